From an optimization exercise on the open Yosys and OpenROAD flow, aimed at small area, a short achievable clock period and few clock cycles per item; shortcuts taken in it are not production practice. Function was checked by simulation only, so behaviour that the tests miss may differ from the original. Runs are listed by start time; runs that overlapped did not see each other's results, and the first one shown may already differ from the original design. Some runs may be left out. An edit can pass the tests and still lose a function that they never use.

==> flow/design.v <==
module matrix_mac_engine #(
  parameter int DATA_WIDTH = 32,
  parameter int MAX_DIM = 4,
  parameter int ACC_WIDTH = 2*DATA_WIDTH + $clog2(MAX_DIM)
) (
  input  logic clk,
  input  logic rst_n,
  input  logic in_valid,
  output logic in_ready,
  input  logic [$clog2(MAX_DIM+1)-1:0] cfg_dim,
  input  logic [MAX_DIM-1:0][MAX_DIM-1:0][DATA_WIDTH-1:0] matrix_A,
  input  logic [MAX_DIM-1:0][MAX_DIM-1:0][DATA_WIDTH-1:0] matrix_B,
  output logic [MAX_DIM-1:0][MAX_DIM-1:0][DATA_WIDTH-1:0] matrix_C,
  output logic out_valid,
  input  logic out_ready,
  output logic busy
);
  localparam int CW = $clog2(MAX_DIM+1);
  localparam int IW = $clog2(MAX_DIM);
  localparam int PW = 2*DATA_WIDTH;
  typedef enum logic [1:0] {IDLE, CALC, DONE} state_t;
  state_t state;
  logic [MAX_DIM-1:0][MAX_DIM-1:0][DATA_WIDTH-1:0] a_r, b_r;
  logic [IW-1:0] i, j, k, n_m1;
  logic [ACC_WIDTH-1:0] acc, sum;
  logic [PW-1:0] prod;
  logic [DATA_WIDTH-1:0] res;
  logic [CW-1:0] dim;
  always_comb begin
    dim = (cfg_dim == '0 || cfg_dim > CW'(MAX_DIM)) ? CW'(MAX_DIM) : cfg_dim;
    prod = PW'(a_r[i][k]) * PW'(b_r[k][j]);
    sum = acc + ACC_WIDTH'(prod);
    res = sum[DATA_WIDTH-1:0];
  end
  always_ff @(posedge clk) begin
    if (!rst_n) begin
      state <= IDLE;
      in_ready <= 1'b1;
      out_valid <= 1'b0;
      busy <= 1'b0;
      matrix_C <= '0;
      acc <= '0;
      i <= '0;
      j <= '0;
      k <= '0;
    end else begin
      case (state)
        IDLE: if (in_valid) begin
          a_r <= matrix_A;
          b_r <= matrix_B;
          n_m1 <= IW'(dim - CW'(1));
          matrix_C <= '0;
          acc <= '0;
          i <= '0;
          j <= '0;
          k <= '0;
          state <= CALC;
          in_ready <= 1'b0;
          busy <= 1'b1;
        end
        CALC: if (k == n_m1) begin
          matrix_C[i][j] <= res;
          acc <= '0;
          k <= '0;
          if (j == n_m1) begin
            j <= '0;
            if (i == n_m1) begin
              i <= '0;
              state <= DONE;
              out_valid <= 1'b1;
            end else begin
              i <= i + IW'(1);
            end
          end else begin
            j <= j + IW'(1);
          end
        end else begin
          acc <= sum;
          k <= k + IW'(1);
        end
        DONE: if (out_ready) begin
          state <= IDLE;
          out_valid <= 1'b0;
          busy <= 1'b0;
          in_ready <= 1'b1;
        end
        default: state <= IDLE;
      endcase
    end
  end
endmodule
==> flow/run.sh <==
#!/bin/bash
# synth_recipe.tcl (not shown) runs the flow's synth.tcl, then flattens the netlist and writes it again
# the make line also repeats each setting of config.mk as NAME=value (left out here)
make -C /OpenROAD-flow-scripts/flow DESIGN_CONFIG=/design/flow/config.mk WORK_HOME=/design/flow/orfs CLKGATE_MAP_FILE= SYNTH_SCRIPT=/design/flow/synth_recipe.tcl finish
==> flow/constraint.sdc <==
create_clock -name core_clock -period 12.0 [get_ports {clk}]
set_input_delay 2.4000 -clock core_clock [delete_from_list [all_inputs] [get_ports {clk}]]
set_output_delay 2.4000 -clock core_clock [all_outputs]
set_load 0.01 [all_outputs]
==> flow/config.mk <==
export PLATFORM = sky130hd
export DESIGN_NAME = matrix_mac_engine
export DESIGN_NICKNAME = matrix_mac_engine
export VERILOG_FILES = /design/flow/design.v
export SDC_FILE = /design/flow/constraint.sdc
export NUM_CORES = 4
export LEC_CHECK = 0
export CAP_MARGIN = 20
export CORE_MARGIN = 2
export CORE_UTILIZATION = 40
export SLEW_MARGIN = 20
==> results of run 1 <==
cell families after synthesis:
kind of cell	share of synthesized area, %
AOI/OAI and AO/OA	7.15
muxes	8.14
DFF	54.7
adders and majority gates	13.6
and+or+nand+nor	10.2
xor gates and xnor gates	1.18
buffers and inverters	5.01
per-layer routing:
metal  vias up  global-route usage [%]  wire (um)
li1      23400                       -          -
met5         -                       0        417
met2      2889                    56.3     163000
met3       590                    8.82      28800
met1     28200                    39.9     122000
met4        66                    13.3      13800
state kept, by name, summed over array words and instances, names as in the netlist:
name       cells
a_r          512
b_r          512
matrix_C     512
acc           32
i              2
j              2
k              2
n_m1           2
state          2
busy           1
in_ready       1
out_valid      1
cell type report:
type | count | area (um2) | share of cell area (%)
diodes | 41 | 103 | 0.101
clock buffers | 232 | 4800 | 4.74
clock inverters | 77 | 651 | 0.643
inverters | 551 | 2070 | 2.04
multi-input cells | 3306 | 31400 | 31.1
flip-flops and latches | 1581 | 41900 | 41.5
well taps | 2511 | 3140 | 3.11
repair buffers | 1726 | 17000 | 16.8
worst max-delay path: cells and delay by family (launching register included):
family | cells | cell delay (ns)
xor+xnor | 1 | 0.54
fa+ha+maj | 9 | 4.01
flops | 1 | 0.86
compound gates | 7 | 1.96
simple gates | 6 | 0.98
buf+inv | 11 | 1.80
mux | 1 | 0.60
cell usage in the layout (no fill, tap or decap), types with 9 or more instances in the layout:
master | Yosys | routed
o21ai_1 | 17 | 15
a32oi_1 | 61 | 61
nor2b_1 | 411 | 407
nor2_2 | 1 | 9
a21oi_2 | 1 | 9
ha_1 | 133 | 132
clkbuf_8 | 0 | 16
o21ai_0 | 60 | 55
xnor2_2 | 2 | 14
buf_12 | 4 | 13
a21oi_1 | 63 | 47
mux4_2 | 254 | 254
o22ai_1 | 9 | 9
nor2_1 | 367 | 355
clkbuf_1 | 284 | 39
a21boi_0 | 98 | 98
dfxtp_1 | 555 | 549
fa_1 | 438 | 438
diode_2 | 0 | 41
inv_1 | 546 | 545
a22oi_1 | 338 | 338
a21o_1 | 19 | 19
o21a_1 | 10 | 10
buf_4 | 9 | 165
clkdlybuf4s50_1 | 0 | 1544
and2_1 | 57 | 55
edfxtp_1 | 1026 | 1026
nand2b_1 | 73 | 73
clkinv_2 | 0 | 19
nand3_1 | 195 | 195
nor3_1 | 20 | 19
clkbuf_16 | 0 | 177
xor2_1 | 19 | 11
xnor2_1 | 64 | 52
or2_2 | 44 | 43
o211ai_1 | 14 | 14
clkinv_1 | 3 | 35
mux2i_1 | 31 | 31
nand2_1 | 391 | 391
per-stage QoR:
stage	instances	cell area (um2)
6_report	10000	101000
5_1_grt	10000	101000
4_1_cts	9984	101000
3_5_place_dp	9675	95600
3_3_place_gp	9672	95500
2_1_floorplan	5817	76600
worst max path at each step:
stage	slack [ns]	to	startpoint	depth (start not counted)
6_report	1.04	matrix_C[319]	j[0]	35
5_1_grt	0.49	matrix_C[319]	j[0]	36
4_1_cts	0.98	matrix_C[319]	j[0]	35
3_5_place_dp	0.99	matrix_C[319]	j[0]	35
3_3_place_gp	1.05	matrix_C[351]	j[0]	35
2_1_floorplan	1.26	a_r[0]	rst_n	4
==> impl_metrics.env, run 1 <==
export IMPL_outcome="complete, no violations"
export IMPL_drc=0
export IMPL_drive_gt1_share_pct=11.1
export IMPL_min_to="matrix_C[275]"
export IMPL_first_iter_violations=5855
export IMPL_cp_arrival_ns=11.72
export IMPL_syn_inst=5817
export IMPL_track_usage_pct=33.1
export IMPL_routed_wl_um=328000
export IMPL_port_buffers=1545
export IMPL_layout_setup_ws_ns=1.04
export IMPL_die_h_um=442
export IMPL_yosysTopAreaCell="edfxtp_1"
export IMPL_coreArea_mm2=0.190
export IMPL_worstSetupPathType="reg2reg"
export IMPL_avgViaCountPerCell=5.51
export IMPL_gp_congestion=0.949
export IMPL_cts_buffers_inserted=171
export IMPL_dieArea_mm2=0.195
export IMPL_r2r_start="j[0]"
export IMPL_ant_nets=0
export IMPL_whs_ns=0.473
export IMPL_initial_core_util_pct=40.3
export IMPL_grt_pass1_wl_um=449000
export IMPL_maxCapViolations=0
export IMPL_hold_class="reg2reg"
export IMPL_rsz0062_at_grt="false"
export IMPL_cts_root_buf="clkbuf_16"
export IMPL_synth_top_cell_area_share_pct=40.2
export IMPL_drv_slew=0
export IMPL_async_reset_ff_share_pct=0
export IMPL_critPathMaxStageDelay_ns=0.86
export IMPL_crit_required_ns=12.76
export IMPL_io_pins=1546
export IMPL_r2r_slack_ns=1.04
export IMPL_ys_dominant_reg_cell="edfxtp_1"
export IMPL_cts_resized=0
export IMPL_grt_overflow=0
export IMPL_synth_common_cells="edfxtp_1, dfxtp_1, inv_1, fa_1, nor2b_1"
export IMPL_setup_tns_ns=0
export IMPL_synth_edf_count=1026
export IMPL_synthToLayoutAreaGrowth_pct=32.0
export IMPL_hold_buffers=0
export IMPL_grt_start_max_net_pins=279
export IMPL_fin_crit_sh_pct=91.3
export IMPL_yosysUniqueCellTypes=78
export IMPL_post_cts_buffers=0
export IMPL_synth_most_common_cell="edfxtp_1"
export IMPL_fin_nets=8939
export IMPL_yosysSeqAreaShare_pct=54.7
export IMPL_fmax_mhz=91.2
export IMPL_end_kind="flip-flop"
export IMPL_rr_worst_depth=35
export IMPL_worst_pin_slew_ns=1.29
export IMPL_synth_area_leaders="edfxtp_1, dfxtp_1, fa_1"
export IMPL_path_clk_slew_ns=0.06
export IMPL_cts_sinks=1581
export IMPL_ys_warn_count=1
export IMPL_ys_seq_elements=1581
export IMPL_r2r_end="matrix_C[319]"
export IMPL_antenna_found_initial=106
export IMPL_synth_area_mm2=0.0766
export IMPL_cts_path_max_buffers=3
export IMPL_cp_slowest_cell="dfxtp_4"
export IMPL_die_width_um=442
export IMPL_cts_tree="done"
export IMPL_start_kind="flip-flop"
export IMPL_relSlewSlack_pct=13.7
export IMPL_syn_avg_cell_area_um2=13.2
export IMPL_grt_pass1_vias=55000
export IMPL_setup_violations=0
export IMPL_finClkSkew_ns=0.0576
export IMPL_avgRoutedWirePerCell_um=32.7
export IMPL_period_needed_ns=10.96
export IMPL_htree_levels=4
export IMPL_hold_path_startpoint="matrix_C[275]"
export IMPL_dp_hpwl_um=255000
export IMPL_insertion_delay_ns=0.87
export IMPL_place_ws_ns=0.992
export IMPL_fillers=16300
export IMPL_path_common_cell="fa_1"
export IMPL_num_vias=55200
export IMPL_first_pass_iters=8
export IMPL_finalHoldViolations=0
export IMPL_utilization_pct=53.2
export IMPL_holdPathStages=2
export IMPL_path_max_fanout=27
export IMPL_num_rows=160
Testbench counts, summed over its fixed seeds: cycles 18,523, items 384.
Power of run 1 is not shown: default switching activity piles up to over one toggle a cycle in this logic, so the estimate is an artifact.
--- run 2: outline of the changes from run 1 ---
flow/design.v: 91 -> 2520 lines; modules unchanged: 0
  matrix_mac_engine: edited, 91 -> 152 lines
  mm_dot_s0: new, 2133 lines, shown in part
  mm_dot_s1: new, 224 lines
  mm_bpp: new, 3 lines
  mm_fa: new, 4 lines
  mm_ha: new, 4 lines
==> module matrix_mac_engine as of run 2 <==
module matrix_mac_engine #(
  parameter int DATA_WIDTH = 32,
  parameter int MAX_DIM = 4,
  parameter int ACC_WIDTH = 2*DATA_WIDTH + $clog2(MAX_DIM)
) (
  input  logic clk,
  input  logic rst_n,
  input  logic in_valid,
  output logic in_ready,
  input  logic [$clog2(MAX_DIM+1)-1:0] cfg_dim,
  input  logic [MAX_DIM-1:0][MAX_DIM-1:0][DATA_WIDTH-1:0] matrix_A,
  input  logic [MAX_DIM-1:0][MAX_DIM-1:0][DATA_WIDTH-1:0] matrix_B,
  output logic [MAX_DIM-1:0][MAX_DIM-1:0][DATA_WIDTH-1:0] matrix_C,
  output logic out_valid,
  input  logic out_ready,
  output logic busy
);
  localparam int NQ = 282;
  logic [3:1][3:0][31:0] a_r;        
  logic [3:0][3:0][31:0] b_r;        
  logic [1:0] ab_nm1;                
  logic a_pend;                      
  logic [1:0] a_ptr;                 
  logic [3:0][31:0] p0_x;
  logic p0_v, p0_first, p0_last;
  logic [1:0] p0_row, p0_nm1;
  logic [3:0][NQ-1:0] p1_q;
  logic p1_v, p1_first, p1_last;
  logic [1:0] p1_row, p1_nm1;
  logic [1:0] in_nm1;
  always_comb begin
    case (cfg_dim)
      3'd1: in_nm1 = 2'd0;
      3'd2: in_nm1 = 2'd1;
      3'd3: in_nm1 = 2'd2;
      default: in_nm1 = 2'd3;
    endcase
  end
  logic [3:0][NQ-1:0] s1_q;
  logic [3:0][31:0] s2_z;
  for (genvar j = 0; j < 4; j++) begin : g_col
    mm_dot_s0 u_s0 (
      .x0(p0_x[0]), .x1(p0_x[1]), .x2(p0_x[2]), .x3(p0_x[3]),
      .y0(b_r[0][j]), .y1(b_r[1][j]), .y2(b_r[2][j]), .y3(b_r[3][j]),
      .q(s1_q[j])
    );
    mm_dot_s1 u_s1 (.q(p1_q[j]), .z(s2_z[j]));
  end
  logic stall, commit, p0_load;
  assign stall = p1_v & p1_first & out_valid & ~out_ready;
  assign commit = p1_v & ~stall;
  assign p0_load = ~(p0_v & stall);
  logic [3:0][31:0] p0_src;
  logic [1:0] p0_src_nm1;
  always_comb begin
    if (in_ready) begin
      p0_src = matrix_A[0];
      p0_src_nm1 = in_nm1;
    end else begin
      case (a_ptr)
        2'd1: p0_src = a_r[1];
        2'd2: p0_src = a_r[2];
        default: p0_src = a_r[3];
      endcase
      p0_src_nm1 = ab_nm1;
    end
  end
  logic [3:0][31:0] p0_src_m;
  assign p0_src_m[0] = p0_src[0];
  assign p0_src_m[1] = (p0_src_nm1 >= 2'd1) ? p0_src[1] : '0;
  assign p0_src_m[2] = (p0_src_nm1 >= 2'd2) ? p0_src[2] : '0;
  assign p0_src_m[3] = (p0_src_nm1 == 2'd3) ? p0_src[3] : '0;
  logic a_pend_n, p0_v_n, p0_first_n, p0_last_n, p1_v_n, p1_first_n, p1_last_n;
  logic ov_n, busy_n, in_ready_n;
  logic [1:0] a_ptr_n, p0_row_n, p0_nm1_n, p1_row_n, p1_nm1_n;
  always_comb begin
    if (stall) begin
      p1_v_n = p1_v; p1_first_n = p1_first; p1_last_n = p1_last;
      p1_row_n = p1_row; p1_nm1_n = p1_nm1;
    end else begin
      p1_v_n = p0_v; p1_first_n = p0_first; p1_last_n = p0_last;
      p1_row_n = p0_row; p1_nm1_n = p0_nm1;
    end
    a_pend_n = a_pend; a_ptr_n = a_ptr;
    p0_v_n = p0_v; p0_first_n = p0_first; p0_last_n = p0_last;
    p0_row_n = p0_row; p0_nm1_n = p0_nm1;
    if (p0_load) begin
      if (in_ready) begin
        p0_v_n = in_valid; p0_first_n = 1'b1; p0_last_n = (in_nm1 == 2'd0);
        p0_row_n = 2'd0; p0_nm1_n = in_nm1;
        a_pend_n = in_valid & (in_nm1 != 2'd0); a_ptr_n = 2'd1;
      end else if (a_pend) begin
        p0_v_n = 1'b1; p0_first_n = 1'b0; p0_last_n = (a_ptr == ab_nm1);
        p0_row_n = a_ptr; p0_nm1_n = ab_nm1;
        a_pend_n = (a_ptr != ab_nm1); a_ptr_n = a_ptr + 2'd1;
      end else begin
        p0_v_n = 1'b0;
      end
    end
    ov_n = out_valid & ~out_ready;
    if (commit & p1_last) ov_n = 1'b1;
    busy_n = a_pend_n | p0_v_n | p1_v_n | ov_n;
    in_ready_n = ~a_pend_n & (~p0_v_n | (p0_last_n & ~(ov_n & p1_v_n & p1_first_n)));
  end
  always_ff @(posedge clk) begin
    if (!rst_n) begin
      a_pend <= 1'b0;
      p0_v <= 1'b0;
      p1_v <= 1'b0;
      out_valid <= 1'b0;
      busy <= 1'b0;
      in_ready <= 1'b1;
    end else begin
      a_pend <= a_pend_n;
      p0_v <= p0_v_n;
      p1_v <= p1_v_n;
      out_valid <= ov_n;
      busy <= busy_n;
      in_ready <= in_ready_n;
    end
  end
  always_ff @(posedge clk) begin
    a_ptr <= a_ptr_n;
    p0_first <= p0_first_n;
    p0_last <= p0_last_n;
    p0_row <= p0_row_n;
    p0_nm1 <= p0_nm1_n;
    p1_first <= p1_first_n;
    p1_last <= p1_last_n;
    p1_row <= p1_row_n;
    p1_nm1 <= p1_nm1_n;
    if (in_ready) begin
      a_r <= matrix_A[3:1];
      ab_nm1 <= in_nm1;
      b_r <= b_in;
    end
    if (p0_load) p0_x <= p0_src_m;
    if (!stall) p1_q <= s1_q;
  end
  logic [3:0][3:0][31:0] b_in;
  for (genvar k = 0; k < 4; k++) begin : g_bk
    for (genvar j = 0; j < 4; j++) begin : g_bj
      assign b_in[k][j] = (2'(j) > in_nm1) ? '0 : matrix_B[k][j];
    end
  end
  for (genvar r = 0; r < 4; r++) begin : g_c
    always_ff @(posedge clk) begin
      if (commit && p1_row == 2'(r)) matrix_C[r] <= s2_z;
      else if (commit && p1_first && 2'(r) > p1_nm1) matrix_C[r] <= '0;
    end
  end
endmodule
==> module mm_dot_s0 as of run 2, first 28 of 2133 lines <==
module mm_dot_s0 (
  input logic [31:0] x0, x1, x2, x3,
  input logic [31:0] y0, y1, y2, y3,
  output logic [281:0] q
);
  wire o0_0 = y0[0] ^ 1'b0;
  wire t0_0 = (y0[1] & ~y0[0] & ~1'b0) | (~y0[1] & y0[0] & 1'b0);
  wire n0_0 = y0[1];
  wire p0_0_0; mm_bpp up0_0_0 (x0[0], 1'b0, o0_0, t0_0, n0_0, p0_0_0);
  wire p0_0_1; mm_bpp up0_0_1 (x0[1], x0[0], o0_0, t0_0, n0_0, p0_0_1);
  wire p0_0_2; mm_bpp up0_0_2 (x0[2], x0[1], o0_0, t0_0, n0_0, p0_0_2);
  wire p0_0_3; mm_bpp up0_0_3 (x0[3], x0[2], o0_0, t0_0, n0_0, p0_0_3);
  wire p0_0_4; mm_bpp up0_0_4 (x0[4], x0[3], o0_0, t0_0, n0_0, p0_0_4);
  wire p0_0_5; mm_bpp up0_0_5 (x0[5], x0[4], o0_0, t0_0, n0_0, p0_0_5);
  wire p0_0_6; mm_bpp up0_0_6 (x0[6], x0[5], o0_0, t0_0, n0_0, p0_0_6);
  wire p0_0_7; mm_bpp up0_0_7 (x0[7], x0[6], o0_0, t0_0, n0_0, p0_0_7);
  wire p0_0_8; mm_bpp up0_0_8 (x0[8], x0[7], o0_0, t0_0, n0_0, p0_0_8);
  wire p0_0_9; mm_bpp up0_0_9 (x0[9], x0[8], o0_0, t0_0, n0_0, p0_0_9);
  wire p0_0_10; mm_bpp up0_0_10 (x0[10], x0[9], o0_0, t0_0, n0_0, p0_0_10);
  wire p0_0_11; mm_bpp up0_0_11 (x0[11], x0[10], o0_0, t0_0, n0_0, p0_0_11);
  wire p0_0_12; mm_bpp up0_0_12 (x0[12], x0[11], o0_0, t0_0, n0_0, p0_0_12);
  wire p0_0_13; mm_bpp up0_0_13 (x0[13], x0[12], o0_0, t0_0, n0_0, p0_0_13);
  wire p0_0_14; mm_bpp up0_0_14 (x0[14], x0[13], o0_0, t0_0, n0_0, p0_0_14);
  wire p0_0_15; mm_bpp up0_0_15 (x0[15], x0[14], o0_0, t0_0, n0_0, p0_0_15);
  wire p0_0_16; mm_bpp up0_0_16 (x0[16], x0[15], o0_0, t0_0, n0_0, p0_0_16);
  wire p0_0_17; mm_bpp up0_0_17 (x0[17], x0[16], o0_0, t0_0, n0_0, p0_0_17);
  wire p0_0_18; mm_bpp up0_0_18 (x0[18], x0[17], o0_0, t0_0, n0_0, p0_0_18);
  wire p0_0_19; mm_bpp up0_0_19 (x0[19], x0[18], o0_0, t0_0, n0_0, p0_0_19);
==> module mm_dot_s1 as of run 2 <==
module mm_dot_s1 (
  input logic [281:0] q,
  output logic [31:0] z
);
  wire w1693, w1694; mm_fa uw1693 (q[0], q[1], q[2], w1693, w1694);
  wire w1695, w1696; mm_fa uw1695 (q[12], q[13], q[14], w1695, w1696);
  wire w1697, w1698; mm_ha uw1697 (q[15], q[16], w1697, w1698);
  wire w1699, w1700; mm_fa uw1699 (q[21], q[22], q[23], w1699, w1700);
  wire w1701, w1702; mm_fa uw1701 (q[24], q[25], q[26], w1701, w1702);
  wire w1703, w1704; mm_ha uw1703 (q[27], q[28], w1703, w1704);
  wire w1705, w1706; mm_fa uw1705 (q[30], q[31], q[32], w1705, w1706);
  wire w1707, w1708; mm_fa uw1707 (q[33], q[34], q[35], w1707, w1708);
  wire w1709, w1710; mm_fa uw1709 (q[36], q[37], q[38], w1709, w1710);
  wire w1711, w1712; mm_fa uw1711 (q[39], q[40], q[41], w1711, w1712);
  wire w1713, w1714; mm_fa uw1713 (q[42], q[43], q[44], w1713, w1714);
  wire w1715, w1716; mm_fa uw1715 (q[45], q[46], q[47], w1715, w1716);
  wire w1717, w1718; mm_fa uw1717 (q[48], q[49], q[50], w1717, w1718);
  wire w1719, w1720; mm_fa uw1719 (q[51], q[52], q[53], w1719, w1720);
  wire w1721, w1722; mm_fa uw1721 (q[54], q[55], q[56], w1721, w1722);
  wire w1723, w1724; mm_fa uw1723 (q[57], q[58], q[59], w1723, w1724);
  wire w1725, w1726; mm_fa uw1725 (q[60], q[61], q[62], w1725, w1726);
  wire w1727, w1728; mm_fa uw1727 (q[63], q[64], q[65], w1727, w1728);
  wire w1729, w1730; mm_fa uw1729 (q[66], q[67], q[68], w1729, w1730);
  wire w1731, w1732; mm_fa uw1731 (q[69], q[70], q[71], w1731, w1732);
  wire w1733, w1734; mm_fa uw1733 (q[72], q[73], q[74], w1733, w1734);
  wire w1735, w1736; mm_fa uw1735 (q[75], q[76], q[77], w1735, w1736);
  wire w1737, w1738; mm_fa uw1737 (q[78], q[79], q[80], w1737, w1738);
  wire w1739, w1740; mm_fa uw1739 (q[81], q[82], q[83], w1739, w1740);
  wire w1741, w1742; mm_fa uw1741 (q[84], q[85], q[86], w1741, w1742);
  wire w1743, w1744; mm_fa uw1743 (q[87], q[88], q[89], w1743, w1744);
  wire w1745, w1746; mm_fa uw1745 (q[90], q[91], q[92], w1745, w1746);
  wire w1747, w1748; mm_fa uw1747 (q[93], q[94], q[95], w1747, w1748);
  wire w1749, w1750; mm_fa uw1749 (q[96], q[97], q[98], w1749, w1750);
  wire w1751, w1752; mm_fa uw1751 (q[99], q[100], q[101], w1751, w1752);
  wire w1753, w1754; mm_fa uw1753 (q[102], q[103], q[104], w1753, w1754);
  wire w1755, w1756; mm_fa uw1755 (q[105], q[106], q[107], w1755, w1756);
  wire w1757, w1758; mm_fa uw1757 (q[108], q[109], q[110], w1757, w1758);
  wire w1759, w1760; mm_fa uw1759 (q[111], q[112], q[113], w1759, w1760);
  wire w1761, w1762; mm_fa uw1761 (q[114], q[115], q[116], w1761, w1762);
  wire w1763, w1764; mm_fa uw1763 (q[117], q[118], q[119], w1763, w1764);
  wire w1765, w1766; mm_fa uw1765 (q[120], q[121], q[122], w1765, w1766);
  wire w1767, w1768; mm_fa uw1767 (q[123], q[124], q[125], w1767, w1768);
  wire w1769, w1770; mm_fa uw1769 (q[126], q[127], q[128], w1769, w1770);
  wire w1771, w1772; mm_fa uw1771 (q[129], q[130], q[131], w1771, w1772);
  wire w1773, w1774; mm_fa uw1773 (q[132], q[133], q[134], w1773, w1774);
  wire w1775, w1776; mm_fa uw1775 (q[135], q[136], q[137], w1775, w1776);
  wire w1777, w1778; mm_fa uw1777 (q[138], q[139], q[140], w1777, w1778);
  wire w1779, w1780; mm_fa uw1779 (q[141], q[142], q[143], w1779, w1780);
  wire w1781, w1782; mm_fa uw1781 (q[144], q[145], q[146], w1781, w1782);
  wire w1783, w1784; mm_fa uw1783 (q[147], q[148], q[149], w1783, w1784);
  wire w1785, w1786; mm_fa uw1785 (q[150], q[151], q[152], w1785, w1786);
  wire w1787, w1788; mm_fa uw1787 (q[153], q[154], q[155], w1787, w1788);
  wire w1789, w1790; mm_fa uw1789 (q[156], q[157], q[158], w1789, w1790);
  wire w1791, w1792; mm_fa uw1791 (q[159], q[160], q[161], w1791, w1792);
  wire w1793, w1794; mm_fa uw1793 (q[162], q[163], q[164], w1793, w1794);
  wire w1795, w1796; mm_fa uw1795 (q[165], q[166], q[167], w1795, w1796);
  wire w1797, w1798; mm_fa uw1797 (q[168], q[169], q[170], w1797, w1798);
  wire w1799, w1800; mm_fa uw1799 (q[171], q[172], q[173], w1799, w1800);
  wire w1801, w1802; mm_fa uw1801 (q[174], q[175], q[176], w1801, w1802);
  wire w1803, w1804; mm_fa uw1803 (q[177], q[178], q[179], w1803, w1804);
  wire w1805, w1806; mm_fa uw1805 (q[180], q[181], q[182], w1805, w1806);
  wire w1807, w1808; mm_fa uw1807 (q[183], q[184], q[185], w1807, w1808);
  wire w1809, w1810; mm_fa uw1809 (q[186], q[187], q[188], w1809, w1810);
  wire w1811, w1812; mm_fa uw1811 (q[189], q[190], q[191], w1811, w1812);
  wire w1813, w1814; mm_fa uw1813 (q[192], q[193], q[194], w1813, w1814);
  wire w1815, w1816; mm_fa uw1815 (q[195], q[196], q[197], w1815, w1816);
  wire w1817, w1818; mm_fa uw1817 (q[198], q[199], q[200], w1817, w1818);
  wire w1819, w1820; mm_fa uw1819 (q[201], q[202], q[203], w1819, w1820);
  wire w1821, w1822; mm_fa uw1821 (q[204], q[205], q[206], w1821, w1822);
  wire w1823, w1824; mm_fa uw1823 (q[207], q[208], q[209], w1823, w1824);
  wire w1825, w1826; mm_fa uw1825 (q[210], q[211], q[212], w1825, w1826);
  wire w1827, w1828; mm_fa uw1827 (q[213], q[214], q[215], w1827, w1828);
  wire w1829, w1830; mm_fa uw1829 (q[216], q[217], q[218], w1829, w1830);
  wire w1831, w1832; mm_fa uw1831 (q[219], q[220], q[221], w1831, w1832);
  wire w1833, w1834; mm_fa uw1833 (q[222], q[223], q[224], w1833, w1834);
  wire w1835, w1836; mm_fa uw1835 (q[225], q[226], q[227], w1835, w1836);
  wire w1837, w1838; mm_fa uw1837 (q[228], q[229], q[230], w1837, w1838);
  wire w1839, w1840; mm_fa uw1839 (q[231], q[232], q[233], w1839, w1840);
  wire w1841, w1842; mm_fa uw1841 (q[234], q[235], q[236], w1841, w1842);
  wire w1843, w1844; mm_fa uw1843 (q[237], q[238], q[239], w1843, w1844);
  wire w1845, w1846; mm_fa uw1845 (q[240], q[241], q[242], w1845, w1846);
  wire w1847, w1848; mm_fa uw1847 (q[243], q[244], q[245], w1847, w1848);
  wire w1849, w1850; mm_fa uw1849 (q[246], q[247], q[248], w1849, w1850);
  wire w1851, w1852; mm_fa uw1851 (q[249], q[250], q[251], w1851, w1852);
  wire w1853, w1854; mm_fa uw1853 (q[252], q[253], q[254], w1853, w1854);
  wire w1855, w1856; mm_fa uw1855 (q[255], q[256], q[257], w1855, w1856);
  wire w1857, w1858; mm_fa uw1857 (q[258], q[259], q[260], w1857, w1858);
  wire w1859, w1860; mm_fa uw1859 (q[261], q[262], q[263], w1859, w1860);
  wire w1861, w1862; mm_fa uw1861 (q[264], q[265], q[266], w1861, w1862);
  wire w1863, w1864; mm_fa uw1863 (q[267], q[268], q[269], w1863, w1864);
  wire w1865, w1866; mm_fa uw1865 (q[270], q[271], q[272], w1865, w1866);
  wire w1867, w1868; mm_fa uw1867 (q[273], q[274], q[275], w1867, w1868);
  wire w1869, w1870; mm_fa uw1869 (q[276], q[277], q[278], w1869, w1870);
  wire w1871, w1872; mm_fa uw1871 (q[279], q[280], q[281], w1871, w1872);
  wire w1873, w1874; mm_fa uw1873 (q[3], q[4], q[5], w1873, w1874);
  wire w1875, w1876; mm_fa uw1875 (q[8], q[9], q[10], w1875, w1876);
  wire w1877, w1878; mm_fa uw1877 (q[17], q[18], q[19], w1877, w1878);
  wire w1879, w1880; mm_ha uw1879 (q[20], w1695, w1879, w1880);
  wire w1881, w1882; mm_fa uw1881 (q[29], w1699, w1701, w1881, w1882);
  wire w1883, w1884; mm_fa uw1883 (w1703, w1696, w1698, w1883, w1884);
  wire w1885, w1886; mm_fa uw1885 (w1705, w1707, w1709, w1885, w1886);
  wire w1887, w1888; mm_fa uw1887 (w1700, w1702, w1704, w1887, w1888);
  wire w1889, w1890; mm_fa uw1889 (w1711, w1713, w1715, w1889, w1890);
  wire w1891, w1892; mm_fa uw1891 (w1706, w1708, w1710, w1891, w1892);
  wire w1893, w1894; mm_fa uw1893 (w1717, w1719, w1721, w1893, w1894);
  wire w1895, w1896; mm_fa uw1895 (w1712, w1714, w1716, w1895, w1896);
  wire w1897, w1898; mm_fa uw1897 (w1723, w1725, w1727, w1897, w1898);
  wire w1899, w1900; mm_fa uw1899 (w1718, w1720, w1722, w1899, w1900);
  wire w1901, w1902; mm_fa uw1901 (w1729, w1731, w1733, w1901, w1902);
  wire w1903, w1904; mm_fa uw1903 (w1724, w1726, w1728, w1903, w1904);
  wire w1905, w1906; mm_fa uw1905 (w1735, w1737, w1739, w1905, w1906);
  wire w1907, w1908; mm_fa uw1907 (w1730, w1732, w1734, w1907, w1908);
  wire w1909, w1910; mm_fa uw1909 (w1741, w1743, w1745, w1909, w1910);
  wire w1911, w1912; mm_fa uw1911 (w1736, w1738, w1740, w1911, w1912);
  wire w1913, w1914; mm_fa uw1913 (w1747, w1749, w1751, w1913, w1914);
  wire w1915, w1916; mm_fa uw1915 (w1742, w1744, w1746, w1915, w1916);
  wire w1917, w1918; mm_fa uw1917 (w1753, w1755, w1757, w1917, w1918);
  wire w1919, w1920; mm_fa uw1919 (w1748, w1750, w1752, w1919, w1920);
  wire w1921, w1922; mm_fa uw1921 (w1759, w1761, w1763, w1921, w1922);
  wire w1923, w1924; mm_fa uw1923 (w1754, w1756, w1758, w1923, w1924);
  wire w1925, w1926; mm_fa uw1925 (w1765, w1767, w1769, w1925, w1926);
  wire w1927, w1928; mm_fa uw1927 (w1760, w1762, w1764, w1927, w1928);
  wire w1929, w1930; mm_fa uw1929 (w1771, w1773, w1775, w1929, w1930);
  wire w1931, w1932; mm_fa uw1931 (w1766, w1768, w1770, w1931, w1932);
  wire w1933, w1934; mm_fa uw1933 (w1777, w1779, w1781, w1933, w1934);
  wire w1935, w1936; mm_fa uw1935 (w1772, w1774, w1776, w1935, w1936);
  wire w1937, w1938; mm_fa uw1937 (w1783, w1785, w1787, w1937, w1938);
  wire w1939, w1940; mm_fa uw1939 (w1778, w1780, w1782, w1939, w1940);
  wire w1941, w1942; mm_fa uw1941 (w1789, w1791, w1793, w1941, w1942);
  wire w1943, w1944; mm_fa uw1943 (w1784, w1786, w1788, w1943, w1944);
  wire w1945, w1946; mm_fa uw1945 (w1795, w1797, w1799, w1945, w1946);
  wire w1947, w1948; mm_fa uw1947 (w1790, w1792, w1794, w1947, w1948);
  wire w1949, w1950; mm_fa uw1949 (w1801, w1803, w1805, w1949, w1950);
  wire w1951, w1952; mm_fa uw1951 (w1796, w1798, w1800, w1951, w1952);
  wire w1953, w1954; mm_fa uw1953 (w1807, w1809, w1811, w1953, w1954);
  wire w1955, w1956; mm_fa uw1955 (w1802, w1804, w1806, w1955, w1956);
  wire w1957, w1958; mm_fa uw1957 (w1813, w1815, w1817, w1957, w1958);
  wire w1959, w1960; mm_fa uw1959 (w1808, w1810, w1812, w1959, w1960);
  wire w1961, w1962; mm_fa uw1961 (w1819, w1821, w1823, w1961, w1962);
  wire w1963, w1964; mm_fa uw1963 (w1814, w1816, w1818, w1963, w1964);
  wire w1965, w1966; mm_fa uw1965 (w1825, w1827, w1829, w1965, w1966);
  wire w1967, w1968; mm_fa uw1967 (w1820, w1822, w1824, w1967, w1968);
  wire w1969, w1970; mm_fa uw1969 (w1831, w1833, w1835, w1969, w1970);
  wire w1971, w1972; mm_fa uw1971 (w1826, w1828, w1830, w1971, w1972);
  wire w1973, w1974; mm_fa uw1973 (w1837, w1839, w1841, w1973, w1974);
  wire w1975, w1976; mm_fa uw1975 (w1832, w1834, w1836, w1975, w1976);
  wire w1977, w1978; mm_fa uw1977 (w1843, w1845, w1847, w1977, w1978);
  wire w1979, w1980; mm_fa uw1979 (w1838, w1840, w1842, w1979, w1980);
  wire w1981, w1982; mm_fa uw1981 (w1849, w1851, w1853, w1981, w1982);
  wire w1983, w1984; mm_fa uw1983 (w1844, w1846, w1848, w1983, w1984);
  wire w1985, w1986; mm_fa uw1985 (w1855, w1857, w1859, w1985, w1986);
  wire w1987, w1988; mm_fa uw1987 (w1850, w1852, w1854, w1987, w1988);
  wire w1989, w1990; mm_fa uw1989 (w1861, w1863, w1865, w1989, w1990);
  wire w1991, w1992; mm_fa uw1991 (w1856, w1858, w1860, w1991, w1992);
  wire w1993, w1994; mm_fa uw1993 (w1867, w1869, w1871, w1993, w1994);
  wire w1995, w1996; mm_fa uw1995 (w1862, w1864, w1866, w1995, w1996);
  wire w1997, w1998; mm_ha uw1997 (q[6], q[7], w1997, w1998);
  wire w1999, w2000; mm_fa uw1999 (q[11], w1694, w1875, w1999, w2000);
  wire w2001, w2002; mm_fa uw2001 (w1697, w1877, w1879, w2001, w2002);
  wire w2003, w2004; mm_fa uw2003 (w1881, w1883, w1878, w2003, w2004);
  wire w2005, w2006; mm_fa uw2005 (w1885, w1887, w1882, w2005, w2006);
  wire w2007, w2008; mm_fa uw2007 (w1889, w1891, w1886, w2007, w2008);
  wire w2009, w2010; mm_fa uw2009 (w1893, w1895, w1890, w2009, w2010);
  wire w2011, w2012; mm_fa uw2011 (w1897, w1899, w1894, w2011, w2012);
  wire w2013, w2014; mm_fa uw2013 (w1901, w1903, w1898, w2013, w2014);
  wire w2015, w2016; mm_fa uw2015 (w1905, w1907, w1902, w2015, w2016);
  wire w2017, w2018; mm_fa uw2017 (w1909, w1911, w1906, w2017, w2018);
  wire w2019, w2020; mm_fa uw2019 (w1913, w1915, w1910, w2019, w2020);
  wire w2021, w2022; mm_fa uw2021 (w1917, w1919, w1914, w2021, w2022);
  wire w2023, w2024; mm_fa uw2023 (w1921, w1923, w1918, w2023, w2024);
  wire w2025, w2026; mm_fa uw2025 (w1925, w1927, w1922, w2025, w2026);
  wire w2027, w2028; mm_fa uw2027 (w1929, w1931, w1926, w2027, w2028);
  wire w2029, w2030; mm_fa uw2029 (w1933, w1935, w1930, w2029, w2030);
  wire w2031, w2032; mm_fa uw2031 (w1937, w1939, w1934, w2031, w2032);
  wire w2033, w2034; mm_fa uw2033 (w1941, w1943, w1938, w2033, w2034);
  wire w2035, w2036; mm_fa uw2035 (w1945, w1947, w1942, w2035, w2036);
  wire w2037, w2038; mm_fa uw2037 (w1949, w1951, w1946, w2037, w2038);
  wire w2039, w2040; mm_fa uw2039 (w1953, w1955, w1950, w2039, w2040);
  wire w2041, w2042; mm_fa uw2041 (w1957, w1959, w1954, w2041, w2042);
  wire w2043, w2044; mm_fa uw2043 (w1961, w1963, w1958, w2043, w2044);
  wire w2045, w2046; mm_fa uw2045 (w1965, w1967, w1962, w2045, w2046);
  wire w2047, w2048; mm_fa uw2047 (w1969, w1971, w1966, w2047, w2048);
  wire w2049, w2050; mm_fa uw2049 (w1973, w1975, w1970, w2049, w2050);
  wire w2051, w2052; mm_fa uw2051 (w1977, w1979, w1974, w2051, w2052);
  wire w2053, w2054; mm_fa uw2053 (w1981, w1983, w1978, w2053, w2054);
  wire w2055, w2056; mm_fa uw2055 (w1985, w1987, w1982, w2055, w2056);
  wire w2057, w2058; mm_fa uw2057 (w1989, w1991, w1986, w2057, w2058);
  wire w2059, w2060; mm_fa uw2059 (w1993, w1995, w1990, w2059, w2060);
  wire w2061, w2062; mm_ha uw2061 (w1693, w1873, w2061, w2062);
  wire w2063, w2064; mm_fa uw2063 (w1874, w1999, w1998, w2063, w2064);
  wire w2065, w2066; mm_fa uw2065 (w1876, w2001, w2000, w2065, w2066);
  wire w2067, w2068; mm_fa uw2067 (w1880, w2003, w2002, w2067, w2068);
  wire w2069, w2070; mm_fa uw2069 (w1884, w2005, w2004, w2069, w2070);
  wire w2071, w2072; mm_fa uw2071 (w1888, w2007, w2006, w2071, w2072);
  wire w2073, w2074; mm_fa uw2073 (w1892, w2009, w2008, w2073, w2074);
  wire w2075, w2076; mm_fa uw2075 (w1896, w2011, w2010, w2075, w2076);
  wire w2077, w2078; mm_fa uw2077 (w1900, w2013, w2012, w2077, w2078);
  wire w2079, w2080; mm_fa uw2079 (w1904, w2015, w2014, w2079, w2080);
  wire w2081, w2082; mm_fa uw2081 (w1908, w2017, w2016, w2081, w2082);
  wire w2083, w2084; mm_fa uw2083 (w1912, w2019, w2018, w2083, w2084);
  wire w2085, w2086; mm_fa uw2085 (w1916, w2021, w2020, w2085, w2086);
  wire w2087, w2088; mm_fa uw2087 (w1920, w2023, w2022, w2087, w2088);
  wire w2089, w2090; mm_fa uw2089 (w1924, w2025, w2024, w2089, w2090);
  wire w2091, w2092; mm_fa uw2091 (w1928, w2027, w2026, w2091, w2092);
  wire w2093, w2094; mm_fa uw2093 (w1932, w2029, w2028, w2093, w2094);
  wire w2095, w2096; mm_fa uw2095 (w1936, w2031, w2030, w2095, w2096);
  wire w2097, w2098; mm_fa uw2097 (w1940, w2033, w2032, w2097, w2098);
  wire w2099, w2100; mm_fa uw2099 (w1944, w2035, w2034, w2099, w2100);
  wire w2101, w2102; mm_fa uw2101 (w1948, w2037, w2036, w2101, w2102);
  wire w2103, w2104; mm_fa uw2103 (w1952, w2039, w2038, w2103, w2104);
  wire w2105, w2106; mm_fa uw2105 (w1956, w2041, w2040, w2105, w2106);
  wire w2107, w2108; mm_fa uw2107 (w1960, w2043, w2042, w2107, w2108);
  wire w2109, w2110; mm_fa uw2109 (w1964, w2045, w2044, w2109, w2110);
  wire w2111, w2112; mm_fa uw2111 (w1968, w2047, w2046, w2111, w2112);
  wire w2113, w2114; mm_fa uw2113 (w1972, w2049, w2048, w2113, w2114);
  wire w2115, w2116; mm_fa uw2115 (w1976, w2051, w2050, w2115, w2116);
  wire w2117, w2118; mm_fa uw2117 (w1980, w2053, w2052, w2117, w2118);
  wire w2119, w2120; mm_fa uw2119 (w1984, w2055, w2054, w2119, w2120);
  wire w2121, w2122; mm_fa uw2121 (w1988, w2057, w2056, w2121, w2122);
  wire w2123, w2124; mm_fa uw2123 (w1992, w2059, w2058, w2123, w2124);
  wire [31:0] s0 = {w2123, w2121, w2119, w2117, w2115, w2113, w2111, w2109, w2107, w2105, w2103, w2101, w2099, w2097, w2095, w2093, w2091, w2089, w2087, w2085, w2083, w2081, w2079, w2077, w2075, w2073, w2071, w2069, w2067, w2065, w2063, w1997};
  wire [31:0] s1 = {w2122, w2120, w2118, w2116, w2114, w2112, w2110, w2108, w2106, w2104, w2102, w2100, w2098, w2096, w2094, w2092, w2090, w2088, w2086, w2084, w2082, w2080, w2078, w2076, w2074, w2072, w2070, w2068, w2066, w2064, w2062, w2061};
  assign z = s0 + s1;
endmodule
==> module mm_bpp as of run 2 <==
module mm_bpp (input logic x1, x0, one, two, neg, output logic p);
  assign p = ((x1 & one) | (x0 & two)) ^ neg;
endmodule
==> module mm_fa as of run 2 <==
module mm_fa (input logic a, b, c, output logic s, co);
  assign s = a ^ b ^ c;
  assign co = (a & b) | (a & c) | (b & c);
endmodule
==> module mm_ha as of run 2 <==
module mm_ha (input logic a, b, output logic s, co);
  assign s = a ^ b;
  assign co = a & b;
endmodule
--- a/flow/config.mk
+++ b/flow/config.mk
@@ -10,2 +10,4 @@
 export CORE_UTILIZATION = 40
 export SLEW_MARGIN = 20
+export SYNTH_HIERARCHICAL = 1
+export SYNTH_MINIMUM_KEEP_SIZE = 0
==> run 2 against run 1 <==
Net effect:
- design area increased to 3.3 times the previous value
- core utilization decreased by 7.1 points
- count of clock-buffer cells in the layout increased by 167
- sequential cell count increased by 1105
- global-route usage increased by 5.2 points
==> impl_metrics.env, run 2 <==
export IMPL_hold_buffers=0
export IMPL_num_rows=312
export IMPL_ys_dominant_reg_cell="edfxtp_1"
export IMPL_synth_area_mm2=0.289
export IMPL_use_met2_pct=56.5
export IMPL_initial_core_util_pct=40.1
export IMPL_avgViaCountPerCell=6.34
export IMPL_path_clk_slew_ns=0.06
export IMPL_cts_resized=0
export IMPL_startpoint="b_r[67]"
export IMPL_path_max_fanout=30
export IMPL_die_width_um=854
export IMPL_dieArea_mm2=0.730
export IMPL_track_usage_pct=38.3
export IMPL_utilization_pct=46.1
export IMPL_largest_reg_flops=1128
export IMPL_gp_congestion=1.03
export IMPL_first_iter_violations=25800
export IMPL_synth_most_common_cell="xnor2_1"
export IMPL_synth_edf_count=2676
export IMPL_grt_pass1_wl_um=1890000
export IMPL_use_met1_pct=44.1
export IMPL_synth_top_cell_area_share_pct=28.4
export IMPL_syn_avg_cell_area_um2=14.2
export IMPL_antenna_found_initial=134
export IMPL_setup_violations=0
export IMPL_top_register="p1_q"
export IMPL_relSlewSlack_pct=15.3
export IMPL_instances_no_fill=32400
export IMPL_layout_setup_ws_ns=5.98
export IMPL_cts_root_buf="clkbuf_16"
export IMPL_maxCapViolations=0
export IMPL_rr_worst_depth=12
export IMPL_rsz0062_at_grt="false"
export IMPL_reg_largest_list="p1_q: 1128 flops, b_r: 512 flops, matrix_C: 512 flops"
export IMPL_async_reset_ff_share_pct=0
export IMPL_r2r_end="p1_q[838]"
export IMPL_cp_arrival_ns=6.81
export IMPL_grt_pass1_vias=212000
export IMPL_io_pins=1546
export IMPL_fin_crit_sh_pct=50.2
export IMPL_cts_sinks=2686
export IMPL_r2r_start="b_r[67]"
export IMPL_endpoint="p1_q[838]"
export IMPL_worstSetupPathType="reg2reg"
export IMPL_synth_common_cells="xnor2_1, a22oi_2, fa_1, edfxtp_1, buf_4"
export IMPL_port_buffers=1545
export IMPL_end_kind="flip-flop"
export IMPL_grt_overflow=0
export IMPL_drive_gt1_share_pct=28.0
export IMPL_routed_wl_um=1420000
export IMPL_worst_pin_slew_ns=1.27
export IMPL_finClkSkew_ns=0.150
export IMPL_outcome="complete, no violations"
export IMPL_synth_area_leaders="fa_1, edfxtp_1, a22oi_2"
export IMPL_post_cts_buffers=0
export IMPL_place_ws_ns=5.64
export IMPL_yosysTopAreaCell="fa_1"
export IMPL_layout_common_cells="xnor2_1, a22oi_2, fa_1, edfxtp_1, clkdlybuf4s50_1"
export IMPL_yosysSeqAreaShare_pct=27.8
export IMPL_htree_levels=5
export IMPL_grt_start_max_net_pins=210
export IMPL_dp_cells=31600
export IMPL_ys_warn_count=7
export IMPL_coreArea_mm2=0.721
export IMPL_synthToLayoutAreaGrowth_pct=14.9
export IMPL_hold_class="reg2reg"
export IMPL_avgRoutedWirePerCell_um=44.0
export IMPL_cts_path_max_buffers=4
export IMPL_drv_slew=0
export IMPL_fmax_mhz=166
export IMPL_crit_required_ns=12.78
export IMPL_layout_commonest_cell="xnor2_1"
export IMPL_finalHoldViolations=0
export IMPL_first_pass_iters=6
export IMPL_start_kind="flip-flop"
export IMPL_die_h_um=854
export IMPL_yosysUniqueCellTypes=69
export IMPL_num_vias=205000
export IMPL_cts_buffers_inserted=340
export IMPL_r2r_slack_ns=5.98
export IMPL_met3_usage_pct=13.0
export IMPL_fin_nets=27800
export IMPL_syn_inst=20400
export IMPL_cts_tree="done"
export IMPL_insertion_delay_ns=1.15
export IMPL_ys_seq_elements=2686
export IMPL_ant_nets=0
export IMPL_whs_ns=0.424
export IMPL_top_usage_layer="met2"
export IMPL_period_needed_ns=6.02
export IMPL_dp_hpwl_um=1060000
export IMPL_drc=0
-- run 2: cells by family after synthesis --
| logic type | count (synthesis) | synth area share (%) |
|---|---|---|
| compound gates | 5302 | 20.9 |
| xor+xnor | 4707 | 14.3 |
| fa+ha+maj | 4378 | 29.6 |
| buf+inv | 1370 | 3.28 |
| flops | 2686 | 27.8 |
| other cells | 4 | 0.00519 |
| simple gates | 1994 | 4.10 |
-- run 2: modules after synthesis, one instance, submodules excluded --
module,cells inside,flip-flops and latches
mm_ha,1,0
mm_bpp,2,0
mm_dot_s0,527,0
mm_fa,1,0
matrix_mac_engine,4409,2686
mm_dot_s1,243,0
-- run 2: worst min path at each step --
stage                          from   endpoint  slack, ns  cells past startpoint
after detailed placement  p0_nm1[1]  p1_nm1[1]       0.41                      0
after floorplan           p0_nm1[0]  p1_nm1[0]       0.40                      0
after global routing      p0_nm1[0]  p1_nm1[0]       0.43                      0
after global placement    p0_nm1[0]  p1_nm1[0]       0.41                      0
final                     p0_nm1[0]  p1_nm1[0]       0.42                      0
after CTS                 p0_nm1[1]  p1_nm1[1]       0.42                      0
-- run 2: metal layers --
metal	share of wire, %	wire [um]
met2	43	611000
met5	0.042	594
met4	11	162000
met3	11	163000
met1	34	489000
-- run 2: layout make-up --
class,instances,area [um2]
Antenna cell,175,438
Clock inverter,221,2500
Clock buffer,399,8800
Sequential cell,2686,80600
Timing Repair Buffer,2648,24500
Tap cell,9577,12000
Inverter,29,113
Fill cell,64900,389000
Multi-Input combinational cell,16600,203000
-- run 2: stage by stage --
stage	setup TNS [ns]	cell area [um2]
2_1_floorplan	-9247.52	290000
3_3_place_gp	0	320000
3_5_place_dp	0	321000
4_1_cts	0	332000
5_1_grt	0	332000
6_report	0	332000
-- run 2: worst max-delay path: stages, from the launching register on --
cell and delay (ns):
edfxtp_1 0.83, buf_4 0.52, nand2b_1 0.16, o22ai_4 0.16, buf_4 0.46, a22oi_2 0.12
xnor2_1 0.25, fa_1 0.49, fa_1 0.60, fa_1 0.46, fa_1 0.78, fa_1 0.48
fa_1 0.43
Testbench counts for the RTL of run 2, summed over its fixed seeds: cycles 1,330, items 384.
Power of run 2 is left out for the same reason.
--- run 3: outline of the changes from run 2 ---
flow/design.v: 2520 -> 2333 lines; modules unchanged: 3
  matrix_mac_engine: edited, 152 -> 163 lines
  mm_dot_s0: edited, 2133 -> 2026 lines, shown in part
  mm_dot_s1: edited, 224 -> 133 lines
==> module matrix_mac_engine, changes in run 3 <==
@@ -16,7 +16,7 @@
   output logic busy
 );
-  localparam int NQ = 282;
+  localparam int NQ = 167;
   logic [3:1][3:0][31:0] a_r;        
-  logic [3:0][3:0][31:0] b_r;        
+  logic [3:0][3:0][47:0] e_r;        
   logic [1:0] ab_nm1;                
   logic a_pend;                      
@@ -42,5 +42,5 @@
     mm_dot_s0 u_s0 (
       .x0(p0_x[0]), .x1(p0_x[1]), .x2(p0_x[2]), .x3(p0_x[3]),
-      .y0(b_r[0][j]), .y1(b_r[1][j]), .y2(b_r[2][j]), .y3(b_r[3][j]),
+      .e0(e_r[0][j]), .e1(e_r[1][j]), .e2(e_r[2][j]), .e3(e_r[3][j]),
       .q(s1_q[j])
     );
@@ -133,13 +133,24 @@
       a_r <= matrix_A[3:1];
       ab_nm1 <= in_nm1;
-      b_r <= b_in;
+      e_r <= e_in;
     end
     if (p0_load) p0_x <= p0_src_m;
     if (!stall) p1_q <= s1_q;
   end
-  logic [3:0][3:0][31:0] b_in;
+  function automatic logic [47:0] booth_enc(input logic [31:0] y);
+    logic [32:0] yy;
+    logic [47:0] e;
+    yy = {y, 1'b0};
+    for (int i = 0; i < 16; i++) begin
+      e[3*i] = yy[2*i+1] ^ yy[2*i];
+      e[3*i+1] = (yy[2*i+2] & ~yy[2*i+1] & ~yy[2*i]) | (~yy[2*i+2] & yy[2*i+1] & yy[2*i]);
+      e[3*i+2] = yy[2*i+2];
+    end
+    booth_enc = e;
+  endfunction
+  logic [3:0][3:0][47:0] e_in;
   for (genvar k = 0; k < 4; k++) begin : g_bk
     for (genvar j = 0; j < 4; j++) begin : g_bj
-      assign b_in[k][j] = (2'(j) > in_nm1) ? '0 : matrix_B[k][j];
+      assign e_in[k][j] = (2'(j) > in_nm1) ? '0 : booth_enc(matrix_B[k][j]);
     end
   end
==> module mm_dot_s0 as of run 3, first 26 of 2026 lines <==
module mm_dot_s0 (
  input logic [31:0] x0, x1, x2, x3,
  input logic [47:0] e0, e1, e2, e3,
  output logic [166:0] q
);
  wire p0_0_0; mm_bpp up0_0_0 (x0[0], 1'b0, e0[0], e0[1], e0[2], p0_0_0);
  wire p0_0_1; mm_bpp up0_0_1 (x0[1], x0[0], e0[0], e0[1], e0[2], p0_0_1);
  wire p0_0_2; mm_bpp up0_0_2 (x0[2], x0[1], e0[0], e0[1], e0[2], p0_0_2);
  wire p0_0_3; mm_bpp up0_0_3 (x0[3], x0[2], e0[0], e0[1], e0[2], p0_0_3);
  wire p0_0_4; mm_bpp up0_0_4 (x0[4], x0[3], e0[0], e0[1], e0[2], p0_0_4);
  wire p0_0_5; mm_bpp up0_0_5 (x0[5], x0[4], e0[0], e0[1], e0[2], p0_0_5);
  wire p0_0_6; mm_bpp up0_0_6 (x0[6], x0[5], e0[0], e0[1], e0[2], p0_0_6);
  wire p0_0_7; mm_bpp up0_0_7 (x0[7], x0[6], e0[0], e0[1], e0[2], p0_0_7);
  wire p0_0_8; mm_bpp up0_0_8 (x0[8], x0[7], e0[0], e0[1], e0[2], p0_0_8);
  wire p0_0_9; mm_bpp up0_0_9 (x0[9], x0[8], e0[0], e0[1], e0[2], p0_0_9);
  wire p0_0_10; mm_bpp up0_0_10 (x0[10], x0[9], e0[0], e0[1], e0[2], p0_0_10);
  wire p0_0_11; mm_bpp up0_0_11 (x0[11], x0[10], e0[0], e0[1], e0[2], p0_0_11);
  wire p0_0_12; mm_bpp up0_0_12 (x0[12], x0[11], e0[0], e0[1], e0[2], p0_0_12);
  wire p0_0_13; mm_bpp up0_0_13 (x0[13], x0[12], e0[0], e0[1], e0[2], p0_0_13);
  wire p0_0_14; mm_bpp up0_0_14 (x0[14], x0[13], e0[0], e0[1], e0[2], p0_0_14);
  wire p0_0_15; mm_bpp up0_0_15 (x0[15], x0[14], e0[0], e0[1], e0[2], p0_0_15);
  wire p0_0_16; mm_bpp up0_0_16 (x0[16], x0[15], e0[0], e0[1], e0[2], p0_0_16);
  wire p0_0_17; mm_bpp up0_0_17 (x0[17], x0[16], e0[0], e0[1], e0[2], p0_0_17);
  wire p0_0_18; mm_bpp up0_0_18 (x0[18], x0[17], e0[0], e0[1], e0[2], p0_0_18);
  wire p0_0_19; mm_bpp up0_0_19 (x0[19], x0[18], e0[0], e0[1], e0[2], p0_0_19);
  wire p0_0_20; mm_bpp up0_0_20 (x0[20], x0[19], e0[0], e0[1], e0[2], p0_0_20);
==> module mm_dot_s1 as of run 3 <==
module mm_dot_s1 (
  input logic [166:0] q,
  output logic [31:0] z
);
  wire w1863, w1864; mm_ha uw1863 (q[5], q[6], w1863, w1864);
  wire w1865, w1866; mm_ha uw1865 (q[8], q[9], w1865, w1866);
  wire w1867, w1868; mm_ha uw1867 (q[10], q[11], w1867, w1868);
  wire w1869, w1870; mm_ha uw1869 (q[12], q[13], w1869, w1870);
  wire w1871, w1872; mm_fa uw1871 (q[14], q[15], q[16], w1871, w1872);
  wire w1873, w1874; mm_ha uw1873 (q[17], w1870, w1873, w1874);
  wire w1875, w1876; mm_fa uw1875 (q[18], q[19], q[20], w1875, w1876);
  wire w1877, w1878; mm_ha uw1877 (w1872, w1874, w1877, w1878);
  wire w1879, w1880; mm_fa uw1879 (q[21], q[22], q[23], w1879, w1880);
  wire w1881, w1882; mm_ha uw1881 (w1876, w1879, w1881, w1882);
  wire w1883, w1884; mm_fa uw1883 (q[24], q[25], q[26], w1883, w1884);
  wire w1885, w1886; mm_fa uw1885 (q[27], q[28], w1880, w1885, w1886);
  wire w1887, w1888; mm_ha uw1887 (w1883, w1882, w1887, w1888);
  wire w1889, w1890; mm_fa uw1889 (q[29], q[30], q[31], w1889, w1890);
  wire w1891, w1892; mm_fa uw1891 (q[32], w1884, w1889, w1891, w1892);
  wire w1893, w1894; mm_ha uw1893 (w1886, w1891, w1893, w1894);
  wire w1895, w1896; mm_fa uw1895 (q[33], q[34], q[35], w1895, w1896);
  wire w1897, w1898; mm_fa uw1897 (q[36], w1890, w1895, w1897, w1898);
  wire w1899, w1900; mm_ha uw1899 (w1892, w1897, w1899, w1900);
  wire w1901, w1902; mm_fa uw1901 (q[37], q[38], q[39], w1901, w1902);
  wire w1903, w1904; mm_fa uw1903 (q[40], w1896, w1901, w1903, w1904);
  wire w1905, w1906; mm_ha uw1905 (w1898, w1903, w1905, w1906);
  wire w1907, w1908; mm_fa uw1907 (q[41], q[42], q[43], w1907, w1908);
  wire w1909, w1910; mm_fa uw1909 (q[44], q[45], q[46], w1909, w1910);
  wire w1911, w1912; mm_fa uw1911 (w1902, w1907, w1909, w1911, w1912);
  wire w1913, w1914; mm_ha uw1913 (w1904, w1911, w1913, w1914);
  wire w1915, w1916; mm_fa uw1915 (q[47], q[48], q[49], w1915, w1916);
  wire w1917, w1918; mm_fa uw1917 (q[50], q[51], w1908, w1917, w1918);
  wire w1919, w1920; mm_fa uw1919 (w1910, w1915, w1917, w1919, w1920);
  wire w1921, w1922; mm_ha uw1921 (w1912, w1914, w1921, w1922);
  wire w1923, w1924; mm_fa uw1923 (q[52], q[53], q[54], w1923, w1924);
  wire w1925, w1926; mm_fa uw1925 (q[55], q[56], w1916, w1925, w1926);
  wire w1927, w1928; mm_fa uw1927 (w1923, w1918, w1925, w1927, w1928);
  wire w1929, w1930; mm_ha uw1929 (w1920, w1927, w1929, w1930);
  wire w1931, w1932; mm_fa uw1931 (q[57], q[58], q[59], w1931, w1932);
  wire w1933, w1934; mm_fa uw1933 (q[60], q[61], w1924, w1933, w1934);
  wire w1935, w1936; mm_fa uw1935 (w1931, w1926, w1933, w1935, w1936);
  wire w1937, w1938; mm_ha uw1937 (w1928, w1935, w1937, w1938);
  wire w1939, w1940; mm_fa uw1939 (q[62], q[63], q[64], w1939, w1940);
  wire w1941, w1942; mm_fa uw1941 (q[65], q[66], q[67], w1941, w1942);
  wire w1943, w1944; mm_fa uw1943 (q[68], w1932, w1939, w1943, w1944);
  wire w1945, w1946; mm_fa uw1945 (w1941, w1934, w1943, w1945, w1946);
  wire w1947, w1948; mm_ha uw1947 (w1936, w1945, w1947, w1948);
  wire w1949, w1950; mm_fa uw1949 (q[69], q[70], q[71], w1949, w1950);
  wire w1951, w1952; mm_fa uw1951 (q[72], q[73], q[74], w1951, w1952);
  wire w1953, w1954; mm_fa uw1953 (w1940, w1942, w1949, w1953, w1954);
  wire w1955, w1956; mm_fa uw1955 (w1951, w1944, w1953, w1955, w1956);
  wire w1957, w1958; mm_ha uw1957 (w1946, w1955, w1957, w1958);
  wire w1959, w1960; mm_fa uw1959 (q[75], q[76], q[77], w1959, w1960);
  wire w1961, w1962; mm_fa uw1961 (q[78], q[79], q[80], w1961, w1962);
  wire w1963, w1964; mm_fa uw1963 (q[81], q[82], w1950, w1963, w1964);
  wire w1965, w1966; mm_fa uw1965 (w1952, w1959, w1961, w1965, w1966);
  wire w1967, w1968; mm_fa uw1967 (w1954, w1963, w1965, w1967, w1968);
  wire w1969, w1970; mm_ha uw1969 (w1956, w1967, w1969, w1970);
  wire w1971, w1972; mm_fa uw1971 (q[83], q[84], q[85], w1971, w1972);
  wire w1973, w1974; mm_fa uw1973 (q[86], q[87], q[88], w1973, w1974);
  wire w1975, w1976; mm_fa uw1975 (q[89], w1960, w1962, w1975, w1976);
  wire w1977, w1978; mm_fa uw1977 (w1971, w1973, w1964, w1977, w1978);
  wire w1979, w1980; mm_fa uw1979 (w1975, w1966, w1977, w1979, w1980);
  wire w1981, w1982; mm_ha uw1981 (w1968, w1970, w1981, w1982);
  wire w1983, w1984; mm_fa uw1983 (q[90], q[91], q[92], w1983, w1984);
  wire w1985, w1986; mm_fa uw1985 (q[93], q[94], q[95], w1985, w1986);
  wire w1987, w1988; mm_fa uw1987 (q[96], w1972, w1974, w1987, w1988);
  wire w1989, w1990; mm_fa uw1989 (w1983, w1985, w1976, w1989, w1990);
  wire w1991, w1992; mm_fa uw1991 (w1987, w1978, w1989, w1991, w1992);
  wire w1993, w1994; mm_ha uw1993 (w1980, w1991, w1993, w1994);
  wire w1995, w1996; mm_fa uw1995 (q[100], q[101], q[102], w1995, w1996);
  wire w1997, w1998; mm_fa uw1997 (q[103], q[97], q[98], w1997, w1998);
  wire w1999, w2000; mm_fa uw1999 (q[99], w1984, w1986, w1999, w2000);
  wire w2001, w2002; mm_fa uw2001 (w1995, w1997, w1988, w2001, w2002);
  wire w2003, w2004; mm_fa uw2003 (w1999, w1990, w2001, w2003, w2004);
  wire w2005, w2006; mm_ha uw2005 (w1992, w2003, w2005, w2006);
  wire w2007, w2008; mm_fa uw2007 (q[104], q[105], q[106], w2007, w2008);
  wire w2009, w2010; mm_fa uw2009 (q[107], q[108], q[109], w2009, w2010);
  wire w2011, w2012; mm_fa uw2011 (q[110], q[111], q[112], w2011, w2012);
  wire w2013, w2014; mm_fa uw2013 (w1996, w1998, w2007, w2013, w2014);
  wire w2015, w2016; mm_fa uw2015 (w2009, w2011, w2000, w2015, w2016);
  wire w2017, w2018; mm_fa uw2017 (w2013, w2002, w2015, w2017, w2018);
  wire w2019, w2020; mm_ha uw2019 (w2004, w2017, w2019, w2020);
  wire w2021, w2022; mm_fa uw2021 (q[113], q[114], q[115], w2021, w2022);
  wire w2023, w2024; mm_fa uw2023 (q[116], q[117], q[118], w2023, w2024);
  wire w2025, w2026; mm_fa uw2025 (q[119], q[120], w2008, w2025, w2026);
  wire w2027, w2028; mm_fa uw2027 (w2010, w2012, w2021, w2027, w2028);
  wire w2029, w2030; mm_fa uw2029 (w2023, w2014, w2025, w2029, w2030);
  wire w2031, w2032; mm_fa uw2031 (w2027, w2016, w2029, w2031, w2032);
  wire w2033, w2034; mm_ha uw2033 (w2018, w2031, w2033, w2034);
  wire w2035, w2036; mm_fa uw2035 (q[121], q[122], q[123], w2035, w2036);
  wire w2037, w2038; mm_fa uw2037 (q[124], q[125], q[126], w2037, w2038);
  wire w2039, w2040; mm_fa uw2039 (q[127], q[128], w2022, w2039, w2040);
  wire w2041, w2042; mm_fa uw2041 (w2024, w2035, w2037, w2041, w2042);
  wire w2043, w2044; mm_fa uw2043 (w2026, w2028, w2039, w2043, w2044);
  wire w2045, w2046; mm_fa uw2045 (w2041, w2030, w2043, w2045, w2046);
  wire w2047, w2048; mm_ha uw2047 (w2032, w2045, w2047, w2048);
  wire w2049, w2050; mm_fa uw2049 (q[129], q[130], q[131], w2049, w2050);
  wire w2051, w2052; mm_fa uw2051 (q[132], q[133], q[134], w2051, w2052);
  wire w2053, w2054; mm_fa uw2053 (q[135], q[136], w2036, w2053, w2054);
  wire w2055, w2056; mm_fa uw2055 (w2038, w2049, w2051, w2055, w2056);
  wire w2057, w2058; mm_fa uw2057 (w2040, w2053, w2042, w2057, w2058);
  wire w2059, w2060; mm_fa uw2059 (w2055, w2044, w2057, w2059, w2060);
  wire w2061, w2062; mm_ha uw2061 (w2046, w2059, w2061, w2062);
  wire w2063, w2064; mm_fa uw2063 (q[137], q[138], q[139], w2063, w2064);
  wire w2065, w2066; mm_fa uw2065 (q[140], q[141], q[142], w2065, w2066);
  wire w2067, w2068; mm_fa uw2067 (q[143], q[144], q[145], w2067, w2068);
  wire w2069, w2070; mm_fa uw2069 (q[146], w2050, w2052, w2069, w2070);
  wire w2071, w2072; mm_fa uw2071 (w2063, w2065, w2067, w2071, w2072);
  wire w2073, w2074; mm_fa uw2073 (w2054, w2069, w2056, w2073, w2074);
  wire w2075, w2076; mm_fa uw2075 (w2071, w2058, w2073, w2075, w2076);
  wire w2077, w2078; mm_ha uw2077 (w2060, w2075, w2077, w2078);
  wire w2079, w2080; mm_fa uw2079 (q[147], q[148], q[149], w2079, w2080);
  wire w2081, w2082; mm_fa uw2081 (q[150], q[151], q[152], w2081, w2082);
  wire w2083, w2084; mm_fa uw2083 (q[153], q[154], q[155], w2083, w2084);
  wire w2085, w2086; mm_fa uw2085 (w2064, w2066, w2068, w2085, w2086);
  wire w2087, w2088; mm_fa uw2087 (w2079, w2081, w2083, w2087, w2088);
  wire w2089, w2090; mm_fa uw2089 (w2070, w2072, w2085, w2089, w2090);
  wire w2091, w2092; mm_fa uw2091 (w2087, w2074, w2089, w2091, w2092);
  wire w2093, w2094; mm_ha uw2093 (w2076, w2091, w2093, w2094);
  wire w2095, w2096; mm_fa uw2095 (q[156], q[157], q[158], w2095, w2096);
  wire w2097, w2098; mm_fa uw2097 (q[159], q[160], q[161], w2097, w2098);
  wire w2099, w2100; mm_fa uw2099 (q[162], q[163], q[164], w2099, w2100);
  wire w2101, w2102; mm_fa uw2101 (q[165], q[166], w2080, w2101, w2102);
  wire w2103, w2104; mm_fa uw2103 (w2082, w2084, w2095, w2103, w2104);
  wire w2105, w2106; mm_fa uw2105 (w2097, w2099, w2086, w2105, w2106);
  wire w2107, w2108; mm_fa uw2107 (w2101, w2088, w2103, w2107, w2108);
  wire w2109, w2110; mm_fa uw2109 (w2105, w2090, w2107, w2109, w2110);
  wire w2111 = w2092 ^ w2109;
  wire [31:0] s0 = {w2094, w2078, w2062, w2048, w2034, w2020, w2006, w1994, w1982, w1979, w1958, w1948, w1938, w1930, w1922, w1919, w1906, w1900, w1894, w1888, w1885, w1878, w1875, w1871, w1868, w1866, w1864, q[7], q[4], q[3], q[2], q[0]};
  wire [31:0] s1 = {w2111, w2093, w2077, w2061, w2047, w2033, w2019, w2005, w1993, w1981, w1969, w1957, w1947, w1937, w1929, w1921, w1913, w1905, w1899, w1893, w1887, w1881, w1877, w1873, w1869, w1867, w1865, w1863, 1'b0, 1'b0, 1'b0, q[1]};
  assign z = s0 + s1;
endmodule
==> run 3 against run 2 <==
Net effect:
- maximum frequency is 0.77% higher
- hold slack better by 0.022 ns
- count of clock-buffer cells in the layout is 23 lower
- final cell count is 2.6% lower
- critical path type unchanged
==> impl_metrics.env, run 3 <==
export IMPL_track_usage_pct=41.4
export IMPL_port_buffers=1545
export IMPL_fmax_mhz=167
export IMPL_yosysSeqAreaShare_pct=26.7
export IMPL_synthToLayoutAreaGrowth_pct=14.8
export IMPL_initial_core_util_pct=40.2
export IMPL_start_kind="flip-flop"
export IMPL_period_needed_ns=5.98
export IMPL_grt_pass1_vias=215000
export IMPL_cts_root_buf="clkbuf_16"
export IMPL_setup_violations=0
export IMPL_maxCapViolations=0
export IMPL_dp_cells=30800
export IMPL_synth_edf_count=2472
export IMPL_top_register="e_r"
export IMPL_drv_slew=0
export IMPL_rsz0062_at_grt="false"
export IMPL_instances_no_fill=31500
export IMPL_path_clk_slew_ns=0.06
export IMPL_avgViaCountPerCell=6.72
export IMPL_outcome="complete, no violations"
export IMPL_setup_tns_ns=0
export IMPL_path_max_fanout=60
export IMPL_top_usage_layer="met2"
export IMPL_utilization_pct=46.1
export IMPL_grt_overflow=0
export IMPL_use_met2_pct=58.0
export IMPL_io_pins=1546
export IMPL_synth_area_mm2=0.279
export IMPL_ant_nets=0
export IMPL_drc=0
export IMPL_dp_hpwl_um=1050000
export IMPL_ys_warn_count=7
export IMPL_crit_required_ns=12.90
export IMPL_avgRoutedWirePerCell_um=47.4
export IMPL_async_reset_ff_share_pct=0
export IMPL_fin_crit_sh_pct=49.8
export IMPL_use_met1_pct=47.6
export IMPL_worst_pin_slew_ns=1.46
export IMPL_synth_top_cell_area_share_pct=29.5
export IMPL_num_vias=212000
export IMPL_hold_class="reg2reg"
export IMPL_cts_buffers_inserted=317
export IMPL_layout_commonest_cell="xnor2_1"
export IMPL_htree_levels=5
export IMPL_grt_pass1_wl_um=1970000
export IMPL_finalHoldViolations=0
export IMPL_end_kind="flip-flop"
export IMPL_reg_largest_list="e_r: 768 flops, p1_q: 668 flops, matrix_C: 512 flops"
export IMPL_cts_sinks=2482
export IMPL_insertion_delay_ns=1.16
export IMPL_fin_nets=27200
export IMPL_syn_inst=19700
export IMPL_gp_congestion=1.02
export IMPL_hold_buffers=0
export IMPL_relSlewSlack_pct=2.51
export IMPL_first_iter_violations=30200
export IMPL_drive_gt1_share_pct=27.3
export IMPL_coreArea_mm2=0.695
export IMPL_cp_arrival_ns=6.88
export IMPL_whs_ns=0.445
export IMPL_post_cts_buffers=0
export IMPL_num_rows=306
export IMPL_yosysUniqueCellTypes=61
export IMPL_cts_path_max_buffers=4
export IMPL_synth_area_leaders="fa_1, edfxtp_1, a22oi_2"
export IMPL_layout_common_cells="xnor2_1, a22oi_2, fa_1, edfxtp_1, clkdlybuf4s50_1"
export IMPL_die_h_um=839
export IMPL_die_width_um=839
export IMPL_worstSetupPathType="reg2reg"
export IMPL_ys_dominant_reg_cell="edfxtp_1"
export IMPL_antenna_found_initial=216
export IMPL_synth_most_common_cell="xnor2_1"
export IMPL_synth_common_cells="xnor2_1, a22oi_2, fa_1, edfxtp_1, buf_4"
export IMPL_first_pass_iters=7
export IMPL_cts_resized=0
export IMPL_routed_wl_um=1490000
export IMPL_yosysTopAreaCell="fa_1"
export IMPL_largest_reg_flops=768
export IMPL_cts_tree="done"
export IMPL_ys_seq_elements=2482
export IMPL_dieArea_mm2=0.704
export IMPL_met3_usage_pct=20.0
export IMPL_grt_start_max_net_pins=168
export IMPL_finClkSkew_ns=0.107
export IMPL_syn_avg_cell_area_um2=14.1
run 3: cell count changes after synthesis, moves of 68 or more:
cell,before,now
buf_4,1136,671
edfxtp_1,2676,2472
xnor2_1,4413,4617
xor2_1,294,106
nand2b_1,242,62
or3b_2,0,180
nor2_1,167,341
a21oi_1,233,397
o21ai_0,324,160
and2_1,769,664
nor2b_1,223,155
run 3: metal layers:
layer	share of wire, %	routed length, um
met1	34	504000
met3	15	222000
met4	11	158000
met2	41	608000
met5	0.13	1960
run 3: worst max-delay path, cell delays in order (launching register included):
cell and delay (ns):
edfxtp_1 0.92, buf_12 0.41, buf_4 0.71, a22oi_2 0.19, xnor2_1 0.21, fa_1 0.53
fa_1 0.51, fa_1 0.46, fa_1 0.50, fa_1 0.77
run 3: final cells by class:
cell class                      instances  area [um2]
Tap cell                             9240       11600
Fill cell                           62500      374000
Inverter                               21        82.6
Clock inverter                        197        2280
Timing Repair Buffer                 2476       23200
Multi-Input combinational cell      16600      200000
Sequential cell                      2482       74400
Antenna cell                          175         438
Clock buffer                          376        8250
run 3: final timing paths:
check / startpoint / end / slack (ns) / depth (start not counted)
hold reg to reg: p0_nm1[0] / p1_nm1[0] / 0.45 / 0
setup reg to reg: p0_x[0] / p1_q[370] / 6.02 / 9
hold / removal: p0_nm1[0] / p1_nm1[0] / 0.45 / 0
setup / recovery: p0_x[0] / p1_q[370] / 6.02 / 9
run 3: Yosys stat by module, one instance, submodules excluded:
module | cells inside | flops+latches | times used
mm_bpp | 2 | 0 | 4352
mm_ha | 1 | 0 | 108
mm_fa | 1 | 0 | 4112
mm_dot_s1 | 229 | 0 | 4
matrix_mac_engine | 5206 | 2482 | 1
mm_dot_s0 | 168 | 0 | 4
run 3: logic make-up (layout without fill, tap and decap cells):
family	Yosys count	in the layout	synth area share, %
AOI/OAI and AO/OA	5249	5249	21.5
xor gates and xnor gates	4723	4723	14.8
adders and majority gates	4338	4338	30.5
buffers and inverters	921	3070	2.16
DFF	2482	2482	26.7
other	4	431	0.00538
and+or+nand+nor	2001	2001	4.29
run 3: through the flow:
stage | setup slack (ns) | area [um2]
finish | 6.02 | 320000
global route | 6.16 | 320000
global placement | 6.30 | 309000
CTS | 6.19 | 320000
detailed placement | 6.22 | 309000
floorplan | -1.26 | 280000
Testbench counts for the RTL of run 3, summed over its fixed seeds: cycles 1,330, items 384.
Power of run 3 is left out for the same reason.
==> inputs of run 4 (changes only) <==
--- a/flow/design.v
+++ b/flow/design.v
@@ -25,7 +25,9 @@
   logic p0_v, p0_first, p0_last;
   logic [1:0] p0_row, p0_nm1;
+  logic p0_pack;                     
   logic [3:0][NQ-1:0] p1_q;
   logic p1_v, p1_first, p1_last;
   logic [1:0] p1_row, p1_nm1;
+  logic p1_pack;
   logic [1:0] in_nm1;
   always_comb begin
@@ -37,4 +39,6 @@
     endcase
   end
+  logic in_pack;
+  assign in_pack = (in_nm1 == 2'd1);
   logic [3:0][NQ-1:0] s1_q;
   logic [3:0][31:0] s2_z;
@@ -55,6 +59,7 @@
   always_comb begin
     if (in_ready) begin
-      p0_src = matrix_A[0];
-      p0_src_nm1 = in_nm1;
+      p0_src = in_pack ? {matrix_A[1][1], matrix_A[1][0], matrix_A[0][1], matrix_A[0][0]}
+                       : matrix_A[0];
+      p0_src_nm1 = in_pack ? 2'd3 : in_nm1;
     end else begin
       case (a_ptr)
@@ -72,4 +77,5 @@
   assign p0_src_m[3] = (p0_src_nm1 == 2'd3) ? p0_src[3] : '0;
   logic a_pend_n, p0_v_n, p0_first_n, p0_last_n, p1_v_n, p1_first_n, p1_last_n;
+  logic p0_pack_n, p1_pack_n;
   logic ov_n, busy_n, in_ready_n;
   logic [1:0] a_ptr_n, p0_row_n, p0_nm1_n, p1_row_n, p1_nm1_n;
@@ -77,20 +83,20 @@
     if (stall) begin
       p1_v_n = p1_v; p1_first_n = p1_first; p1_last_n = p1_last;
-      p1_row_n = p1_row; p1_nm1_n = p1_nm1;
+      p1_row_n = p1_row; p1_nm1_n = p1_nm1; p1_pack_n = p1_pack;
     end else begin
       p1_v_n = p0_v; p1_first_n = p0_first; p1_last_n = p0_last;
-      p1_row_n = p0_row; p1_nm1_n = p0_nm1;
+      p1_row_n = p0_row; p1_nm1_n = p0_nm1; p1_pack_n = p0_pack;
     end
     a_pend_n = a_pend; a_ptr_n = a_ptr;
     p0_v_n = p0_v; p0_first_n = p0_first; p0_last_n = p0_last;
-    p0_row_n = p0_row; p0_nm1_n = p0_nm1;
+    p0_row_n = p0_row; p0_nm1_n = p0_nm1; p0_pack_n = p0_pack;
     if (p0_load) begin
       if (in_ready) begin
-        p0_v_n = in_valid; p0_first_n = 1'b1; p0_last_n = (in_nm1 == 2'd0);
-        p0_row_n = 2'd0; p0_nm1_n = in_nm1;
-        a_pend_n = in_valid & (in_nm1 != 2'd0); a_ptr_n = 2'd1;
+        p0_v_n = in_valid; p0_first_n = 1'b1; p0_last_n = (in_nm1 <= 2'd1);
+        p0_row_n = 2'd0; p0_nm1_n = in_nm1; p0_pack_n = in_pack;
+        a_pend_n = in_valid & (in_nm1 > 2'd1); a_ptr_n = 2'd1;
       end else if (a_pend) begin
         p0_v_n = 1'b1; p0_first_n = 1'b0; p0_last_n = (a_ptr == ab_nm1);
-        p0_row_n = a_ptr; p0_nm1_n = ab_nm1;
+        p0_row_n = a_ptr; p0_nm1_n = ab_nm1; p0_pack_n = 1'b0;
         a_pend_n = (a_ptr != ab_nm1); a_ptr_n = a_ptr + 2'd1;
       end else begin
@@ -126,8 +132,10 @@
     p0_row <= p0_row_n;
     p0_nm1 <= p0_nm1_n;
+    p0_pack <= p0_pack_n;
     p1_first <= p1_first_n;
     p1_last <= p1_last_n;
     p1_row <= p1_row_n;
     p1_nm1 <= p1_nm1_n;
+    p1_pack <= p1_pack_n;
     if (in_ready) begin
       a_r <= matrix_A[3:1];
@@ -152,8 +160,23 @@
   for (genvar k = 0; k < 4; k++) begin : g_bk
     for (genvar j = 0; j < 4; j++) begin : g_bj
-      assign e_in[k][j] = (2'(j) > in_nm1) ? '0 : booth_enc(matrix_B[k][j]);
+      if (k >= 2 && j >= 2) begin : g_sh
+        assign e_in[k][j] = in_pack ? booth_enc(matrix_B[k-2][j-2])
+                          : (2'(j) > in_nm1) ? '0 : booth_enc(matrix_B[k][j]);
+      end else if (k >= 2) begin : g_z
+        assign e_in[k][j] = (in_pack || 2'(j) > in_nm1) ? '0 : booth_enc(matrix_B[k][j]);
+      end else begin : g_n
+        assign e_in[k][j] = (2'(j) > in_nm1) ? '0 : booth_enc(matrix_B[k][j]);
+      end
     end
   end
-  for (genvar r = 0; r < 4; r++) begin : g_c
+  logic [3:0][31:0] z_pk0, z_pk1;
+  assign z_pk0 = p1_pack ? {64'd0, s2_z[1], s2_z[0]} : s2_z;
+  assign z_pk1 = p1_pack ? {64'd0, s2_z[3], s2_z[2]} : s2_z;
+  always_ff @(posedge clk) begin
+    if (commit && p1_row == 2'd0) matrix_C[0] <= z_pk0;
+    if (commit && (p1_row == 2'd1 || p1_pack)) matrix_C[1] <= z_pk1;
+    else if (commit && p1_first && p1_nm1 == 2'd0) matrix_C[1] <= '0;
+  end
+  for (genvar r = 2; r < 4; r++) begin : g_c
     always_ff @(posedge clk) begin
       if (commit && p1_row == 2'(r)) matrix_C[r] <= s2_z;
==> flow/flow/run.sh (new file) <==
#!/bin/bash
# Own layout flow: the standard ORFS flow (standard.sh) with the standard synthesis,
# clock and constraints, changing only how the layout is sized and repaired:
#  - ports are buffered with sky130_fd_sc_hd__buf_4 cells instead of the default buffer;
#  - timing repair aims for a setup slack of SETUP_MARGIN ns instead of 0, so the resizer
#    keeps working the paths down towards a shorter period rather than stopping at 12 ns.
# make's full output is in flow_make.log here; ORFS's per-step logs are under orfs/logs.
set -euo pipefail
SETUP_MARGIN=7.5
bash standard.sh finish \
  "SETUP_SLACK_MARGIN=${SETUP_MARGIN}" \
  "BUFFER_PORTS_ARGS=-buffer_cell sky130_fd_sc_hd__buf_4" \
  "PRE_FLOORPLAN_TCL=$PWD/flow/downsize.tcl" \
  > flow_make.log 2>&1
==> flow/flow/downsize.tcl (new file) <==
set db [ord::get_db]
set block [ord::get_db_block]
set small [$db findMaster sky130_fd_sc_hd__a22oi_1]
set n 0
foreach inst [$block getInsts] {
  if { [[$inst getMaster] getName] eq "sky130_fd_sc_hd__a22oi_2" } {
    $inst swapMaster $small
    incr n
  }
}
puts "downsize.tcl: $n a22oi_2 -> a22oi_1"
==> flow/standard.sh (new file) <==
#!/bin/bash
# synth_recipe.tcl (not shown) runs the flow's synth.tcl, then flattens the netlist and writes it again
# the make line also repeats each setting of config.mk as NAME=value (left out here)
make -C /OpenROAD-flow-scripts/flow DESIGN_CONFIG=/design/flow/config.mk WORK_HOME=/design/flow/orfs CLKGATE_MAP_FILE= SYNTH_SCRIPT=/design/flow/synth_recipe.tcl "${@:-finish}"
--- a/flow/config.mk
+++ b/flow/config.mk
@@ -8,5 +8,6 @@
 export CAP_MARGIN = 20
 export CORE_MARGIN = 2
-export CORE_UTILIZATION = 40
+export CORE_UTILIZATION = 60
+export PLACE_DENSITY = 0.68
 export SLEW_MARGIN = 20
 export SYNTH_HIERARCHICAL = 1
removed: flow/run.sh
==> run 4 against run 3 <==
Net effect:
- the run now fails in 5_1_grt
- synthesized cell count rose by 2.3%
==> impl_metrics.env, run 4 <==
export IMPL_cts_root_buf="clkbuf_16"
export IMPL_stop_stage="5_1_grt"
export IMPL_cts_path_max_buffers=4
export IMPL_ys_warn_count=7
export IMPL_die_width_um=661
export IMPL_initial_core_util_pct=60.2
export IMPL_htree_levels=5
export IMPL_dp_cells=27500
export IMPL_port_buffers=1545
export IMPL_gp_congestion=1.12
export IMPL_toolErrorMsg="[ERROR GRT-0232] Routing congestion too high. Check the congestion heatmap in the GUI."
export IMPL_placed_area_mm2=0.280
export IMPL_hold_buffers=0
export IMPL_io_pins=1546
export IMPL_cts_buffers_inserted=293
export IMPL_syn_inst=20200
export IMPL_outcome="aborted with a tool error"
export IMPL_grt_start_max_net_pins=176
export IMPL_die_h_um=661
export IMPL_num_rows=241
export IMPL_dp_hpwl_um=975000
==> run 4: per-stage QoR <==
stage	setup WS, ns	hold WS, ns
global placement	5.95	0.513
floorplan	-1.23	0.400
CTS	7.31	0.525
detailed placement	5.88	0.511
==> run 4: worst min-delay path by stage <==
stage	endpoint	slack [ns]	depth (start not counted)
after detailed placement	p1_row[0]	0.51	0
after floorplan	p1_nm1[0]	0.40	0
after global placement	p1_row[0]	0.51	0
after CTS	p1_row[0]	0.52	0
==> run 4: what timing repair did <==
action	in CTS
gates resized for setup	778
pin swaps	89
setup buffers	118
setup endpoints to repair	1132
hold endpoints to repair	0
cloned	68
Testbench counts for the RTL of run 4, summed over its fixed seeds: cycles 1,266, items 384.
==> run 5: too many edits to list; what changed since run 4 <==
flow/design.v: 2356 -> 2362 lines; modules unchanged: 4
  mm_dot_s0: edited, 2026 -> 2026 lines, shown in part
  mm_bsel: new, 3 lines
  mm_xor: new, 3 lines
  mm_bpp0: new, 3 lines
  removed: mm_bpp
==> module mm_dot_s0 as of run 5, first 19 of 2026 lines <==
module mm_dot_s0 (
  input logic [31:0] x0, x1, x2, x3,
  input logic [47:0] e0, e1, e2, e3,
  output logic [166:0] q
);
  wire p0_0_0; mm_bpp0 up0_0_0 (x0[0], e0[0], e0[2], p0_0_0);
  wire p0_0_1, p0_0_1s; mm_bsel up0_0_1s (x0[1], x0[0], e0[0], e0[1], p0_0_1s); mm_xor up0_0_1 (p0_0_1s, e0[2], p0_0_1);
  wire p0_0_2, p0_0_2s; mm_bsel up0_0_2s (x0[2], x0[1], e0[0], e0[1], p0_0_2s); mm_xor up0_0_2 (p0_0_2s, e0[2], p0_0_2);
  wire p0_0_3, p0_0_3s; mm_bsel up0_0_3s (x0[3], x0[2], e0[0], e0[1], p0_0_3s); mm_xor up0_0_3 (p0_0_3s, e0[2], p0_0_3);
  wire p0_0_4, p0_0_4s; mm_bsel up0_0_4s (x0[4], x0[3], e0[0], e0[1], p0_0_4s); mm_xor up0_0_4 (p0_0_4s, e0[2], p0_0_4);
  wire p0_0_5, p0_0_5s; mm_bsel up0_0_5s (x0[5], x0[4], e0[0], e0[1], p0_0_5s); mm_xor up0_0_5 (p0_0_5s, e0[2], p0_0_5);
  wire p0_0_6, p0_0_6s; mm_bsel up0_0_6s (x0[6], x0[5], e0[0], e0[1], p0_0_6s); mm_xor up0_0_6 (p0_0_6s, e0[2], p0_0_6);
  wire p0_0_7, p0_0_7s; mm_bsel up0_0_7s (x0[7], x0[6], e0[0], e0[1], p0_0_7s); mm_xor up0_0_7 (p0_0_7s, e0[2], p0_0_7);
  wire p0_0_8, p0_0_8s; mm_bsel up0_0_8s (x0[8], x0[7], e0[0], e0[1], p0_0_8s); mm_xor up0_0_8 (p0_0_8s, e0[2], p0_0_8);
  wire p0_0_9, p0_0_9s; mm_bsel up0_0_9s (x0[9], x0[8], e0[0], e0[1], p0_0_9s); mm_xor up0_0_9 (p0_0_9s, e0[2], p0_0_9);
  wire p0_0_10, p0_0_10s; mm_bsel up0_0_10s (x0[10], x0[9], e0[0], e0[1], p0_0_10s); mm_xor up0_0_10 (p0_0_10s, e0[2], p0_0_10);
  wire p0_0_11, p0_0_11s; mm_bsel up0_0_11s (x0[11], x0[10], e0[0], e0[1], p0_0_11s); mm_xor up0_0_11 (p0_0_11s, e0[2], p0_0_11);
  wire p0_0_12, p0_0_12s; mm_bsel up0_0_12s (x0[12], x0[11], e0[0], e0[1], p0_0_12s); mm_xor up0_0_12 (p0_0_12s, e0[2], p0_0_12);
  wire p0_0_13, p0_0_13s; mm_bsel up0_0_13s (x0[13], x0[12], e0[0], e0[1], p0_0_13s); mm_xor up0_0_13 (p0_0_13s, e0[2], p0_0_13);
==> module mm_bsel as of run 5 <==
module mm_bsel (input logic x1, x0, one, two, output logic m);
  assign m = (x1 & one) | (x0 & two);
endmodule
==> module mm_xor as of run 5 <==
module mm_xor (input logic a, b, output logic y);
  assign y = a ^ b;
endmodule
==> module mm_bpp0 as of run 5 <==
module mm_bpp0 (input logic x1, one, neg, output logic p);
  assign p = (x1 & one) ^ neg;
endmodule
removed: flow/flow/downsize.tcl
==> flow/flow/run.sh (replaced) <==
#!/bin/bash
# Own layout flow: the standard ORFS flow (standard.sh) with the standard synthesis,
# clock and constraints, changing only how the layout is placed and repaired:
#  - ports are buffered with sky130_fd_sc_hd__buf_4 cells instead of the default buffer;
#  - outbuf.tcl (before detailed placement) moves each output port's buffer next to the
#    flip-flop that drives it, so the buffer drives the long wire to the pin;
#  - timing repair aims for a setup slack of SETUP_MARGIN ns instead of 0, so the resizer
#    keeps working the paths down towards a shorter period rather than stopping at 12 ns.
# make's full output is in flow_make.log here; ORFS's per-step logs are under orfs/logs.
set -euo pipefail
SETUP_MARGIN=8.0
bash standard.sh finish \
  "SETUP_SLACK_MARGIN=${SETUP_MARGIN}" \
  "BUFFER_PORTS_ARGS=-buffer_cell sky130_fd_sc_hd__buf_4" \
  "PRE_DETAIL_PLACE_TCL=$PWD/flow/outbuf.tcl" \
  > flow_make.log 2>&1
==> flow/flow/outbuf.tcl (new file) <==
# Runs before detailed placement (PRE_DETAIL_PLACE_TCL): moves each output port's buffer
# next to the flip-flop that drives it, so the buffer rather than the flip-flop drives the
# wire to the pin. Detailed placement then legalizes the moved buffers.
set block [ord::get_db_block]
set moved 0
foreach bt [$block getBTerms] {
  if { [$bt getIoType] ne "OUTPUT" } { continue }
  set net [$bt getNet]
  if { $net eq "NULL" } { continue }
  set buf ""
  foreach it [$net getITerms] { if { [$it isOutputSignal] } { set buf [$it getInst] } }
  if { $buf eq "" } { continue }
  set drv ""
  foreach it [$buf getITerms] {
    if { [$it isInputSignal] } {
      foreach it2 [[$it getNet] getITerms] {
        if { [$it2 isOutputSignal] } { set drv [$it2 getInst] }
      }
    }
  }
  if { $drv eq "" } { continue }
  set dl [$drv getLocation]
  $buf setLocation [lindex $dl 0] [lindex $dl 1]
  incr moved
}
puts "outbuf.tcl: moved $moved output buffers next to their drivers"
--- a/flow/config.mk
+++ b/flow/config.mk
@@ -8,6 +8,5 @@
 export CAP_MARGIN = 20
 export CORE_MARGIN = 2
-export CORE_UTILIZATION = 60
-export PLACE_DENSITY = 0.68
+export CORE_UTILIZATION = 40
 export SLEW_MARGIN = 20
 export SYNTH_HIERARCHICAL = 1
==> run 5 against run 4 <==
Net effect:
- the flow again stops in 5_1_grt
- synthesized cell count hardly changed
==> impl_metrics.env, run 5 <==
export IMPL_outcome="aborted with a tool error"
export IMPL_stop_stage="5_1_grt"
export IMPL_toolErrorMsg="[ERROR GRT-0232] Routing congestion too high. Check the congestion heatmap in the GUI."
export IMPL_port_buffers=1545
export IMPL_io_pins=1546
export IMPL_cts_sinks=2484
export IMPL_yosysTopAreaCell="fa_1"
export IMPL_ys_seq_elements=2484
export IMPL_synth_most_common_cell="xor2_1"
export IMPL_synth_area_leaders="fa_1, edfxtp_1, xor2_1"
export IMPL_num_rows=297
export IMPL_ys_dominant_reg_cell="edfxtp_1"
export IMPL_synth_edf_count=2476
export IMPL_dp_hpwl_um=1000000
export IMPL_cts_buffers_inserted=314
export IMPL_syn_avg_cell_area_um2=13.0
export IMPL_grt_start_max_net_pins=177
export IMPL_synth_top_cell_area_share_pct=31.3
export IMPL_async_reset_ff_share_pct=0
export IMPL_ys_warn_count=7
export IMPL_die_width_um=815
export IMPL_syn_inst=20200
export IMPL_initial_core_util_pct=40.2
export IMPL_hold_buffers=0
export IMPL_placed_area_mm2=0.287
export IMPL_synth_common_cells="xor2_1, a22o_1, fa_1, edfxtp_1, nand2_1"
export IMPL_yosysSeqAreaShare_pct=28.3
export IMPL_yosysUniqueCellTypes=60
export IMPL_gp_congestion=1.02
export IMPL_die_h_um=815
export IMPL_cts_root_buf="clkbuf_16"
export IMPL_htree_levels=5
export IMPL_synth_area_mm2=0.263
export IMPL_cts_path_max_buffers=4
## run 5: cell families after synthesis
logic type	synth area share, %
AND/OR/NAND/NOR	4.46
buffers and inverters	2.42
AO/OA/AOI/OAI	16.5
multiplexers	0.243
adder cells (fa/ha/maj)	32.4
flip-flops	28.3
XOR/XNOR	15.7
## run 5: repair_timing
action | in CTS
endpoints found under the hold margin | 0
pin swaps | 1486
setup buffers | 890
setup endpoints to repair | 2105
resized for setup | 4340
cloned | 394
## run 5: worst min-delay path by stage
stage	start	end	slack, ns	depth (start not counted)
2_1_floorplan	p0_nm1[0]	p1_nm1[0]	0.40	0
3_3_place_gp	p0_pack	p1_pack	0.41	0
3_5_place_dp	p0_pack	p1_pack	0.41	0
4_1_cts	p0_pack	p1_pack	0.42	0
## run 5: metrics by stage
stage | util, % | setup slack (ns) | hold slack, ns | instances | setup TNS [ns]
after CTS | 51.1 | 7.34 | 0.421 | 32100 | 0
after global placement | 43.8 | 5.89 | 0.412 | 30200 | 0
after floorplan | - | -1.23 | 0.400 | 20200 | -947.95
after detailed placement | 43.9 | 5.83 | 0.412 | 30300 | 0
## run 5: per-module statistics from Yosys, one instance, submodules excluded
module	flops+latches	area [um2]	cells	times used
matrix_mac_engine	2484	93300	5728	1
mm_dot_s1	0	1550	214	4
mm_dot_s0	0	1250	167	4
mm_fa	0	20.0	1	4112
mm_bpp0	0	12.5	2	256
mm_ha	0	12.5	1	108
mm_bsel	0	8.76	1	4096
mm_xor	0	8.76	1	4096
Testbench counts for the RTL of run 5, summed over its fixed seeds: cycles 1,266, items 384.
==> inputs of run 6 (changes only) <==
==> flow/run.sh (new file) <==
#!/bin/bash
# synth_recipe.tcl (not shown) runs the flow's synth.tcl, then flattens the netlist and writes it again
# the make line also repeats each setting of config.mk as NAME=value (left out here)
make -C /OpenROAD-flow-scripts/flow DESIGN_CONFIG=/design/flow/config.mk WORK_HOME=/design/flow/orfs CLKGATE_MAP_FILE= SYNTH_SCRIPT=/design/flow/synth_recipe.tcl finish
removed: flow/flow/run.sh
removed: flow/flow/outbuf.tcl
removed: flow/standard.sh
==> run 6 against run 5 <==
Net effect:
- now clean on timing, DRC and antenna
- synthesized area unchanged
- synthesized cell count did not move
==> impl_metrics.env, run 6 <==
export IMPL_finClkSkew_ns=0.136
export IMPL_path_clk_slew_ns=0.06
export IMPL_crit_required_ns=12.78
export IMPL_cts_buffers_inserted=308
export IMPL_top_register="e_r"
export IMPL_rsz0062_at_grt="false"
export IMPL_layout_common_cells="a22o_1, xor2_1, fa_1, edfxtp_1, clkdlybuf4s50_1"
export IMPL_worst_pin_slew_ns=1.36
export IMPL_path_common_cell="fa_1"
export IMPL_yosysUniqueCellTypes=60
export IMPL_layout_setup_ws_ns=5.73
export IMPL_cts_tree="done"
export IMPL_port_buffers=1545
export IMPL_yosysTopAreaCell="fa_1"
export IMPL_cts_sinks=2484
export IMPL_r2r_end="p1_q[462]"
export IMPL_final_area_mm2=0.302
export IMPL_io_pins=1546
export IMPL_antenna_found_initial=305
export IMPL_cp_cell_sequence="buf_4 -> buf_4 -> buf_4 -> a22o_1 -> xor2_1 -> fa_1 -> fa_1 -> fa_1 -> fa_1 -> fa_1"
export IMPL_fmax_mhz=159
export IMPL_ant_nets=0
export IMPL_synth_edf_count=2476
export IMPL_place_ws_ns=5.48
export IMPL_critPathMaxStageDelay_ns=1.10
export IMPL_outcome="complete, no violations"
export IMPL_routed_wl_um=1450000
export IMPL_dp_hpwl_um=1000000
export IMPL_avgRoutedWirePerCell_um=46.6
export IMPL_largest_reg_flops=768
export IMPL_track_usage_pct=42.6
export IMPL_syn_avg_cell_area_um2=13.0
export IMPL_num_rows=297
export IMPL_path_max_fanout=42
export IMPL_critPathTopFamily="buffers and inverters"
export IMPL_min_to="p1_nm1[0]"
export IMPL_synthToLayoutAreaGrowth_pct=14.6
export IMPL_drv_slew=0
export IMPL_maxCapViolations=0
export IMPL_cts_path_max_buffers=4
export IMPL_initial_core_util_pct=40.2
export IMPL_finalHoldViolations=0
export IMPL_post_cts_buffers=0
export IMPL_holdPathStages=0
export IMPL_rr_worst_depth=10
export IMPL_layout_commonest_cell="a22o_1"
export IMPL_period_needed_ns=6.27
export IMPL_relSlewSlack_pct=9.20
export IMPL_grt_overflow=0
export IMPL_cp_slowest_cell="buf_4"
export IMPL_ys_seq_elements=2484
export IMPL_syn_inst=20200
export IMPL_num_vias=216000
export IMPL_grt_pass1_vias=217000
export IMPL_synth_common_cells="xor2_1, a22o_1, fa_1, edfxtp_1, nand2_1"
export IMPL_gp_congestion=1.05
export IMPL_drc=0
export IMPL_grt_start_max_net_pins=176
export IMPL_dieArea_mm2=0.664
export IMPL_first_iter_violations=35000
export IMPL_reg_largest_list="e_r: 768 flops, p1_q: 668 flops, matrix_C: 512 flops"
export IMPL_setup_violations=0
export IMPL_placed_area_mm2=0.291
export IMPL_avgViaCountPerCell=6.92
export IMPL_ys_dominant_reg_cell="edfxtp_1"
export IMPL_start_kind="flip-flop"
export IMPL_synth_top_cell_area_share_pct=31.3
export IMPL_hold_path_startpoint="p0_nm1[0]"
export IMPL_hold_buffers=0
export IMPL_htree_levels=5
export IMPL_end_kind="flip-flop"
export IMPL_die_width_um=815
export IMPL_fin_crit_sh_pct=52.3
export IMPL_fin_nets=27300
export IMPL_async_reset_ff_share_pct=0
export IMPL_synth_most_common_cell="xor2_1"
export IMPL_utilization_pct=46.1
export IMPL_die_h_um=815
export IMPL_path_buf_inv=3
export IMPL_ys_warn_count=7
export IMPL_hold_class="reg2reg"
export IMPL_cts_resized=0
export IMPL_coreArea_mm2=0.655
export IMPL_worstSetupPathType="reg2reg"
export IMPL_synth_area_leaders="fa_1, edfxtp_1, xor2_1"
export IMPL_synth_area_mm2=0.263
export IMPL_insertion_delay_ns=1.13
export IMPL_drive_gt1_share_pct=6.88
export IMPL_grt_pass1_wl_um=1930000
export IMPL_startpoint="p0_x[72]"
export IMPL_cp_arrival_ns=7.06
export IMPL_yosysSeqAreaShare_pct=28.3
export IMPL_first_pass_iters=10
export IMPL_cts_root_buf="clkbuf_16"
export IMPL_r2r_start="p0_x[72]"
export IMPL_r2r_slack_ns=5.73
## run 6: cell counts after synthesis
No cell type changed its count.
## run 6: worst max-delay path by stage
stage | to | cells after the start
after floorplan | p1_last | 2
after global placement | matrix_C[436] | 8
after detailed placement | matrix_C[436] | 8
after CTS | p1_q[462] | 10
after global routing | p1_q[462] | 10
final | p1_q[462] | 10
## run 6: modules after synthesis, one instance, submodules excluded
module,copies in the design,cells inside
mm_ha,108,1
mm_dot_s1,4,214
mm_bsel,4096,1
mm_dot_s0,4,167
matrix_mac_engine,1,5728
mm_fa,4112,1
mm_bpp0,256,2
mm_xor,4096,1
## run 6: metrics by stage
step	cells	setup TNS [ns]	hold WS [ns]
2_1_floorplan	20200	-3251.60	0.400
3_3_place_gp	30200	0	0.405
3_5_place_dp	30200	0	0.405
4_1_cts	30800	0	0.378
5_1_grt	31000	0	0.375
6_report	31100	0	0.359
## run 6: per-layer routing
metal	vias to the layer above	share of wire (%)	global-route usage [%]
met5	-	0.090	1.37
li1	76700	-	-
met4	96	12	38.4
met2	22900	41	60.2
met1	108000	32	47.0
met3	7595	15	21.0
## run 6: kinds of logic (layout without fill, tap and decap cells)
group / Yosys count / after routing / share of synthesized area (%)
buf+inv: 1000 / 2948 / 2.42
other cells: 0 / 342 / 0
fa+ha+maj: 4338 / 4338 / 32.4
xor+xnor: 4715 / 4715 / 15.7
mux: 64 / 64 / 0.243
simple gates: 2341 / 2341 / 4.46
compound gates: 5234 / 5234 / 16.5
flops: 2484 / 2484 / 28.3
## run 6: layout make-up
cell class                 instances  area [um2]
tap                             8671       10800
sequential                      2484       74500
inverter                          42         168
multi-input combinational      16700      183000
clock buffer                     363        7960
antenna                          342         856
fill                           59300      353000
timing repair buffer            2358       22100
clock inverter                   185        2030
Power of run 6 is left out for the same reason.
==> run 7: too many edits to list; what changed since run 6 <==
flow/design.v: 2362 -> 2359 lines; modules unchanged: 5
  mm_dot_s0: edited, 2026 -> 2026 lines, shown in part
  mm_bpp: new, 3 lines
  removed: mm_bsel, mm_xor
==> module mm_dot_s0 as of run 7, first 26 of 2026 lines <==
module mm_dot_s0 (
  input logic [31:0] x0, x1, x2, x3,
  input logic [47:0] e0, e1, e2, e3,
  output logic [166:0] q
);
  wire p0_0_0; mm_bpp0 up0_0_0 (x0[0], e0[0], e0[2], p0_0_0);
  wire p0_0_1; mm_bpp up0_0_1 (x0[1], x0[0], e0[0], e0[1], e0[2], p0_0_1);
  wire p0_0_2; mm_bpp up0_0_2 (x0[2], x0[1], e0[0], e0[1], e0[2], p0_0_2);
  wire p0_0_3; mm_bpp up0_0_3 (x0[3], x0[2], e0[0], e0[1], e0[2], p0_0_3);
  wire p0_0_4; mm_bpp up0_0_4 (x0[4], x0[3], e0[0], e0[1], e0[2], p0_0_4);
  wire p0_0_5; mm_bpp up0_0_5 (x0[5], x0[4], e0[0], e0[1], e0[2], p0_0_5);
  wire p0_0_6; mm_bpp up0_0_6 (x0[6], x0[5], e0[0], e0[1], e0[2], p0_0_6);
  wire p0_0_7; mm_bpp up0_0_7 (x0[7], x0[6], e0[0], e0[1], e0[2], p0_0_7);
  wire p0_0_8; mm_bpp up0_0_8 (x0[8], x0[7], e0[0], e0[1], e0[2], p0_0_8);
  wire p0_0_9; mm_bpp up0_0_9 (x0[9], x0[8], e0[0], e0[1], e0[2], p0_0_9);
  wire p0_0_10; mm_bpp up0_0_10 (x0[10], x0[9], e0[0], e0[1], e0[2], p0_0_10);
  wire p0_0_11; mm_bpp up0_0_11 (x0[11], x0[10], e0[0], e0[1], e0[2], p0_0_11);
  wire p0_0_12; mm_bpp up0_0_12 (x0[12], x0[11], e0[0], e0[1], e0[2], p0_0_12);
  wire p0_0_13; mm_bpp up0_0_13 (x0[13], x0[12], e0[0], e0[1], e0[2], p0_0_13);
  wire p0_0_14; mm_bpp up0_0_14 (x0[14], x0[13], e0[0], e0[1], e0[2], p0_0_14);
  wire p0_0_15; mm_bpp up0_0_15 (x0[15], x0[14], e0[0], e0[1], e0[2], p0_0_15);
  wire p0_0_16; mm_bpp up0_0_16 (x0[16], x0[15], e0[0], e0[1], e0[2], p0_0_16);
  wire p0_0_17; mm_bpp up0_0_17 (x0[17], x0[16], e0[0], e0[1], e0[2], p0_0_17);
  wire p0_0_18; mm_bpp up0_0_18 (x0[18], x0[17], e0[0], e0[1], e0[2], p0_0_18);
  wire p0_0_19; mm_bpp up0_0_19 (x0[19], x0[18], e0[0], e0[1], e0[2], p0_0_19);
  wire p0_0_20; mm_bpp up0_0_20 (x0[20], x0[19], e0[0], e0[1], e0[2], p0_0_20);
==> module mm_bpp as of run 7 <==
module mm_bpp (input logic x1, x0, one, two, neg, output logic p);
  assign p = ((x1 & one) | (x0 & two)) ^ neg;
endmodule
removed: flow/run.sh
==> flow/flow/run.sh (new file) <==
#!/bin/bash
# Own layout flow: the standard ORFS flow (standard.sh) with the standard synthesis,
# clock and constraints, changing only how the layout is placed and repaired:
#  - ports are buffered with sky130_fd_sc_hd__buf_4 cells instead of the default buffer;
#  - outbuf.tcl (before detailed placement) moves each output port's buffer next to the
#    flip-flop that drives it, so the buffer drives the long wire to the pin;
#  - timing repair aims for a setup slack of SETUP_MARGIN ns instead of 0, so the resizer
#    keeps working the paths down towards a shorter period rather than stopping at 12 ns.
# make's full output is in flow_make.log here; ORFS's per-step logs are under orfs/logs.
set -euo pipefail
SETUP_MARGIN=7.5
bash standard.sh finish \
  "SETUP_SLACK_MARGIN=${SETUP_MARGIN}" \
  "BUFFER_PORTS_ARGS=-buffer_cell sky130_fd_sc_hd__buf_4" \
  "PRE_DETAIL_PLACE_TCL=$PWD/flow/outbuf.tcl" \
  > flow_make.log 2>&1
==> flow/flow/outbuf.tcl (new file) <==
# Runs before detailed placement (PRE_DETAIL_PLACE_TCL): moves each output port's buffer
# next to the flip-flop that drives it, so the buffer rather than the flip-flop drives the
# wire to the pin. Detailed placement then legalizes the moved buffers.
set block [ord::get_db_block]
set moved 0
foreach bt [$block getBTerms] {
  if { [$bt getIoType] ne "OUTPUT" } { continue }
  set net [$bt getNet]
  if { $net eq "NULL" } { continue }
  set buf ""
  foreach it [$net getITerms] { if { [$it isOutputSignal] } { set buf [$it getInst] } }
  if { $buf eq "" } { continue }
  set drv ""
  foreach it [$buf getITerms] {
    if { [$it isInputSignal] } {
      foreach it2 [[$it getNet] getITerms] {
        if { [$it2 isOutputSignal] } { set drv [$it2 getInst] }
      }
    }
  }
  if { $drv eq "" } { continue }
  set dl [$drv getLocation]
  $buf setLocation [lindex $dl 0] [lindex $dl 1]
  incr moved
}
puts "outbuf.tcl: moved $moved output buffers next to their drivers"
==> flow/standard.sh (new file) <==
#!/bin/bash
# synth_recipe.tcl (not shown) runs the flow's synth.tcl, then flattens the netlist and writes it again
# the make line also repeats each setting of config.mk as NAME=value (left out here)
make -C /OpenROAD-flow-scripts/flow DESIGN_CONFIG=/design/flow/config.mk WORK_HOME=/design/flow/orfs CLKGATE_MAP_FILE= SYNTH_SCRIPT=/design/flow/synth_recipe.tcl "${@:-finish}"
==> run 7 against run 6 <==
Net effect:
- setup slack improved by 1.4 ns
- sequential cell count stayed put
- sequential share of layout area down 2.1 points
- critical path type unchanged
- critical endpoint is now matrix_C[191]
==> impl_metrics.env, run 7 <==
export IMPL_outcome="complete, no violations"
export IMPL_ant_nets=0
export IMPL_crit_required_ns=12.75
export IMPL_worst_pin_slew_ns=1.37
export IMPL_drc=0
export IMPL_layout_common_cells="xnor2_1, a22oi_2, fa_1, edfxtp_1, buf_4"
export IMPL_drv_slew=0
export IMPL_end_kind="flip-flop"
export IMPL_yosysTopAreaCell="fa_1"
export IMPL_layout_setup_ws_ns=7.08
export IMPL_wl_met1_um=496000
export IMPL_syn_avg_cell_area_um2=13.8
export IMPL_reg_largest_list="e_r: 768 flops, p1_q: 668 flops, matrix_C: 512 flops"
export IMPL_startpoint="p1_q[589]"
export IMPL_first_pass_iters=12
export IMPL_port_buffers=1545
export IMPL_layout_commonest_cell="xnor2_1"
export IMPL_ys_warn_count=7
export IMPL_ys_dominant_reg_cell="edfxtp_1"
export IMPL_synth_area_leaders="fa_1, edfxtp_1, a22oi_2"
export IMPL_grt_pass1_wl_um=2020000
export IMPL_start_kind="flip-flop"
export IMPL_period_needed_ns=4.92
export IMPL_async_reset_ff_share_pct=0
export IMPL_avgViaCountPerCell=6.95
export IMPL_grt_overflow=0
export IMPL_finClkSkew_ns=0.156
export IMPL_io_pins=1546
export IMPL_synth_top_cell_area_share_pct=29.6
export IMPL_track_usage_pct=42.5
export IMPL_hold_buffers=0
export IMPL_cp_cell_sequence="fa_2 -> fa_2 -> fa_1 -> fa_2 -> ha_4 -> ha_4 -> a21oi_4 -> o21ai_4 -> a2111oi_4 -> a21oi_4 -> buf_12 -> a221oi_4 -> xnor2_4 -> buf_8 -> mux2i_1 -> nor2_1"
export IMPL_rsz0062_at_grt="true"
export IMPL_fillers=61500
export IMPL_maxCapViolations=0
export IMPL_cts_sinks=2484
export IMPL_path_clk_slew_ns=0.06
export IMPL_dieArea_mm2=0.703
export IMPL_hold_class="reg2reg"
export IMPL_critPathMaxStageDelay_ns=0.64
export IMPL_finalHoldViolations=0
export IMPL_cts_root_buf="clkbuf_16"
export IMPL_top_layer="met5"
export IMPL_syn_inst=20200
export IMPL_wl_met3_um=265000
export IMPL_gp_congestion=1.03
export IMPL_fmax_mhz=203
export IMPL_ys_seq_elements=2484
export IMPL_setup_violations=0
export IMPL_die_width_um=838
export IMPL_antenna_found_initial=231
export IMPL_worstSetupPathType="reg2reg"
export IMPL_first_iter_violations=34900
export IMPL_num_rows=306
export IMPL_avgRoutedWirePerCell_um=49.3
export IMPL_drive_gt1_share_pct=36.2
export IMPL_num_vias=225000
export IMPL_setup_tns_ns=0
export IMPL_htree_levels=5
export IMPL_yosysSeqAreaShare_pct=26.7
export IMPL_grt_pass1_vias=222000
export IMPL_dp_hpwl_um=1030000
export IMPL_die_h_um=838
export IMPL_path_max_fanout=3
export IMPL_routed_wl_um=1590000
export IMPL_r2r_start="p1_q[589]"
export IMPL_synth_most_common_cell="xnor2_1"
export IMPL_wl_met2_um=627000
export IMPL_cp_slowest_cell="fa_2"
export IMPL_synth_area_mm2=0.279
export IMPL_synth_common_cells="xnor2_1, fa_1, a22oi_2, edfxtp_1, nand2_1"
export IMPL_synth_edf_count=2476
export IMPL_largest_reg_flops=768
export IMPL_cp_arrival_ns=5.68
export IMPL_insertion_delay_ns=1.17
export IMPL_cts_path_max_buffers=4
export IMPL_hold_path_startpoint="p0_row[1]"
export IMPL_cts_tree="done"
export IMPL_synthToLayoutAreaGrowth_pct=18.1
export IMPL_coreArea_mm2=0.694
export IMPL_initial_core_util_pct=40.1
export IMPL_path_common_cell="fa_2"
export IMPL_grt_start_max_net_pins=179
export IMPL_fin_nets=27900
export IMPL_place_ws_ns=6.03
export IMPL_relSlewSlack_pct=8.16
export IMPL_cts_buffers_inserted=312
export IMPL_top_register="e_r"
export IMPL_yosysUniqueCellTypes=61
export IMPL_fin_crit_sh_pct=41.0
==> run 7: final timing paths <==
path	endpoint	slack, ns	cells past startpoint
hold reg to reg	p1_row[1]	0.44	0
setup reg to reg	matrix_C[191]	7.08	16
hold / removal	p1_row[1]	0.44	0
setup / recovery	matrix_C[191]	7.08	16
==> run 7: worst max-delay path: cells and delay by family (launching register included) <==
kind            cells  cell delay (ns)
compound gates      5             1.00
simple gates        1             0.06
flops               1             0.40
buf+inv             2             0.37
mux                 1             0.14
xor+xnor            1             0.16
fa+ha+maj           6             2.41
==> run 7: cells by family after synthesis <==
| group | after synthesis | synth area share, % |
|---|---|---|
| adders and majority gates | 4338 | 30.6 |
| muxes | 64 | 0.230 |
| buffers and inverters | 1000 | 2.29 |
| DFF | 2484 | 26.7 |
| and+or+nand+nor | 2341 | 4.22 |
| AOI/OAI and AO/OA | 5234 | 21.1 |
| xor gates and xnor gates | 4715 | 14.8 |
==> run 7: layout make-up <==
cell class / count / area [um2] / share of cell area, %
clock buffer: 359 / 8030 / 2.44
sequential: 2484 / 74500 / 22.7
clock inverter: 205 / 2190 / 0.666
inverter: 42 / 169 / 0.0514
timing repair buffer: 3029 / 30600 / 9.30
tap: 9240 / 11600 / 3.51
antenna: 256 / 641 / 0.195
multi-input combinational: 16700 / 201000 / 61.2
==> run 7: per-stage QoR <==
| step | std cells | utilization, % | cell area (um2) | hold slack, ns |
|---|---|---|---|---|
| 2_1_floorplan | 20200 | - | 279000 | 0.400 |
| 3_3_place_gp | 30900 | 43.7 | 304000 | 0.410 |
| 3_5_place_dp | 30900 | 43.8 | 304000 | 0.420 |
| 4_1_cts | 31700 | 46.5 | 322000 | 0.432 |
| 5_1_grt | 32100 | 47.3 | 329000 | 0.452 |
| 6_report | 32300 | 47.4 | 329000 | 0.435 |
==> run 7: per-layer routing <==
layer / GRT usage [%] / vias to the layer above
met5: 1.26 / -
met4: 39.2 / 133
met3: 22.8 / 8176
met2: 59.0 / 23100
met1: 46.1 / 115000
li1: - / 78100
==> run 7: what timing repair did <==
action / in CTS / in global routing
setup endpoints to repair: 1042 / 481
pin swaps: 96 / 125
setup buffers: 147 / 257
resized for setup: 1010 / 486
gates cloned: 69 / 66
==> run 7: modules after synthesis (local to each module, per instance) <==
module / area (um2) / copies in the design
mm_dot_s0: 1250 / 4
matrix_mac_engine: 93300 / 1
mm_fa: 20.0 / 4112
mm_bpp: 21.3 / 4096
mm_ha: 12.5 / 108
mm_bpp0: 12.5 / 256
mm_dot_s1: 1550 / 4
Testbench counts for the RTL of run 7, summed over its fixed seeds: cycles 1,266, items 384.
Power of run 7 is left out for the same reason.

[re-timing with driven ports]
No port has a modelled driver above. Below, the same layouts with a new extraction and two added sets of constraints.
Step 1, drivers: a clkbuf_16 drives clk and a buf_2 each remaining input, both assumed.
Step 2 moves the port delays by t, midway between the first and last clock arrival at a register: inputs arrive t later, outputs are due t later. That takes back most of the time a late clock gives input paths.
Three values: ideal, step 1, step 2; two values: the first two.
| run | shift t [ns] | slack for setup (ns) | worst hold slack (ns) | worst setup path at the end | cell pins on the clock port's net |
|---|---|---|---|---|---|
| run 1 | 0.936 | 1.041 / 1.041 / 1.041 | 0.473 / 0.473 / 0.473 | register to register | 1 |
| run 2 | 1.240 | 5.977 / 5.977 / 5.249 | 0.424 / 0.424 / 0.424 | input to register | 1 |
| run 3 | 1.260 | 6.023 / 6.023 / 6.023 | 0.445 / 0.445 / 0.445 | register to register | 1 |
| run 6 | 1.200 | 5.726 / 5.726 / 5.268 | 0.359 / 0.359 / 0.359 | input to register | 1 |
| run 7 | 1.242 | 7.079 / 7.079 / 6.084 | 0.435 / 0.435 / 0.435 | input to register | 1 |
After both steps setup and hold are still met in every run listed. The setup slack of run 7, which loses most, moves by 0.000 ns with the drivers and by -0.995 ns with both steps.
